This is an optimization exercise on Yosys and OpenROAD, whose aim is small area, a short achievable clock period and few clock cycles per item, not a production implementation.
Where RTL was checked, it was by simulation tests only, not by an equivalence proof against the original.
The runs stand in the order in which they began. Some may have run side by side, so a run need not build on the results above it, and the first need not be the original design.
The series may have gaps, and a smaller design here may also do less where the tests do not look.
The RTL of run 2 was laid out without a check of its function.
Power and IR drop assume default switching activity.

==> design/flow/design.v <==
module stream_minhash_sketcher #(
  parameter int unsigned SKETCH_SIZE         = 16,
  parameter int unsigned H1_WIDTH            = 32,
  parameter int unsigned H2_WIDTH            = 32,
  parameter int unsigned LOG2_NUM_OF_BUCKETS = 8,
  parameter int unsigned DEDUP               = 1,
  parameter int unsigned CNT_WIDTH           = 16
) (
  input  logic                                       clk,
  input  logic                                       reset_n,
  input  logic                                       in_valid,
  output logic                                       in_ready,
  input  logic [H1_WIDTH-1:0]                        in_h1,
  input  logic [H2_WIDTH-1:0]                        in_h2,
  input  logic                                       in_last,
  output logic                                       sketch_valid,
  input  logic                                       sketch_ready,
  output logic [SKETCH_SIZE*LOG2_NUM_OF_BUCKETS-1:0] sketch_bucket,
  output logic [SKETCH_SIZE*H1_WIDTH-1:0]            sketch_h1,
  output logic [$clog2(SKETCH_SIZE+1)-1:0]           sketch_count,
  output logic [CNT_WIDTH-1:0]                       kmer_count
);
  localparam int unsigned CW = $clog2(SKETCH_SIZE + 1);
  localparam int unsigned L  = LOG2_NUM_OF_BUCKETS;
  typedef enum logic {COLLECT, DONE} state_t;
  state_t               state, state_nxt;
  logic                 started;
  logic                 in_ready_d, sketch_valid_d;
  logic                 accept, clear, dup, insert;
  logic [SKETCH_SIZE-1:0] le, le_prev;
  logic [H1_WIDTH-1:0]  h1_q  [SKETCH_SIZE];
  logic [L-1:0]         bkt_q [SKETCH_SIZE];
  logic [H1_WIDTH-1:0]  h1_sh [SKETCH_SIZE];
  logic [L-1:0]         bkt_sh[SKETCH_SIZE];
  logic [H1_WIDTH-1:0]  h1_nxt [SKETCH_SIZE];
  logic [L-1:0]         bkt_nxt[SKETCH_SIZE];
  logic [CW-1:0]        count_q;
  logic [CNT_WIDTH-1:0] kmer_q;
  always_ff @(posedge clk or negedge reset_n) begin
    if (!reset_n) started <= 1'b0;
    else          started <= 1'b1;
  end
  always_ff @(posedge clk or negedge reset_n) begin
    if (!reset_n) state <= COLLECT;
    else          state <= state_nxt;
  end
  always_comb begin
    state_nxt    = state;
    in_ready_d     = 1'b0;
    sketch_valid_d = 1'b0;
    case (state)
      COLLECT: begin
        in_ready_d = started;
        if (in_valid && started && in_last) state_nxt = DONE;
      end
      DONE: begin
        sketch_valid_d = 1'b1;
        if (sketch_ready) state_nxt = COLLECT;
      end
      default: state_nxt = COLLECT;
    endcase
  end
  assign accept = in_valid & in_ready_d;
  assign clear  = sketch_valid_d & sketch_ready;
  always_comb begin
    dup = 1'b0;
    le  = '0;
    for (int unsigned i = 0; i < SKETCH_SIZE; i++) begin
      if (32'(count_q) > i) begin
        if (h1_q[i] == in_h1) dup = 1'b1;
        le[i] = (h1_q[i] <= in_h1);
      end
    end
    le_prev   = {le[SKETCH_SIZE-2:0], 1'b1};
    insert    = !((DEDUP != 0) && dup) && !le[SKETCH_SIZE-1];
    h1_sh[0]  = in_h1;
    bkt_sh[0] = in_h2[L-1:0];
    for (int unsigned i = 1; i < SKETCH_SIZE; i++) begin
      h1_sh[i]  = h1_q[i-1];
      bkt_sh[i] = bkt_q[i-1];
    end
    for (int unsigned i = 0; i < SKETCH_SIZE; i++) begin
      if (le[i]) begin
        h1_nxt[i]  = h1_q[i];
        bkt_nxt[i] = bkt_q[i];
      end else if (le_prev[i]) begin
        h1_nxt[i]  = in_h1;
        bkt_nxt[i] = in_h2[L-1:0];
      end else begin
        h1_nxt[i]  = h1_sh[i];
        bkt_nxt[i] = bkt_sh[i];
      end
    end
  end
  always_ff @(posedge clk or negedge reset_n) begin
    if (!reset_n) begin
      for (int unsigned i = 0; i < SKETCH_SIZE; i++) begin
        h1_q[i]  <= '1;
        bkt_q[i] <= '0;
      end
      count_q <= '0;
      kmer_q  <= '0;
    end else if (clear) begin
      for (int unsigned i = 0; i < SKETCH_SIZE; i++) begin
        h1_q[i]  <= '1;
        bkt_q[i] <= '0;
      end
      count_q <= '0;
      kmer_q  <= '0;
    end else if (accept) begin
      if (kmer_q != '1) kmer_q <= kmer_q + 1'b1;
      if (insert) begin
        for (int unsigned i = 0; i < SKETCH_SIZE; i++) begin
          h1_q[i]  <= h1_nxt[i];
          bkt_q[i] <= bkt_nxt[i];
        end
        if (count_q != CW'(SKETCH_SIZE)) count_q <= count_q + 1'b1;
      end
    end
  end
  for (genvar g = 0; g < SKETCH_SIZE; g++) begin : g_pack
    assign sketch_h1[g*H1_WIDTH +: H1_WIDTH] = h1_q[g];
    assign sketch_bucket[g*L +: L]           = bkt_q[g];
  end
  assign in_ready     = in_ready_d;
  assign sketch_valid = sketch_valid_d;
  assign sketch_count = count_q;
  assign kmer_count   = kmer_q;
endmodule
==> design/flow/run.sh <==
#!/bin/bash
# synth_recipe.tcl (not shown) runs the flow's synth.tcl, then flattens the netlist and writes it again
# the make line also repeats each setting of config.mk as NAME=value (left out here)
make -C /OpenROAD-flow-scripts/flow DESIGN_CONFIG=/design/flow/config.mk WORK_HOME=/design/flow/orfs CLKGATE_MAP_FILE= SYNTH_SCRIPT=/design/flow/synth_recipe.tcl finish
==> design/flow/config.mk <==
export PLATFORM = sky130hd
export DESIGN_NAME = stream_minhash_sketcher
export DESIGN_NICKNAME = stream_minhash_sketcher
export VERILOG_FILES = /design/flow/design.v
export SDC_FILE = /design/flow/constraint.sdc
export NUM_CORES = 4
export LEC_CHECK = 0
export CAP_MARGIN = 20
export CORE_MARGIN = 2
export CORE_UTILIZATION = 40
export SLEW_MARGIN = 20
==> design/flow/constraint.sdc <==
create_clock -name core_clock -period 5.0 [get_ports {clk}]
set_input_delay 1.0000 -clock core_clock [delete_from_list [all_inputs] [get_ports {clk}]]
set_output_delay 1.0000 -clock core_clock [all_outputs]
set_load 0.01 [all_outputs]
==> flow_metrics.tcl, run 1 <==
set metrics [dict create \
    hold_slack_ns 0.470 \
    path_common_cell "buf_4" \
    syn_to_final_growth_pct 31.3 \
    yosysTopAreaCellShare 0.300 \
    cp_num_cells 17 \
    max-cap-violations 0 \
    ys_types 78 \
    grt_overflow 0 \
    grt_pass1_wl_um 278000 \
    status "finished clean" \
    wl_met2_um 84700 \
    avgSynthCellArea_um2 9.59 \
    gp_congestion 0.953 \
    crit_path_top_delay_cell "nor4_1" \
    hold_buffers 0 \
    post_cts_resized 0 \
    synthCells 4679 \
    track_usage 0.319 \
    crit_family "buffers and inverters" \
    clock_skew_ns 0.0290 \
    async_reset_ff_frac 1.00 \
    synth_common_cells "a21oi_1, mux2i_1, ha_1" \
    wl_met3_um 16200 \
    power_density_mw_per_mm2 635 \
    antenna_cells 0 \
    die_x_um 339 \
    io_buffers 707 \
    viasPerCell 6.01 \
    antenna_found_initial 3 \
    cp.arrival_ns 5.26 \
    nets 6048 \
    ir_worst_vdd_uv 359 \
    netlist_top_cells_area "dfstp_2, ha_1, mux2i_1, dfrtp_1, a21oi_1" \
    cp-start-kind "input port" \
    hold_class "in -> async" \
    fin_crit_ns 4.70 \
    worst_slew_pin_slew_ns 1.30 \
    synth_seq_area_share 0.384 \
    numCtsBuffers 81 \
    max_clock_freq_mhz 213 \
    setup_viol 0 \
    htreeDepth 3 \
    fillers 10119 \
    required_ns 5.56 \
    clk_pin_slew_ns 0.06 \
    die-area_mm2 0.115 \
    path_class "in -> reg" \
    clockRootBuffer "clkbuf_16" \
    drc 0 \
    critPathCaptureType "flop" \
    clk_path_buf_depth 3 \
    rr_worst_depth 10 \
    drt_iter0_drc 3418 \
    rows 122 \
    ant_nets 0 \
    die_h_um 339 \
    synth_edf_count 0 \
    synthMostInstantiatedCell "a21oi_1" \
    synth_ff_type "dfstp_2" \
    grt_max_degree 106 \
    clk_latency_ns 0.67 \
    vias 42185 \
    ys_warn_count 7 \
    routedWlPerCell_um 27.2 \
    ioPinCount 732 \
    worstPathMaxFanout 42 \
    drive_above_1_share 0.190 \
    yosysTopAreaCell "dfstp_2" \
    synth-seq-cells 663 \
    post_cts_buffers 0 \
    synth_area_mm2 0.0449 \
    core_area_mm2 0.111 \
    crit_buf_inv 8 \
    finalHoldViolations 0 \
    leakage_nw 24.6 \
    routed_wl_um 190000 \
    min_period_over_period 0.940 \
    relSlewSlack 0.126 \
    start_util 0.404 \
    total_power_mw 37.4 \
    cts_tree "built" \
    dpl.hpwl_um 147000 \
    crit_path_cell_trace "clkdlybuf4s50_1 > buf_4 > inv_1 > buf_4 > ha_1 > and4_1 > nor4b_1 > buf_4 > nand3_1 > buf_4 > o211ai_1 > nor4_1 > buf_4 > and3_2 > buf_12 > nor2_1 > a211oi_1" \
    firstDrtPassIters 7 \
    cts.sinks 663 \
    wl_met1_um 81100 \
    rsz0062_at_grt "false" \
    top_layer_used "met5" \
    first_global_vias 41161 \
    synth_nets 5266 \
    max_stage_delay_ns 0.99 \
    final_max_slew_viol_count 0 \
]
[metal layers]
metal / track usage / up-vias
met1: 0.427 / 21127
met3: 0.0697 / 335
li1: - / 19068
met5: 0 / -
met2: 0.496 / 1653
met4: 0.135 / 2
[final cells by class]
type	instances	area, µm²	area share
Clock buffer	128	2510	0.0426
Clock inverter	20	189	0.00321
Inverter	70	263	0.00446
Multi-Input combinational cell	3596	26100	0.443
Sequential cell	663	17200	0.292
Tap cell	1488	1860	0.0316
Timing Repair Buffer	1049	10800	0.183
[sequential cells by signal (all words and copies together), names as in the netlist]
register and cells:
started 1, count_q 5, kmer_q 16, state 1, bkt_q 128, h1_q 512
[worst register-to-register path: cells and delay by family, from the launching register on]
family / cells / cell delay [ns]
and+or+nand+nor: 4 / 1.67
AOI/OAI and AO/OA: 4 / 1.66
buffers and inverters: 2 / 0.51
DFF: 1 / 0.49
[power breakdown]
group	switching, mW	internal (mW)	total (mW)
Sequential	3.68	9.09	12.8
Combinational	9.31	9.22	18.5
Clock	2.55	3.59	6.14
Total	15.5	21.9	37.4
[cell usage in the layout (no fill, tap or decap), types with 7 or more instances in the layout]
cell type and n:
nor2b_1 59, nor3_1 253, a211oi_1 113, nand4_1 126, o221ai_1 7, nand3_1 113, clkinv_2 11, nor2_1 356
a31oi_1 34, o21ai_0 191, dfstp_2 512, clkbuf_8 22, a21oi_1 638, clkdlybuf4s50_1 705, o211ai_1 23, clkbuf_1 21
nor4_1 20, dfrtp_1 151, o22ai_1 63, a21boi_0 14, buf_12 89, a21o_1 55, a31o_2 8, inv_1 70
nand2_1 185, ha_1 518, and4_1 11, mux2i_1 575, buf_4 253, o31a_1 68, o21a_1 9, clkbuf_16 85
a211oi_2 16
[through the flow]
stage	worst slack (ns)	TNS (ns)	cells	util	area, µm²
finish	0.300	0	7014	0.531	58900
CTS	0.456	0	7014	0.531	58900
floorplan	1.07	0	4679	-	44900
global route	0.288	0	7014	0.531	58900
global placement	-0.199	-45.52	6866	0.507	56200
detailed placement	-0.232	-59.01	6866	0.507	56200
[kinds of logic (layout without fill, tap and decap cells)]
logic type               after synthesis  in the layout  synth area share
AO/OA/AOI/OAI                       1306           1306             0.176
XOR/XNOR                               8              8           0.00156
adder cells (fa/ha/maj)              518            518             0.144
buffers and inverters                420           1267            0.0382
flip-flops                           663            663             0.384
multiplexers                         576            576             0.129
other                                  1              1         0.0000836
AND/OR/NAND/NOR                     1187           1187             0.127
[worst paths after layout]
path / start / to / slack (ns)
worst max register to register: count_q[0] / bkt_q[2][3] / 0.58
worst min register to register: h1_q[10][9] / h1_q[11][9] / 0.51
worst min-delay path: reset_n / count_q[1] / 0.47
max in group asynchronous: reset_n / kmer_q[12] / 3.45
min in group core_clock: h1_q[10][9] / h1_q[11][9] / 0.51
worst max-delay path: in_h1[22] / bkt_q[2][3] / 0.30
Testbench counts, summed over its fixed seeds: cycles 217,382, items 216,574.
==> run 2, diff against run 1 <==
==> design/flow/design.v (replaced) <==
module stream_minhash_sketcher #(
  parameter int unsigned SKETCH_SIZE         = 16,
  parameter int unsigned H1_WIDTH            = 32,
  parameter int unsigned H2_WIDTH            = 32,
  parameter int unsigned LOG2_NUM_OF_BUCKETS = 8,
  parameter int unsigned DEDUP               = 1,
  parameter int unsigned CNT_WIDTH           = 16
) (
  input  logic                                       clk,
  input  logic                                       reset_n,
  input  logic                                       in_valid,
  output logic                                       in_ready,
  input  logic [H1_WIDTH-1:0]                        in_h1,
  input  logic [H2_WIDTH-1:0]                        in_h2,
  input  logic                                       in_last,
  output logic                                       sketch_valid,
  input  logic                                       sketch_ready,
  output logic [SKETCH_SIZE*LOG2_NUM_OF_BUCKETS-1:0] sketch_bucket,
  output logic [SKETCH_SIZE*H1_WIDTH-1:0]            sketch_h1,
  output logic [$clog2(SKETCH_SIZE+1)-1:0]           sketch_count,
  output logic [CNT_WIDTH-1:0]                       kmer_count
);
  localparam int unsigned S  = SKETCH_SIZE;
  localparam int unsigned W  = H1_WIDTH;
  localparam int unsigned CW = $clog2(SKETCH_SIZE + 1);
  localparam int unsigned L  = LOG2_NUM_OF_BUCKETS;
  logic rdy_q;      
  logic p_v, c_v;   
  logic sv_q;       
  logic fp_q;       
  logic proc, c_load;
  assign proc   = c_v & ~sv_q;
  assign c_load = ~c_v | ~sv_q;
  logic p_v_n, c_v_n, sv_n;
  logic p_last, c_last;
  assign p_v_n = rdy_q ? in_valid : p_v;
  assign c_v_n = c_load ? p_v : c_v;
  assign sv_n  = (proc & c_last) | (sv_q & ~sketch_ready);
  always_ff @(posedge clk or negedge reset_n) begin
    if (!reset_n) begin
      rdy_q <= 1'b0;
      p_v   <= 1'b0;
      c_v   <= 1'b0;
      sv_q  <= 1'b0;
      fp_q  <= 1'b1;
    end else begin
      rdy_q <= ~p_v_n | ~c_v_n | ~sv_n;
      p_v   <= p_v_n;
      c_v   <= c_v_n;
      sv_q  <= sv_n;
      if (proc) fp_q <= c_last;
    end
  end
  logic [W-1:0] p_x;
  logic [L-1:0] p_b;
  always_ff @(posedge clk) begin
    if (rdy_q) begin
      p_x    <= in_h1;
      p_b    <= in_h2[L-1:0];
      p_last <= in_last;
    end
  end
  logic [W-1:0] h1_q  [S];
  logic [L-1:0] bkt_q [S];
  logic [CW-1:0] count_q;
  logic [CNT_WIDTH-1:0] kmer_q;
  logic [W-1:0] c_x;
  logic [L-1:0] c_b;
  logic [S-1:0] c_le;       
  logic         c_eqany;    
  logic         c_e, c_eqe;  
  logic         c_corr;     
  logic [S-1:0] le_n, eq_n;
  logic         fresh_now;
  assign fresh_now = proc & fp_q;
  always_comb begin
    for (int unsigned i = 0; i < S; i++) begin
      logic vld;
      vld     = (32'(count_q) > i) & ~fresh_now;
      le_n[i] = vld & (h1_q[i] <= p_x);
      eq_n[i] = vld & (h1_q[i] == p_x);
    end
  end
  always_ff @(posedge clk) begin
    if (c_load) begin
      c_x     <= p_x;
      c_b     <= p_b;
      c_last  <= p_last;
      c_le    <= le_n;
      c_eqany <= |eq_n;
      c_e     <= (c_x <= p_x);
      c_eqe   <= (c_x == p_x);
      c_corr  <= proc;
    end
  end
  logic [S-1:0] pl_q;    
  logic         pins_q;  
  logic [S-1:0] le;
  logic         dup, ins;
  always_comb begin
    if (c_corr & pins_q) begin
      for (int unsigned i = 0; i < S; i++) begin
        if (pl_q[i])                       le[i] = c_le[i];
        else if (i == 0 || pl_q[i-1])      le[i] = c_e;
        else                               le[i] = c_le[i-1];
      end
      dup = c_eqany | c_eqe;
    end else begin
      le  = c_le;
      dup = c_eqany;
    end
    ins = ~((DEDUP != 0) & dup) & ~le[S-1];
  end
  logic [W-1:0] xf;
  logic [L-1:0] bf;
  assign xf = c_x | {W{fp_q}};
  assign bf = c_b & {L{~fp_q}};
  always_ff @(posedge clk) begin
    if (proc) begin
      if (fp_q) begin
        h1_q[0]  <= c_x;
        bkt_q[0] <= c_b;
        for (int unsigned i = 1; i < S; i++) begin
          h1_q[i]  <= xf;
          bkt_q[i] <= bf;
        end
      end else if (ins) begin
        if (!le[0]) begin
          h1_q[0]  <= c_x;
          bkt_q[0] <= c_b;
        end
        for (int unsigned i = 1; i < S; i++) begin
          if (!le[i]) begin
            if (le[i-1]) begin
              h1_q[i]  <= xf;
              bkt_q[i] <= bf;
            end else begin
              h1_q[i]  <= h1_q[i-1];
              bkt_q[i] <= bkt_q[i-1];
            end
          end
        end
      end
    end
  end
  always_ff @(posedge clk) begin
    if (proc) begin
      if (fp_q) begin
        count_q <= CW'(1);
        kmer_q  <= CNT_WIDTH'(1);
        pl_q    <= '0;
        pins_q  <= 1'b1;
      end else begin
        if (kmer_q != '1) kmer_q <= kmer_q + 1'b1;
        if (ins && count_q != CW'(S)) count_q <= count_q + 1'b1;
        pl_q   <= le;
        pins_q <= ins;
      end
    end
  end
  for (genvar g = 0; g < S; g++) begin : g_pack
    assign sketch_h1[g*W +: W]  = h1_q[g];
    assign sketch_bucket[g*L +: L] = bkt_q[g];
  end
  assign in_ready     = rdy_q;
  assign sketch_valid = sv_q;
  assign sketch_count = count_q;
  assign kmer_count   = kmer_q;
endmodule
==> flow_metrics.tcl, run 2 <==
set metrics [dict create \
    nets 5753 \
    die_x_um 345 \
    drc 0 \
    vias 40487 \
    swShare 0.461 \
    routedWlPerCell_um 30.0 \
    finalHoldViolations 0 \
    use_met2 0.545 \
    clock_skew_ns 0.0310 \
    numCtsBuffers 95 \
    fin_util 0.510 \
    relSlewSlack 0.237 \
    setup_viol 0 \
    crit_buf_inv 2 \
    grt_max_degree 208 \
    grt_use_met1 0.415 \
    largest_register_ffs 512 \
    register_area_mm2 0.0236 \
    power_density_mw_per_mm2 879 \
    die-area_mm2 0.119 \
    grt_pass1_wl_um 283000 \
    use_met3 0.0861 \
    start_util 0.402 \
    gp_congestion 0.937 \
    routed_wl_um 202000 \
    total_power_mw 51.9 \
    first_global_vias 38726 \
    fin_crit_ns 3.58 \
    critical_path.startpoint "p_x[31]" \
    antenna_cells 0 \
    p_comb_frac 0.527 \
    worst_slew_pin_slew_ns 1.14 \
    required_ns 5.41 \
    crit_path_cell_trace "inv_1 > buf_4 > ha_1 > and4_1 > nand4_1 > nor3_1 > a21boi_0 > o21ai_0" \
    viasPerCell 6.01 \
    cts.sinks 785 \
    rsz0062_at_grt "false" \
    fillers 10479 \
    ir_worst_vdd_uv 526 \
    post_cts_resized 0 \
    dp_cells 6561 \
    htreeDepth 3 \
    hold_class "reg -> reg" \
    path_class "reg -> reg" \
    p_int_mw 28.0 \
    finalNonFillerCells 6736 \
    min_period_over_period 0.717 \
    cts_tree "built" \
    ys_types 63 \
    synth-seq-cells 785 \
    max_clock_freq_mhz 279 \
    seq_power_share 0.335 \
    rr_startpoint "p_x[31]" \
    cp_num_cells 8 \
    status "finished clean" \
    netlist_top_cells_area "edfxtp_1, ha_1, nand2_1, nand3b_1, a21oi_1" \
    avgSynthCellArea_um2 10.5 \
    rrSetupSlack_ns 1.42 \
    max_stage_delay_ns 0.74 \
    async_reset_ff_frac 0.00637 \
    synth_seq_area_share 0.507 \
    ioPinCount 732 \
    synth_area_mm2 0.0465 \
    rr_worst_depth 8 \
    reg_top3 "h1_q: 512 flops, bkt_q: 128 flops" \
    die_h_um 345 \
    post_cts_buffers 0 \
    grt_busiest_layer "met2" \
    synthMostInstantiatedCell "nand2_1" \
    critPathCaptureType "flop" \
    io_buffers 707 \
    core_area_mm2 0.116 \
    worstPathMaxFanout 12 \
    cp.arrival_ns 3.99 \
    ys_warn_count 5 \
    top_register "h1_q" \
    grt_overflow 0 \
    multi_input_area_mm2 0.0220 \
    hold_buffers 0 \
    yosysTopAreaCell "edfxtp_1" \
    crit_family "simple AND/OR/NAND/NOR gates" \
    crit_path_top_delay_cell "inv_1" \
    firstDrtPassIters 6 \
    synth_common_cells "nand2_1, edfxtp_1, ha_1" \
    r2r-end "c_le[10]" \
    max-cap-violations 0 \
    switchingPower_mw 23.9 \
    clk_latency_ns 0.70 \
    final_common_cell "nand2_1" \
    yosysTopAreaCellShare 0.504 \
    clk_pin_slew_ns 0.06 \
    endpoint "c_le[10]" \
    final_cell_mix "nand2_1, edfxtp_1, clkdlybuf4s50_1" \
    drt_iter0_drc 4565 \
    final.setup.tns_ns 0 \
    synth_nets 5061 \
    syn_to_final_growth_pct 26.9 \
    final_max_slew_viol_count 0 \
    dpl.hpwl_um 147000 \
    cp-start-kind "flop" \
    synth_edf_count 780 \
    track_usage 0.331 \
    ant_nets 0 \
    synthCells 4442 \
    pwr-share-clk 0.138 \
    rows 125 \
    leakage_nw 23.2 \
    clk_path_buf_depth 3 \
    synth_ff_type "edfxtp_1" \
    clockRootBuffer "clkbuf_16" \
    drive_above_1_share 0.0625 \
    antenna_found_initial 4 \
]
[run 2: stage by stage]
step                      setup slack [ns]  instance area [µm²]  hold slack (ns)
after floorplan                       1.40                46500            0.400
after global placement                1.71                55900            0.402
after detailed placement              1.65                55900            0.405
after CTS                             1.63                59000            0.419
after global routing                  1.50                59000            0.433
final                                 1.42                59000            0.417
[run 2: cells by family (layout without fill, tap and decap cells)]
family	count (synthesis)	count (layout)	synth area share
adders and majority gates	550	550	0.148
and+or+nand+nor	2091	2091	0.223
AOI/OAI and AO/OA	661	661	0.0872
muxes	25	25	0.00549
DFF	785	785	0.507
xor gates and xnor gates	15	15	0.00283
buffers and inverters	315	1085	0.0266
[run 2: layout make-up]
class / instances / area share
Timing Repair Buffer: 838 / 0.137
Inverter: 72 / 0.00458
Multi-Input combinational cell: 3342 / 0.374
Clock buffer: 114 / 0.0420
Clock inverter: 61 / 0.0107
Sequential cell: 785 / 0.399
Tap cell: 1524 / 0.0323
[run 2: layer usage]
metal / part of all wire / wire length (µm)
met4: 0.047 / 9570
met2: 0.47 / 94700
met1: 0.38 / 77000
met3: 0.10 / 21000
met5: 0.000064 / 13
[run 2: worst min-delay path by stage]
stage / from / end / cells past startpoint
after global placement: p_b[3] / c_b[3] / 0
final: p_b[4] / c_b[4] / 0
after floorplan: p_b[0] / c_b[0] / 0
after CTS: p_b[4] / c_b[4] / 0
after global routing: p_b[0] / c_b[0] / 0
after detailed placement: p_b[4] / c_b[4] / 0
[run 2: power by group through the flow]
stage / clock network, mW / registers [mW] / logic (mW)
6_report: 7.14 / 17.4 / 27.4
5_1_grt: 7.44 / 17.6 / 29.7
4_1_cts: 7.20 / 17.4 / 27.1
3_5_place_dp: 0 / 17.4 / 27.0
3_3_place_gp: 0 / 17.5 / 26.2
2_1_floorplan: 0 / 16.5 / 13.1
==> run 3, diff against run 2 <==
==> design/flow/design.v (replaced) <==
module stream_minhash_sketcher #(
  parameter int unsigned SKETCH_SIZE         = 16,
  parameter int unsigned H1_WIDTH            = 32,
  parameter int unsigned H2_WIDTH            = 32,
  parameter int unsigned LOG2_NUM_OF_BUCKETS = 8,
  parameter int unsigned DEDUP               = 1,
  parameter int unsigned CNT_WIDTH           = 16
) (
  input  logic                                       clk,
  input  logic                                       reset_n,
  input  logic                                       in_valid,
  output logic                                       in_ready,
  input  logic [H1_WIDTH-1:0]                        in_h1,
  input  logic [H2_WIDTH-1:0]                        in_h2,
  input  logic                                       in_last,
  output logic                                       sketch_valid,
  input  logic                                       sketch_ready,
  output logic [SKETCH_SIZE*LOG2_NUM_OF_BUCKETS-1:0] sketch_bucket,
  output logic [SKETCH_SIZE*H1_WIDTH-1:0]            sketch_h1,
  output logic [$clog2(SKETCH_SIZE+1)-1:0]           sketch_count,
  output logic [CNT_WIDTH-1:0]                       kmer_count
);
  localparam int unsigned S  = SKETCH_SIZE;
  localparam int unsigned W  = H1_WIDTH;
  localparam int unsigned CW = $clog2(SKETCH_SIZE + 1);
  localparam int unsigned L  = LOG2_NUM_OF_BUCKETS;
  logic started;    
  logic rdy_q;      
  logic p_v, c_v;   
  logic sv_q;       
  logic fp_q;       
  logic p_last, c_last;
  logic accept;
  assign accept = in_valid & rdy_q;
  always_ff @(posedge clk or negedge reset_n) begin
    if (!reset_n) begin
      started <= 1'b0;
      rdy_q   <= 1'b0;
      p_v     <= 1'b0;
      c_v     <= 1'b0;
      sv_q    <= 1'b0;
      fp_q    <= 1'b1;
    end else begin
      started <= 1'b1;
      rdy_q   <= (rdy_q & ~(in_valid & in_last)) | (sv_q & sketch_ready) | ~started;
      p_v     <= accept;
      c_v     <= p_v;
      sv_q    <= (c_v & c_last) | (sv_q & ~sketch_ready);
      if (c_v) fp_q <= c_last;
    end
  end
  logic [W-1:0] p_x;
  logic [L-1:0] p_b;
  always_ff @(posedge clk) begin
    p_x    <= in_h1;
    p_b    <= in_h2[L-1:0];
    p_last <= in_last;
  end
  logic [W-1:0] h1_q  [S];
  logic [L-1:0] bkt_q [S];
  logic [CW-1:0] count_q;
  logic [CNT_WIDTH-1:0] kmer_q;
  logic [W-1:0] c_x;
  logic [L-1:0] c_b;
  logic [S-1:0] c_le;    
  logic         c_dup;   
  logic [S-1:0] cur_le;    
  logic         cur_ins;   
  assign cur_le  = fp_q ? '0 : c_le;
  assign cur_ins = c_v & (fp_q | (~c_dup & ~c_le[S-1]));
  logic [S-1:0] le_n, eq_n, le_c;
  logic         e_n, eqe_n;
  logic         fresh_now;
  assign fresh_now = c_v & fp_q;
  assign e_n       = (c_x <= p_x);
  assign eqe_n     = (c_x == p_x);
  always_comb begin
    for (int unsigned i = 0; i < S; i++) begin
      logic vld;
      vld     = (32'(count_q) > i) & ~fresh_now;
      le_n[i] = vld & (h1_q[i] <= p_x);
      eq_n[i] = vld & (h1_q[i] == p_x);
    end
    for (int unsigned i = 0; i < S; i++) begin
      if (!cur_ins || cur_le[i])            le_c[i] = le_n[i];
      else if (i == 0 || cur_le[i-1])       le_c[i] = e_n;
      else                                  le_c[i] = le_n[i-1];
    end
  end
  always_ff @(posedge clk) begin
    c_x    <= p_x;
    c_b    <= p_b;
    c_last <= p_last;
    c_le   <= le_c;
    c_dup  <= (DEDUP != 0) & (|eq_n | (cur_ins & eqe_n));
  end
  logic ins;
  assign ins = ~c_dup & ~c_le[S-1];
  logic [S-1:0] sel_k, sel_x, sel_s;
  always_comb begin
    for (int unsigned i = 0; i < S; i++) begin
      logic below;   
      below = (i == 0) ? 1'b1 : c_le[i-1];
      if (!c_v) begin
        sel_k[i] = 1'b1; sel_x[i] = 1'b0; sel_s[i] = 1'b0;
      end else if (fp_q) begin
        sel_k[i] = 1'b0; sel_x[i] = 1'b1; sel_s[i] = 1'b0;
      end else begin
        sel_k[i] = c_dup | c_le[i];
        sel_x[i] = ~c_dup & ~c_le[i] & below;
        sel_s[i] = ~c_dup & ~below;
      end
    end
  end
  logic [W-1:0] xf;
  logic [L-1:0] bf;
  assign xf = c_x | {W{fp_q}};
  assign bf = c_b & {L{~fp_q}};
  always_ff @(posedge clk) begin
    h1_q[0]  <= ({W{sel_k[0]}} & h1_q[0])  | ({W{sel_x[0]}} & c_x);
    bkt_q[0] <= ({L{sel_k[0]}} & bkt_q[0]) | ({L{sel_x[0]}} & c_b);
    for (int unsigned i = 1; i < S; i++) begin
      h1_q[i]  <= ({W{sel_k[i]}} & h1_q[i])  | ({W{sel_x[i]}} & xf) | ({W{sel_s[i]}} & h1_q[i-1]);
      bkt_q[i] <= ({L{sel_k[i]}} & bkt_q[i]) | ({L{sel_x[i]}} & bf) | ({L{sel_s[i]}} & bkt_q[i-1]);
    end
  end
  always_ff @(posedge clk) begin
    if (c_v) begin
      if (fp_q) begin
        count_q <= CW'(1);
        kmer_q  <= CNT_WIDTH'(1);
      end else begin
        if (kmer_q != '1) kmer_q <= kmer_q + 1'b1;
        if (ins && count_q != CW'(S)) count_q <= count_q + 1'b1;
      end
    end
  end
  for (genvar g = 0; g < S; g++) begin : g_pack
    assign sketch_h1[g*W +: W]     = h1_q[g];
    assign sketch_bucket[g*L +: L] = bkt_q[g];
  end
  assign in_ready     = rdy_q;
  assign sketch_valid = sv_q;
  assign sketch_count = count_q;
  assign kmer_count   = kmer_q;
endmodule
--- a/design/flow/config.mk
+++ b/design/flow/config.mk
@@ -7,2 +7,3 @@
 export LEC_CHECK = 0
+export ABC_AREA = 1
 export CAP_MARGIN = 20
@@ -10,2 +11,3 @@
 export CORE_UTILIZATION = 40
+export SETUP_SLACK_MARGIN = 2.7
 export SLEW_MARGIN = 20
==> flow_metrics.tcl, run 3 <==
set metrics [dict create \
    grt_max_degree 60 \
    final_cell_mix "nand2_1, nand3_1, ha_1" \
    yosysTopAreaCell "dfxtp_1" \
    largest_register_ffs 512 \
    finalNonFillerCells 8266 \
    worstPathMaxFanout 7 \
    dp_cells 7696 \
    max-cap-violations 0 \
    fillers 9732 \
    drc 0 \
    power_density_mw_per_mm2 702 \
    yosysTopAreaCellShare 0.354 \
    grt_overflow 0 \
    dpl.hpwl_um 141000 \
    relSlewSlack 0.299 \
    rsz0062_at_grt "true" \
    final_common_cell "nand2_1" \
    io_buffers 707 \
    antenna_found_initial 7 \
    status "finished clean" \
    vias 44833 \
    worst_slew_pin_slew_ns 1.05 \
    total_power_mw 40.3 \
    synth_nets 6434 \
    synth-seq-cells 766 \
    grt_pass1_wl_um 281000 \
    max_clock_freq_mhz 400 \
    netlist_top_cells_area "dfxtp_1, nand2_1, ha_1, nand3_1, a21oi_1" \
    path_class "reg -> reg" \
    htreeDepth 3 \
    synthCells 5815 \
    synthMostInstantiatedCell "nand2_1" \
    final_max_slew_viol_count 0 \
    cts_tree "built" \
    top_register "h1_q" \
    die-area_mm2 0.107 \
    hold_buffers 0 \
    gp_congestion 0.942 \
    finalHoldViolations 0 \
    clock_skew_ns 0.0262 \
    hold_start "p_b[1]" \
    core_area_mm2 0.104 \
    numCtsBuffers 90 \
    setup_viol 0 \
    routed_wl_um 195000 \
    fin_area_mm2 0.0574 \
    critPathCaptureType "flop" \
    cp-start-kind "flop" \
    nets 7430 \
    cts.sinks 766 \
    ant_nets 0 \
    rows 118 \
    synth_seq_area_share 0.373 \
    cp.arrival_ns 3.14 \
    preCtsSetupSlack_ns 1.28 \
    min_period_over_period 0.500 \
    firstDrtPassIters 6 \
    synth_edf_count 21 \
    rr_startpoint "count_q[4]" \
    die_h_um 327 \
    clk_latency_ns 0.69 \
    fin_ws_ns 2.50 \
    multi_input_area_mm2 0.0250 \
    placed_area_mm2 0.0503 \
    track_usage 0.353 \
    reg_top3 "h1_q: 512 flops, bkt_q: 128 flops" \
    die_x_um 327 \
    synth_ff_type "dfxtp_1" \
    fin_util 0.553 \
    ioPinCount 732 \
    fin_crit_ns 2.50 \
    hold_class "reg -> reg" \
    leakage_nw 27.8 \
    drt_iter0_drc 4063 \
    start_util 0.403 \
    clk_path_buf_depth 3 \
    first_global_vias 42215 \
    synth_common_cells "nand2_1, dfxtp_1, nand3_1" \
    avgSynthCellArea_um2 7.19 \
    drive_above_1_share 0.304 \
    register_area_mm2 0.0169 \
    final.setup.tns_ns 0 \
    ir_worst_vdd_uv 328 \
    viasPerCell 5.42 \
    clk_pin_slew_ns 0.06 \
    ys_warn_count 5 \
    routedWlPerCell_um 23.6 \
    syn_to_final_growth_pct 37.2 \
    async_reset_ff_frac 0.00783 \
    clockRootBuffer "clkbuf_16" \
    required_ns 5.64 \
    hold_slack_ns 0.326 \
    synth_area_mm2 0.0418 \
    ys_types 43 \
    critical_path.startpoint "count_q[4]" \
]
run 3: cell types whose count changed after synthesis, sizes merged, moves of 40 or more:
cell	before	now
nand3	35	706
nand2	1231	2453
nor2	91	220
nand3b	450	1
nand4	105	48
nor2b	66	2
buf	35	119
a21o	73	17
and4	40	0
clkbuf	208	157
edfxtp	780	21
dfxtp	0	739
inv	72	268
run 3: layout make-up:
class / count / area share
timing repair buffer: 1171 / 0.165
antenna: 2 / 0.0000873
sequential: 766 / 0.294
tap: 1380 / 0.0301
clock inverter: 35 / 0.00997
multi-input combinational: 4514 / 0.435
inverter: 268 / 0.0200
clock buffer: 130 / 0.0456
run 3: logic make-up after synthesis:
family,after synthesis,share of synthesized area
flops,766,0.373
mux,30,0.00808
fa+ha+maj,550,0.165
compound gates,416,0.0551
other cells,1,0.0000897
buf+inv,544,0.0529
simple gates,3507,0.346
xor+xnor,1,0.000210
run 3: power by group:
| part | internal, mW | switching, mW | total [mW] | leakage (nW) |
|---|---|---|---|---|
| Combinational | 8.26 | 11.9 | 20.1 | 19.6 |
| Clock | 4.27 | 2.90 | 7.17 | 1.57 |
| Sequential | 9.88 | 3.08 | 13.0 | 6.63 |
run 3: critical path, stage by stage, from the launching register on:
cell and delay (ns):
edfxtp_1 0.46, buf_4 0.19, clkinvlp_4 0.16, nand2_1 0.16
nand2_4 0.13, buf_4 0.20, nand2_1 0.05, o21ai_0 0.07
inv_1 0.20, nand3_1 0.15, nor2_2 0.25, nand2_1 0.16
nand2_1 0.10, o21ai_0 0.10, nand2_1 0.10
run 3: repair_timing:
action	CTS	global route
gates cloned	6	3
setup endpoints to repair	1341	347
pin swaps	52	26
gates resized for setup	3513	100
setup buffers	378	16
run 3: final timing paths:
kind | endpoint | slack, ns | cells after the start
worst min register to register | c_b[1] | 0.33 | 0
max in group asynchronous | fp_q | 4.19 | 1
worst max-delay path | c_le[3] | 2.50 | 14
worst max register to register | c_le[3] | 2.50 | 14
min in group asynchronous | started | 0.54 | 1
worst min-delay path | c_b[1] | 0.33 | 0
run 3: per-layer routing:
layer | vias up | routed length [µm] | track usage
li1 | 21115 | - | -
met1 | 21229 | 76300 | 0.428
met2 | 2035 | 89000 | 0.579
met3 | 448 | 19200 | 0.0905
met4 | 6 | 10500 | 0.173
met5 | - | 47 | 0
Testbench counts for the RTL of run 3, summed over its fixed seeds: cycles 218,982, items 216,574.
==> run 4, diff against run 3 <==
--- a/design/flow/design.v
+++ b/design/flow/design.v
@@ -26,8 +26,13 @@
   localparam int unsigned L  = LOG2_NUM_OF_BUCKETS;
+  logic [W-1:0]         h1_q  [S];
+  logic [L-1:0]         bkt_q [S];
+  logic [S-1:0]         fill_q;    
+  logic [CW-1:0]        count_q;
+  logic [CNT_WIDTH-1:0] kmer_q;
   logic started;    
   logic rdy_q;      
-  logic p_v, c_v;   
+  logic c_v;        
+  logic c_last;     
   logic sv_q;       
   logic fp_q;       
-  logic p_last, c_last;
   logic accept;
@@ -38,3 +43,2 @@
       rdy_q   <= 1'b0;
-      p_v     <= 1'b0;
       c_v     <= 1'b0;
@@ -45,4 +49,3 @@
       rdy_q   <= (rdy_q & ~(in_valid & in_last)) | (sv_q & sketch_ready) | ~started;
-      p_v     <= accept;
-      c_v     <= p_v;
+      c_v     <= accept;
       sv_q    <= (c_v & c_last) | (sv_q & ~sketch_ready);
@@ -51,33 +54,19 @@
   end
-  logic [W-1:0] p_x;
-  logic [L-1:0] p_b;
-  always_ff @(posedge clk) begin
-    p_x    <= in_h1;
-    p_b    <= in_h2[L-1:0];
-    p_last <= in_last;
-  end
-  logic [W-1:0] h1_q  [S];
-  logic [L-1:0] bkt_q [S];
-  logic [CW-1:0] count_q;
-  logic [CNT_WIDTH-1:0] kmer_q;
   logic [W-1:0] c_x;
   logic [L-1:0] c_b;
-  logic [S-1:0] c_le;    
-  logic         c_dup;   
+  logic [S-1:0] c_le;     
+  logic         c_rej;    
+  logic         c_fresh;  
   logic [S-1:0] cur_le;    
   logic         cur_ins;   
-  assign cur_le  = fp_q ? '0 : c_le;
-  assign cur_ins = c_v & (fp_q | (~c_dup & ~c_le[S-1]));
+  assign cur_le  = c_fresh ? '0 : c_le;
+  assign cur_ins = c_fresh | (~c_rej & ~c_le[S-1]);
   logic [S-1:0] le_n, eq_n, le_c;
   logic         e_n, eqe_n;
-  logic         fresh_now;
-  assign fresh_now = c_v & fp_q;
-  assign e_n       = (c_x <= p_x);
-  assign eqe_n     = (c_x == p_x);
+  assign e_n   = (c_x <= in_h1);
+  assign eqe_n = (c_x == in_h1);
   always_comb begin
     for (int unsigned i = 0; i < S; i++) begin
-      logic vld;
-      vld     = (32'(count_q) > i) & ~fresh_now;
-      le_n[i] = vld & (h1_q[i] <= p_x);
-      eq_n[i] = vld & (h1_q[i] == p_x);
+      le_n[i] = fill_q[i] & ~c_fresh & (h1_q[i] <= in_h1);
+      eq_n[i] = fill_q[i] & ~c_fresh & (h1_q[i] == in_h1);
     end
@@ -89,11 +78,14 @@
   end
+  logic fresh_n;
+  assign fresh_n = c_v ? c_last : fp_q;
   always_ff @(posedge clk) begin
-    c_x    <= p_x;
-    c_b    <= p_b;
-    c_last <= p_last;
-    c_le   <= le_c;
-    c_dup  <= (DEDUP != 0) & (|eq_n | (cur_ins & eqe_n));
+    c_x     <= in_h1;
+    c_b     <= in_h2[L-1:0];
+    c_last  <= in_last;
+    c_le    <= le_c;
+    c_fresh <= accept & fresh_n;
+    c_rej   <= ~accept | ((DEDUP != 0) & ~fresh_n & (|eq_n | (cur_ins & eqe_n)));
   end
   logic ins;
-  assign ins = ~c_dup & ~c_le[S-1];
+  assign ins = ~c_rej & ~c_le[S-1];
   logic [S-1:0] sel_k, sel_x, sel_s;
@@ -102,12 +94,6 @@
       logic below;   
-      below = (i == 0) ? 1'b1 : c_le[i-1];
-      if (!c_v) begin
-        sel_k[i] = 1'b1; sel_x[i] = 1'b0; sel_s[i] = 1'b0;
-      end else if (fp_q) begin
-        sel_k[i] = 1'b0; sel_x[i] = 1'b1; sel_s[i] = 1'b0;
-      end else begin
-        sel_k[i] = c_dup | c_le[i];
-        sel_x[i] = ~c_dup & ~c_le[i] & below;
-        sel_s[i] = ~c_dup & ~below;
-      end
+      below    = (i == 0) ? 1'b1 : c_le[i-1];
+      sel_k[i] = ~c_fresh & (c_rej | c_le[i]);
+      sel_x[i] = c_fresh | (~c_rej & ~c_le[i] & below);
+      sel_s[i] = ~c_fresh & ~c_rej & ~below;
     end
@@ -116,4 +102,4 @@
   logic [L-1:0] bf;
-  assign xf = c_x | {W{fp_q}};
-  assign bf = c_b & {L{~fp_q}};
+  assign xf = c_x | {W{c_fresh}};
+  assign bf = c_b & {L{~c_fresh}};
   always_ff @(posedge clk) begin
@@ -126,12 +112,9 @@
   end
+  logic count_inc, kmer_inc;
+  assign count_inc = ins & ~fill_q[S-1];
+  assign kmer_inc  = c_v & (kmer_q != '1);
   always_ff @(posedge clk) begin
-    if (c_v) begin
-      if (fp_q) begin
-        count_q <= CW'(1);
-        kmer_q  <= CNT_WIDTH'(1);
-      end else begin
-        if (kmer_q != '1) kmer_q <= kmer_q + 1'b1;
-        if (ins && count_q != CW'(S)) count_q <= count_q + 1'b1;
-      end
-    end
+    fill_q  <= c_fresh ? S'(1) : (count_inc ? {fill_q[S-2:0], 1'b1} : fill_q);
+    count_q <= c_fresh ? CW'(1) : count_q + CW'(count_inc);
+    kmer_q  <= c_fresh ? CNT_WIDTH'(1) : kmer_q + CNT_WIDTH'(kmer_inc);
   end
==> design/flow/flow/run.sh (new file) <==
#!/bin/bash
# The standard layout (standard.sh, with its standard synthesis), except that the
# port buffers are made from the smallest buffer cell, sky130_fd_sc_hd__buf_1, instead of
# the default choice. Every port still gets its own buffer.
set -euo pipefail
export BUFFER_PORTS_ARGS="-buffer_cell sky130_fd_sc_hd__buf_1"
bash standard.sh > standard.log 2>&1
==> design/flow/standard.sh (new file) <==
#!/bin/bash
# synth_recipe.tcl (not shown) runs the flow's synth.tcl, then flattens the netlist and writes it again
# the make line also repeats each setting of config.mk as NAME=value (left out here)
make -C /OpenROAD-flow-scripts/flow DESIGN_CONFIG=/design/flow/config.mk WORK_HOME=/design/flow/orfs CLKGATE_MAP_FILE= SYNTH_SCRIPT=/design/flow/synth_recipe.tcl "${@:-finish}"
--- a/design/flow/config.mk
+++ b/design/flow/config.mk
@@ -13 +13,2 @@
 export SLEW_MARGIN = 20
+export TNS_END_PERCENT = 5
removed: design/flow/run.sh
==> flow_metrics.tcl, run 4 <==
set metrics [dict create \
    largest_register_ffs 480 \
    antenna_cells 0 \
    io_buffers 707 \
    crit_path_cell_trace "buf_1" \
    synth_adder_area_share 0.169 \
    cp.arrival_ns 1.54 \
    hold_class "in -> async" \
    clk_path_buf_depth 3 \
    ioPinCount 732 \
    antenna_found_initial 3 \
    firstDrtPassIters 6 \
    synth_mux_area_frac 0.000277 \
    cts.sinks 740 \
    yosysTopAreaCellShare 0.343 \
    ant_nets 0 \
    status "finished clean" \
    die_x_um 323 \
    max_clock_freq_mhz 393 \
    dpl.hpwl_um 141000 \
    critical_path.startpoint "h1_q[9][14]" \
    synth_simple_gate_area_frac 0.228 \
    drive_above_1_share 0.110 \
    synthXorXnorAreaFrac 0.000863 \
    grt_overflow 0 \
    rr_worst_depth 6 \
    final_common_cell "nand2_1" \
    cp_num_cells 1 \
    rrSetupSlack_ns 2.55 \
    placed_area_mm2 0.0447 \
    worst_slew_pin_slew_ns 1.32 \
    synth-seq-cells 740 \
    rows 116 \
    final.setup.tns_ns 0 \
    clock_skew_ns 0.0209 \
    synth_seq_area_share 0.376 \
    fin_area_mm2 0.0501 \
    synth_nets 5831 \
    final_max_slew_viol_count 0 \
    grt_max_degree 50 \
    ys_types 45 \
    ir_worst_vdd_uv 297 \
    die_h_um 323 \
    synth_compound_area_frac 0.163 \
    reg_top3 "h1_q: 480 flops, bkt_q: 120 flops, c_x: 32 flops" \
    synthMostInstantiatedCell "nand2_1" \
    cts_tree "built" \
    routed_wl_um 188000 \
    top_register "h1_q" \
    worstPathMaxFanout 4 \
    synth_area_mm2 0.0406 \
    setup_viol 0 \
    power_density_mw_per_mm2 685 \
    synth_common_cells "nand2_1, dfxtp_1, ha_1" \
    die-area_mm2 0.104 \
    required_ns 4.00 \
    drc 0 \
    endpoint "sketch_h1[302]" \
    track_usage 0.346 \
    numCtsBuffers 88 \
    register_area_mm2 0.0153 \
    clk_latency_ns 0.70 \
    first_global_vias 38054 \
    synth_ff_type "dfxtp_1" \
    fin_crit_ns 2.54 \
    fillers 9935 \
    routedWlPerCell_um 25.5 \
    max-cap-violations 0 \
    max_stage_delay_ns 0.62 \
    start_util 0.405 \
    yosysTopAreaCell "dfxtp_1" \
    cp-start-kind "flop" \
    rsz0062_at_grt "true" \
    htreeDepth 3 \
    synth_edf_count 40 \
    finalHoldViolations 0 \
    nets 6576 \
    synth_comb_area_leader "simple AND/OR/NAND/NOR gates" \
    crit_family "flip-flops" \
    relSlewSlack 0.121 \
    path_class "reg -> out" \
    syn_to_final_growth_pct 23.4 \
    leakage_nw 23.4 \
    clk_pin_slew_ns 0.06 \
    grt_pass1_wl_um 264000 \
    rr_startpoint "c_fresh" \
    min_period_over_period 0.508 \
    ys_warn_count 5 \
    viasPerCell 5.62 \
    synthCells 5214 \
    r2r-end "bkt_q[12][7]" \
    gp_congestion 0.938 \
    multi_input_area_mm2 0.0241 \
    drt_iter0_drc 3424 \
    crit_path_top_delay_cell "dfxtp_1" \
    netlist_top_cells_area "dfxtp_1, ha_1, nand2_1, a22oi_1, inv_1" \
    core_area_mm2 0.100 \
    clockRootBuffer "clkbuf_16" \
    critPathCaptureType "primary output" \
    avgSynthCellArea_um2 7.78 \
    final_cell_mix "nand2_1, buf_1, dfxtp_1" \
    crit_buf_inv 1 \
    vias 41480 \
    async_reset_ff_frac 0.00676 \
]
## run 4: cell count changes in the layout (fill, tap and decap cells not counted), moves of 97 or more
cell and change:
nand2_1 -719, buf_1 +691, nand3_1 -605, dfxtp_1 +521, a22oi_1 +476, buf_4 -371, dfxtp_2 -345, buf_2 -322
clkdlybuf4s15_2 -228, dfxtp_4 -220, o221ai_1 +97
## run 4: worst reg2reg max path: stages, from the launching register on
cell and delay (ns):
dfxtp_4 0.63, clkinv_8 0.27, buf_12 0.25, a21oi_4 0.54, buf_4 0.48, nand2_1 0.11, o221ai_1 0.11
## run 4: worst min-delay path by stage
stage,to,startpoint
floorplan,flop,c_b[7]
global placement,flop,c_x[0]
detailed placement,flop,c_x[0]
CTS,c_v,reset_n
global route,sv_q,reset_n
finish,started,reset_n
## run 4: final cells by class
cell class,instances,area share
multi-input cells,3857,0.481
inverters,374,0.0292
well taps,1357,0.0339
repair buffers,898,0.0930
flip-flops and latches,740,0.304
clock buffers,123,0.0500
clock inverters,37,0.00804
## run 4: cells by family (layout without fill, tap and decap cells)
| kind of cell | count (synthesis) | after routing |
|---|---|---|
| AO/OA/AOI/OAI | 975 | 975 |
| XOR/XNOR | 4 | 4 |
| adder cells (fa/ha/maj) | 548 | 548 |
| buffers and inverters | 621 | 1432 |
| flip-flops | 740 | 740 |
| multiplexers | 1 | 1 |
| other | 1 | 1 |
| AND/OR/NAND/NOR | 2324 | 2328 |
## run 4: through the flow
stage	instances	power (mW)	worst slack [ns]	utilization	hold WS [ns]
2_1_floorplan	5214	19.8	2.32	-	0.408
4_1_cts	7336	33.7	2.33	0.482	0.147
3_3_place_gp	7118	26.5	1.26	0.446	0.410
6_report	7386	34.3	2.46	0.500	0.164
5_1_grt	7386	36.6	2.44	0.500	0.179
3_5_place_dp	7119	26.9	1.25	0.446	0.414
## run 4: where the power goes
group | internal, mW | switching [mW] | leakage, nW
combinational | 5.32 | 10.6 | 15.7
clock | 3.78 | 2.84 | 1.45
sequential | 8.66 | 3.14 | 6.27
total | 17.8 | 16.6 | 23.4
## run 4: repair_timing
action,CTS,global route
endpoints found under the setup margin,1026,855
pin swaps,15,75
gates cloned,5,6
resized for setup,65,305
setup buffers,52,43
hold buffers,0,0
## run 4: routing by layer
metal  share of wire  routed length, µm  GRT usage  up-vias
li1                -                  -          -    19276
met1            0.39              73700      0.423    19790
met2            0.44              83200      0.548     1902
met3           0.099              18600     0.0907      510
met4           0.068              12800      0.201        2
met5        0.000074                 14          0        -
Testbench counts for the RTL of run 4, summed over its fixed seeds: cycles 218,182, items 216,574.
==> run 5, diff against run 4 <==
--- a/design/flow/config.mk
+++ b/design/flow/config.mk
@@ -11,3 +11,3 @@
 export CORE_UTILIZATION = 40
-export SETUP_SLACK_MARGIN = 2.7
+export SETUP_SLACK_MARGIN = 2.85
 export SLEW_MARGIN = 20
==> flow_metrics.tcl, run 5 <==
set metrics [dict create \
    status "finished clean" \
    preCtsSetupSlack_ns 1.25 \
    largest_register_ffs 480 \
    synth_edf_count 40 \
    grt_overflow 0 \
    ir_worst_vdd_uv 272 \
    final.setup.tns_ns 0 \
    htreeDepth 3 \
    nets 6593 \
    numCtsBuffers 88 \
    first_global_vias 38376 \
    synth_ff_type "dfxtp_1" \
    cts_tree "built" \
    antenna_found_initial 2 \
    firstDrtPassIters 6 \
    power_density_mw_per_mm2 682 \
    crit_path_top_delay_cell "dfxtp_1" \
    rsz0062_at_grt "true" \
    ys_warn_count 5 \
    clk_pin_slew_ns 0.06 \
    crit_path_cell_trace "buf_1" \
    final_common_cell "nand2_1" \
    worst_slew_pin_slew_ns 1.22 \
    max-cap-violations 0 \
    total_power_mw 34.8 \
    synth_nets 5831 \
    min_period_over_period 0.492 \
    hold_class "in -> async" \
    dpl.hpwl_um 141000 \
    worstPathMaxFanout 4 \
    grt_pass1_wl_um 266000 \
    synth-seq-cells 740 \
    start_util 0.405 \
    relSlewSlack 0.189 \
    yosysTopAreaCell "dfxtp_1" \
    fin_crit_ns 2.46 \
    syn_to_final_growth_pct 25.7 \
    clock_skew_ns 0.0204 \
    rows 116 \
    core_area_mm2 0.100 \
    crit_buf_inv 1 \
    antenna_cells 0 \
    die_h_um 323 \
    final_cell_mix "nand2_1, buf_1, dfxtp_1" \
    gp_congestion 0.938 \
    track_usage 0.349 \
    clk_latency_ns 0.70 \
    routedWlPerCell_um 25.5 \
    crit_family "flip-flops" \
    grt_max_degree 50 \
    fin_ws_ns 2.54 \
    top_register "h1_q" \
    routed_wl_um 189000 \
    avgSynthCellArea_um2 7.78 \
    fin_area_mm2 0.0510 \
    synthCells 5214 \
    ioPinCount 732 \
    cp.arrival_ns 1.46 \
    final_max_slew_viol_count 0 \
    clockRootBuffer "clkbuf_16" \
    required_ns 4.00 \
    cts.sinks 740 \
    netlist_top_cells_area "dfxtp_1, ha_1, nand2_1, a22oi_1, inv_1" \
    drc 0 \
    synthMostInstantiatedCell "nand2_1" \
    rr_worst_depth 7 \
    viasPerCell 5.61 \
    cp_num_cells 1 \
    finalHoldViolations 0 \
    ant_nets 0 \
    cp-start-kind "flop" \
    yosysTopAreaCellShare 0.343 \
    die-area_mm2 0.104 \
    setup_viol 0 \
    critPathCaptureType "primary output" \
    vias 41553 \
    placed_area_mm2 0.0447 \
    synth_seq_area_share 0.376 \
    rrSetupSlack_ns 2.65 \
    ys_types 45 \
    clk_path_buf_depth 3 \
    reg_top3 "h1_q: 480 flops, bkt_q: 120 flops, c_x: 32 flops" \
    die_x_um 323 \
    synth_common_cells "nand2_1, dfxtp_1, ha_1" \
    max_stage_delay_ns 0.50 \
    path_class "reg -> out" \
    io_buffers 707 \
    async_reset_ff_frac 0.00676 \
    drive_above_1_share 0.132 \
    max_clock_freq_mhz 407 \
    leakage_nw 23.7 \
    drt_iter0_drc 3276 \
    synth_area_mm2 0.0406 \
]
[run 5: per-stage QoR]
stage	hold slack, ns	cells	utilization
after global routing	0.179	7403	0.509
after floorplan	0.408	5214	-
after detailed placement	0.414	7119	0.446
final	0.166	7403	0.509
after global placement	0.410	7118	0.446
after CTS	0.147	7359	0.491
[run 5: final timing paths]
| path | to | from |
|---|---|---|
| max | sketch_h1[383] | h1_q[11][31] |
| min | c_v | reset_n |
| max reg2reg | h1_q[5][28] | c_rej |
| min reg2reg | flop | c_x[0] |
| max in group asynchronous | fp_q | reset_n |
| min in group core_clock | c_b[6] | in_h2[6] |
[run 5: cell families (layout without fill, tap and decap cells)]
logic type | after synthesis | after routing | share of synthesized area
AND/OR/NAND/NOR | 2324 | 2328 | 0.228
AO/OA/AOI/OAI | 975 | 975 | 0.163
flip-flops | 740 | 740 | 0.376
buffers and inverters | 621 | 1449 | 0.0629
adder cells (fa/ha/maj) | 548 | 548 | 0.169
XOR/XNOR | 4 | 4 | 0.000863
other | 1 | 1 | 0.0000924
multiplexers | 1 | 1 | 0.000277
[run 5: layer usage]
metal  track usage  wire, µm
met4         0.200     12600
met3        0.0928     18700
met5             0        14
met1         0.426     73700
met2         0.554     83800
[run 5: where the power goes]
group	internal (mW)	switching (mW)	leakage (nW)	total, mW
clock network	3.78	2.84	1.45	6.63
registers	8.72	3.15	6.28	11.9
logic	5.62	10.7	16.0	16.3
total	18.1	16.7	23.7	34.8
[run 5: timing repair]
item / CTS / global route
setup buffers: 72 / 42
cloned: 8 / 1
pin swaps: 43 / 96
hold buffers: 0 / 0
gates resized for setup: 236 / 431
endpoints found under the setup margin: 1296 / 936
[run 5: layout make-up]
type | instances | area, µm²
clock inverters | 37 | 403
flip-flops and latches | 740 | 15300
multi-input cells | 3857 | 24500
clock buffers | 123 | 2510
fillers | 9866 | 49300
inverters | 374 | 1470
repair buffers | 915 | 5110
well taps | 1357 | 1700
==> run 6, diff against run 5 <==
--- a/design/flow/config.mk
+++ b/design/flow/config.mk
@@ -11,4 +11,4 @@
 export CORE_UTILIZATION = 40
-export SETUP_SLACK_MARGIN = 2.85
+export SETUP_SLACK_MARGIN = 2.7
 export SLEW_MARGIN = 20
-export TNS_END_PERCENT = 5
+export TNS_END_PERCENT = 12
==> flow_metrics.tcl, run 6 <==
set metrics [dict create \
    cp.arrival_ns 1.49 \
    yosysTopAreaCell "dfxtp_1" \
    required_ns 4.00 \
    crit_path_top_delay_cell "buf_1" \
    crit_buf_inv 1 \
    synth-seq-cells 740 \
    synth_comb_area_leader "simple AND/OR/NAND/NOR gates" \
    avgSynthCellArea_um2 7.78 \
    clk_path_buf_depth 3 \
    clockRootBuffer "clkbuf_16" \
    synth_seq_area_share 0.376 \
    core_area_mm2 0.100 \
    track_usage 0.346 \
    grt_overflow 0 \
    crit_path_cell_trace "buf_1" \
    gp_congestion 0.938 \
    fillers 9989 \
    dpl.hpwl_um 141000 \
    clock_skew_ns 0.0227 \
    synth_adder_area_share 0.169 \
    leakage_nw 23.3 \
    grt_max_degree 50 \
    max_clock_freq_mhz 402 \
    die-area_mm2 0.104 \
    fin_crit_ns 2.49 \
    clk_pin_slew_ns 0.06 \
    worst_slew_pin_slew_ns 1.30 \
    drc 0 \
    yosysTopAreaCellShare 0.343 \
    syn_to_final_growth_pct 22.7 \
    ant_nets 0 \
    htreeDepth 3 \
    cts.sinks 740 \
    ir_worst_vdd_uv 295 \
    status "finished clean" \
    grt_pass1_wl_um 265000 \
    ys_warn_count 5 \
    r2r-end "h1_q[9][0]" \
    path_class "reg -> out" \
    preCtsSetupSlack_ns 1.25 \
    drive_above_1_share 0.105 \
    first_global_vias 38135 \
    viasPerCell 5.60 \
    reg_top3 "h1_q: 480 flops, bkt_q: 120 flops, c_x: 32 flops" \
    start_util 0.405 \
    critPathCaptureType "primary output" \
    rr_worst_depth 6 \
    max_stage_delay_ns 0.41 \
    routed_wl_um 187000 \
    numCtsBuffers 88 \
    routedWlPerCell_um 25.4 \
    synth_mux_area_frac 0.000277 \
    async_reset_ff_frac 0.00676 \
    total_power_mw 34.3 \
    synth_nets 5831 \
    final.setup.tns_ns 0 \
    synthXorXnorAreaFrac 0.000863 \
    io_buffers 707 \
    firstDrtPassIters 5 \
    synth_edf_count 40 \
    final_cell_mix "nand2_1, buf_1, dfxtp_1" \
    crit_family "buffers and inverters" \
    synth_simple_gate_area_frac 0.228 \
    antenna_found_initial 3 \
    vias 41322 \
    ys_types 45 \
    ioPinCount 732 \
    die_x_um 323 \
    finalHoldViolations 0 \
    synth_ff_type "dfxtp_1" \
    final_max_slew_viol_count 0 \
    min_period_over_period 0.498 \
    rr_startpoint "c_rej" \
    fin_ws_ns 2.51 \
    nets 6564 \
    hold_class "in -> async" \
    max-cap-violations 0 \
    cp-start-kind "flop" \
    clk_latency_ns 0.70 \
    final_common_cell "nand2_1" \
    rrSetupSlack_ns 2.56 \
    cts_tree "built" \
    rows 116 \
    synth_compound_area_frac 0.163 \
    synthCells 5214 \
    drt_iter0_drc 3366 \
    synth_common_cells "nand2_1, dfxtp_1, ha_1" \
    largest_register_ffs 480 \
    top_register "h1_q" \
    synthMostInstantiatedCell "nand2_1" \
    rsz0062_at_grt "true" \
    setup_viol 0 \
    synth_area_mm2 0.0406 \
    worstPathMaxFanout 4 \
    relSlewSlack 0.136 \
    netlist_top_cells_area "dfxtp_1, ha_1, nand2_1, a22oi_1, inv_1" \
    power_density_mw_per_mm2 688 \
    die_h_um 323 \
]
[run 6: power breakdown]
| part | internal, mW | total (mW) | switching, mW |
|---|---|---|---|
| clock | 3.78 | 6.61 | 2.83 |
| combinational | 5.30 | 15.9 | 10.6 |
| sequential | 8.66 | 11.8 | 3.14 |
| total | 17.7 | 34.3 | 16.5 |
[run 6: kinds of logic after synthesis]
family,Yosys count
AOI/OAI and AO/OA,975
xor gates and xnor gates,4
adders and majority gates,548
buffers and inverters,621
DFF,740
muxes,1
other,1
and+or+nand+nor,2324
[run 6: cell type report]
| cell class | instances | area, µm² | share of cell area |
|---|---|---|---|
| timing repair buffer | 886 | 4440 | 0.0893 |
| multi-input combinational | 3857 | 24000 | 0.483 |
| clock buffer | 123 | 2510 | 0.0503 |
| tap | 1357 | 1700 | 0.0341 |
| sequential | 740 | 15300 | 0.306 |
| antenna | 1 | 2.50 | 0.0000503 |
| inverter | 374 | 1450 | 0.0292 |
| clock inverter | 37 | 403 | 0.00809 |
[run 6: worst max path at each step]
stage,cells past startpoint,end,start,slack (ns)
after floorplan,10,c_le[0],in_h1[31],2.32
after global placement,12,c_le[0],in_h1[31],1.26
after detailed placement,12,c_le[0],in_h1[31],1.25
after CTS,6,bkt_q[9][4],c_rej,2.43
after global routing,6,bkt_q[9][1],c_rej,2.48
final,1,sketch_h1[337],h1_q[10][17],2.51
[run 6: stage by stage]
stage / std cells / hold slack (ns) / util / area, µm²
2_1_floorplan: 5214 / 0.408 / - / 40600
3_3_place_gp: 7118 / 0.410 / 0.446 / 44700
3_5_place_dp: 7119 / 0.414 / 0.446 / 44700
4_1_cts: 7341 / 0.147 / 0.485 / 48600
5_1_grt: 7374 / 0.179 / 0.496 / 49800
6_report: 7375 / 0.169 / 0.497 / 49800
[run 6: routing by layer]
metal | wire [µm] | vias to the layer above | GRT usage
li1 | - | 19269 | -
met1 | 73000 | 19632 | 0.421
met2 | 82800 | 1918 | 0.549
met3 | 18700 | 501 | 0.0948
met4 | 12800 | 2 | 0.201
met5 | 14 | - | 0
[run 6: timing repair]
item	CTS	global route
endpoints found under the setup margin	1026	826
gates resized for setup	117	226
setup buffers	57	32
hold buffers	0	0
cloned	5	1
pin swaps	22	64
==> run 7, diff against run 6 <==
--- a/design/flow/config.mk
+++ b/design/flow/config.mk
@@ -11,4 +11,5 @@
 export CORE_UTILIZATION = 40
-export SETUP_SLACK_MARGIN = 2.7
+export PLACE_DENSITY = 0.45
+export SETUP_SLACK_MARGIN = 2.85
 export SLEW_MARGIN = 20
-export TNS_END_PERCENT = 12
+export TNS_END_PERCENT = 5
==> flow_metrics.tcl, run 7 <==
set metrics [dict create \
    status "finished clean" \
    grt_pass1_wl_um 269000 \
    leakage_nw 23.7 \
    clk_latency_ns 0.69 \
    synth_ff_type "dfxtp_1" \
    synthXorXnorAreaFrac 0.000863 \
    synth_mux_area_frac 0.000277 \
    max-cap-violations 0 \
    antenna_found_initial 2 \
    synthMostInstantiatedCell "nand2_1" \
    ant_nets 0 \
    synth_seq_area_share 0.376 \
    async_reset_ff_frac 0.00676 \
    synth_area_mm2 0.0406 \
    crit_path_top_delay_cell "dfxtp_1" \
    clk_pin_slew_ns 0.06 \
    switchingPower_mw 16.8 \
    drive_above_1_share 0.134 \
    p_int_mw 18.1 \
    hold_buffers 0 \
    final.setup.tns_ns 0 \
    first_global_vias 37626 \
    synth_nets 5831 \
    multi_input_area_mm2 0.0245 \
    hold_class "in -> async" \
    synth-seq-cells 740 \
    yosysTopAreaCellShare 0.343 \
    largest_register_ffs 480 \
    grt_max_degree 43 \
    relSlewSlack 0.256 \
    register_area_mm2 0.0153 \
    ys_warn_count 5 \
    required_ns 4.00 \
    routed_wl_um 193000 \
    clockRootBuffer "clkbuf_16" \
    final_max_slew_viol_count 0 \
    netlist_top_cells_area "dfxtp_1, ha_1, nand2_1, a22oi_1, inv_1" \
    final_cell_mix "nand2_1, dfxtp_1, buf_1" \
    fin_util 0.507 \
    core_area_mm2 0.100 \
    reg_top3 "h1_q: 480 flops, bkt_q: 120 flops, c_x: 32 flops" \
    pwr-share-clk 0.186 \
    fin_crit_ns 2.41 \
    avgSynthCellArea_um2 7.78 \
    viasPerCell 5.52 \
    track_usage 0.356 \
    rows 116 \
    setup_viol 0 \
    ioPinCount 732 \
    clk_path_buf_depth 3 \
    start_util 0.405 \
    synth_comb_area_leader "simple AND/OR/NAND/NOR gates" \
    gp_congestion 0.921 \
    swShare 0.481 \
    final_common_cell "nand2_1" \
    die_h_um 323 \
    fillers 10230 \
    crit_family "flip-flops" \
    vias 40778 \
    htreeDepth 3 \
    drt_iter0_drc 3075 \
    rr_worst_depth 6 \
    synth_adder_area_share 0.169 \
    yosysTopAreaCell "dfxtp_1" \
    p_comb_frac 0.471 \
    firstDrtPassIters 8 \
    rr_startpoint "c_rej" \
    synth_simple_gate_area_frac 0.228 \
    crit_buf_inv 1 \
    critPathCaptureType "primary output" \
    cts.sinks 740 \
    rrSetupSlack_ns 2.65 \
    worst_slew_pin_slew_ns 1.11 \
    synth_edf_count 40 \
    drc 0 \
    numCtsBuffers 90 \
    power_density_mw_per_mm2 684 \
    min_period_over_period 0.481 \
    seq_power_share 0.343 \
    io_buffers 707 \
    clock_skew_ns 0.0222 \
    path_class "reg -> out" \
    dpl.hpwl_um 143000 \
    worstPathMaxFanout 4 \
    syn_to_final_growth_pct 25.3 \
    rsz0062_at_grt "true" \
    crit_path_cell_trace "buf_1" \
    die_x_um 323 \
    top_register "h1_q" \
    ys_types 45 \
    synthCells 5214 \
    synth_compound_area_frac 0.163 \
    synth_common_cells "nand2_1, dfxtp_1, ha_1" \
    routedWlPerCell_um 26.1 \
    cp-start-kind "flop" \
    nets 6579 \
    cts_tree "built" \
    grt_overflow 0 \
    finalHoldViolations 0 \
    cp.arrival_ns 1.41 \
    max_clock_freq_mhz 416 \
    die-area_mm2 0.104 \
    r2r-end "bkt_q[12][2]" \
    max_stage_delay_ns 0.47 \
    ir_worst_vdd_uv 300 \
]
run 7: cell counts after synthesis:
No cell type changed its count.
run 7: per-stage QoR:
step	cell area, µm²	total power [mW]	hold WS, ns	worst slack [ns]	cells
final	50900	34.8	0.177	2.59	7391
after global routing	50900	37.1	0.187	2.56	7391
after CTS	48800	33.9	0.154	2.57	7328
after detailed placement	44900	27.1	0.413	1.23	7115
after global placement	44800	26.8	0.412	1.24	7110
after floorplan	40600	19.8	0.408	2.32	5214
run 7: worst max path at each step:
| stage | start | cells after the start | end | slack [ns] |
|---|---|---|---|---|
| after global placement | in_h1[3] | 13 | c_le[0] | 1.24 |
| after CTS | h1_q[11][31] | 1 | sketch_h1[383] | 2.57 |
| after global routing | in_h1[7] | 14 | c_rej | 2.56 |
| final | h1_q[1][4] | 1 | sketch_h1[36] | 2.59 |
| after detailed placement | in_h1[3] | 13 | c_le[0] | 1.23 |
| after floorplan | in_h1[31] | 10 | c_le[0] | 2.32 |
run 7: power groups by stage:
stage | clock (mW) | combinational, mW | sequential [mW]
2_1_floorplan | 0 | 7.97 | 11.9
3_3_place_gp | 0 | 14.9 | 11.9
3_5_place_dp | 0 | 15.2 | 11.9
4_1_cts | 6.56 | 15.6 | 11.8
5_1_grt | 6.78 | 18.1 | 12.2
6_report | 6.47 | 16.4 | 11.9
run 7: cell type report:
class / instances / share of cell area
antenna: 1 / 0.0000492
inverter: 374 / 0.0285
multi-input combinational: 3860 / 0.481
timing repair buffer: 896 / 0.101
sequential: 740 / 0.301
tap: 1357 / 0.0334
clock inverter: 25 / 0.00428
clock buffer: 138 / 0.0510
run 7: kinds of logic after synthesis:
family	Yosys count
and+or+nand+nor	2324
AOI/OAI and AO/OA	975
DFF	740
buffers and inverters	621
adders and majority gates	548
xor gates and xnor gates	4
other	1
muxes	1
run 7: layer usage:
metal / share of wire / up-vias / GRT usage
li1: - / 19307 / -
met1: 0.40 / 19534 / 0.433
met2: 0.47 / 1558 / 0.597
met3: 0.081 / 379 / 0.0825
met4: 0.052 / 0 / 0.160
met5: 0 / - / 0
run 7: timing repair:
item                                     CTS  global route
gates resized for setup                  182           426
pin swaps                                 39            83
gates cloned                               7             5
setup buffers                             43            57
endpoints found under the setup margin  1337          1118
==> run 8, diff against run 7 <==
--- a/design/flow/design.v
+++ b/design/flow/design.v
@@ -67,12 +67,21 @@
   assign eqe_n = (c_x == in_h1);
+  logic [S-1:0] vld;
+  assign vld = fill_q & {S{~c_fresh}};
+  logic [S-1:0] pick_own, pick_beat, pick_low;   
   always_comb begin
     for (int unsigned i = 0; i < S; i++) begin
-      le_n[i] = fill_q[i] & ~c_fresh & (h1_q[i] <= in_h1);
-      eq_n[i] = fill_q[i] & ~c_fresh & (h1_q[i] == in_h1);
+      logic own, beat;
+      own  = ~cur_ins | cur_le[i];
+      beat = ~own & ((i == 0) || cur_le[i-1]);
+      pick_own[i]  = own & vld[i];
+      pick_beat[i] = beat;
+      pick_low[i]  = (i == 0) ? 1'b0 : (~own & ~beat & vld[i-1]);
     end
     for (int unsigned i = 0; i < S; i++) begin
-      if (!cur_ins || cur_le[i])            le_c[i] = le_n[i];
-      else if (i == 0 || cur_le[i-1])       le_c[i] = e_n;
-      else                                  le_c[i] = le_n[i-1];
+      le_n[i] = h1_q[i] <= in_h1;
+      eq_n[i] = vld[i] & (h1_q[i] == in_h1);
     end
+    for (int unsigned i = 0; i < S; i++)
+      le_c[i] = (pick_own[i] & le_n[i]) | (pick_beat[i] & e_n) |
+                ((i == 0) ? 1'b0 : (pick_low[i] & le_n[i-1]));
   end
--- a/design/flow/config.mk
+++ b/design/flow/config.mk
@@ -11,3 +11,2 @@
 export CORE_UTILIZATION = 40
-export PLACE_DENSITY = 0.45
 export SETUP_SLACK_MARGIN = 2.85
==> flow_metrics.tcl, run 8 <==
set metrics [dict create \
    cp-start-kind "flop" \
    final.setup.tns_ns 0 \
    worstPathMaxFanout 4 \
    largest_register_ffs 480 \
    worst_slew_pin_slew_ns 1.01 \
    yosysTopAreaCellShare 0.342 \
    synthMostInstantiatedCell "nand2_1" \
    ir_worst_vdd_uv 304 \
    synth-seq-cells 740 \
    clockRootBuffer "clkbuf_16" \
    final_cell_mix "nand2_1, dfxtp_1, ha_1" \
    ys_types 40 \
    status "finished clean" \
    netlist_top_cells_area "dfxtp_1, nand2_1, ha_1, a22oi_1, a21oi_1" \
    clock_skew_ns 0.0276 \
    vias 40722 \
    die-area_mm2 0.104 \
    finalHoldViolations 0 \
    reg_top3 "h1_q: 480 flops, bkt_q: 120 flops, c_x: 32 flops" \
    synth_seq_area_share 0.375 \
    critPathCaptureType "primary output" \
    cts.sinks 740 \
    async_reset_ff_frac 0.00676 \
    fin_util 0.518 \
    seq_power_share 0.333 \
    synthCells 5354 \
    synth_nets 5971 \
    max_clock_freq_mhz 430 \
    antenna_found_initial 1 \
    preCtsSetupSlack_ns 1.40 \
    core_area_mm2 0.100 \
    die_x_um 323 \
    dpl.hpwl_um 120000 \
    cp.arrival_ns 1.33 \
    fin_crit_ns 2.33 \
    grt_overflow 0 \
    final_common_cell "nand2_1" \
    crit_path_cell_trace "buf_1" \
    avgSynthCellArea_um2 7.60 \
    routedWlPerCell_um 22.6 \
    drive_above_1_share 0.160 \
    synth_common_cells "nand2_1, dfxtp_1, ha_1" \
    grt_pass1_wl_um 241000 \
    clk_path_buf_depth 3 \
    p_comb_frac 0.460 \
    die_h_um 323 \
    htreeDepth 3 \
    p_int_mw 18.9 \
    yosysTopAreaCell "dfxtp_1" \
    setup_viol 0 \
    switchingPower_mw 16.0 \
    crit_family "flip-flops" \
    leakage_nw 24.8 \
    final_max_slew_viol_count 0 \
    relSlewSlack 0.326 \
    io_buffers 707 \
    max-cap-violations 0 \
    top_register "h1_q" \
    fin_ws_ns 2.67 \
    swShare 0.458 \
    ys_warn_count 4 \
    power_density_mw_per_mm2 671 \
    clk_latency_ns 0.69 \
    first_global_vias 37696 \
    drt_iter0_drc 2800 \
    crit_buf_inv 1 \
    min_period_over_period 0.465 \
    synth_edf_count 40 \
    rows 116 \
    start_util 0.405 \
    viasPerCell 5.39 \
    antenna_cells 0 \
    nets 6739 \
    synth_area_mm2 0.0407 \
    gp_congestion 0.918 \
    ant_nets 0 \
    grt_max_degree 60 \
    hold_buffers 0 \
    placed_area_mm2 0.0444 \
    ioPinCount 732 \
    hold_class "in -> async" \
    numCtsBuffers 89 \
    syn_to_final_growth_pct 27.9 \
    hold_slack_ns 0.169 \
    synth_ff_type "dfxtp_1" \
    required_ns 4.00 \
    clk_pin_slew_ns 0.06 \
    pwr-share-clk 0.207 \
    drc 0 \
    rsz0062_at_grt "true" \
    path_class "reg -> out" \
    firstDrtPassIters 5 \
    crit_path_top_delay_cell "dfxtp_1" \
    max_stage_delay_ns 0.38 \
    routed_wl_um 171000 \
    fin_area_mm2 0.0520 \
    cts_tree "built" \
    track_usage 0.309 \
]
## run 8: changes by cell type in the layout (fill, tap and decap cells not counted), sizes merged, moves of 24 or more
| cell | before | now |
|---|---|---|
| clkbuf | 187 | 140 |
| nand4 | 43 | 9 |
| nor2 | 339 | 363 |
| o221ai | 97 | 0 |
| inv | 364 | 230 |
| nand3 | 107 | 176 |
| clkinvlp | 11 | 35 |
| nand2 | 1771 | 2070 |
## run 8: worst paths after layout
| check | endpoint | from | cells after the start | slack (ns) |
|---|---|---|---|---|
| min in group core_clock | c_b[7] | in_h2[7] | 1 | 0.41 |
| setup reg to reg | h1_q[5][15] | c_rej | 6 | 2.77 |
| hold reg to reg | rdy_q | started | 1 | 0.43 |
| hold / removal | rdy_q | reset_n | 1 | 0.17 |
| setup / recovery | sketch_h1[362] | h1_q[11][10] | 1 | 2.67 |
| max in group asynchronous | fp_q | reset_n | 1 | 4.56 |
## run 8: cell type report
cell class                      count  area, µm²
Fill cell                       10038      48400
Multi-Input combinational cell   4141      25500
Sequential cell                   740      15300
Timing Repair Buffer              894       5300
Clock buffer                      116       2500
Tap cell                         1357       1700
Inverter                          256       1090
Clock inverter                     51        737
## run 8: cell families after synthesis
family / after synthesis / synth area share
buffers and inverters: 531 / 0.0569
adders and majority gates: 548 / 0.169
xor gates and xnor gates: 5 / 0.00108
AOI/OAI and AO/OA: 890 / 0.144
other: 1 / 0.0000922
DFF: 740 / 0.375
and+or+nand+nor: 2639 / 0.255
## run 8: timing repair
item / in CTS / in global routing
pin swaps: 40 / 62
resized for setup: 373 / 309
endpoints found under the setup margin: 1351 / 1224
hold endpoints to repair: 0 / 0
setup buffers: 123 / 19
cloned: 52 / 12
## run 8: stage by stage
step	power, mW	instances
final	34.9	7555
after global routing	37.4	7555
after CTS	34.3	7520
after detailed placement	25.8	7178
after global placement	25.3	7178
after floorplan	20.0	5354
## run 8: power by group through the flow
stage                     clock network [mW]  logic [mW]  registers [mW]
after global placement                     0        13.8            11.5
after global routing                    7.57        17.8            12.0
after floorplan                            0        7.97            12.0
final                                   7.22        16.0            11.6
after CTS                               7.32        15.5            11.5
after detailed placement                   0        14.1            11.6
## run 8: routing by layer
| metal | routed length, µm | vias to the layer above | track usage |
|---|---|---|---|
| met5 | 0 | - | 0 |
| met2 | 79700 | 1449 | 0.519 |
| met4 | 10000 | 0 | 0.156 |
| li1 | - | 19695 | - |
| met1 | 68300 | 19190 | 0.371 |
| met3 | 12900 | 388 | 0.0664 |
Testbench counts for the RTL of run 8, summed over its fixed seeds: cycles 218,182, items 216,574.
==> run 9, diff against run 8 <==
--- a/design/flow/config.mk
+++ b/design/flow/config.mk
@@ -11,2 +11,3 @@
 export CORE_UTILIZATION = 40
+export GPL_ROUTABILITY_DRIVEN = 0
 export SETUP_SLACK_MARGIN = 2.85
==> flow_metrics.tcl, run 9 <==
set metrics [dict create \
    largest_register_ffs 480 \
    leakage_nw 24.8 \
    drt_iter0_drc 2800 \
    dpl.hpwl_um 120000 \
    drive_above_1_share 0.160 \
    hold_slack_ns 0.169 \
    crit_path_cell_trace "buf_1" \
    synth_simple_gate_area_frac 0.255 \
    worstPathMaxFanout 4 \
    setup_viol 0 \
    required_ns 4.00 \
    synth_compound_area_frac 0.144 \
    crit_path_top_delay_cell "dfxtp_1" \
    antenna_cells 0 \
    die_h_um 323 \
    placed_area_mm2 0.0444 \
    synth-seq-cells 740 \
    cts.sinks 740 \
    top_register "h1_q" \
    die_x_um 323 \
    max_clock_freq_mhz 430 \
    clockRootBuffer "clkbuf_16" \
    critPathCaptureType "primary output" \
    fin_area_mm2 0.0520 \
    max_stage_delay_ns 0.38 \
    finalHoldViolations 0 \
    htreeDepth 3 \
    synthMostInstantiatedCell "nand2_1" \
    syn_to_final_growth_pct 27.9 \
    min_period_over_period 0.465 \
    synth_adder_area_share 0.169 \
    synth_area_mm2 0.0407 \
    synth_edf_count 40 \
    netlist_top_cells_area "dfxtp_1, nand2_1, ha_1, a22oi_1, a21oi_1" \
    synth_ff_type "dfxtp_1" \
    rr_worst_depth 6 \
    grt_pass1_wl_um 241000 \
    clk_pin_slew_ns 0.06 \
    pwr-share-clk 0.207 \
    track_usage 0.309 \
    synthXorXnorAreaFrac 0.00108 \
    fillers 10038 \
    clk_latency_ns 0.69 \
    rows 116 \
    ioPinCount 732 \
    rsz0062_at_grt "true" \
    viasPerCell 5.39 \
    dp_cells 7178 \
    crit_family "flip-flops" \
    max-cap-violations 0 \
    rr_startpoint "c_rej" \
    firstDrtPassIters 5 \
    synth_comb_area_leader "simple AND/OR/NAND/NOR gates" \
    routed_wl_um 171000 \
    numCtsBuffers 89 \
    vias 40722 \
    start_util 0.405 \
    status "finished clean" \
    final_max_slew_viol_count 0 \
    path_class "reg -> out" \
    grt_overflow 0 \
    clock_skew_ns 0.0276 \
    p_int_mw 18.9 \
    reg_top3 "h1_q: 480 flops, bkt_q: 120 flops, c_x: 32 flops" \
    cp-start-kind "flop" \
    relSlewSlack 0.326 \
    cts_tree "built" \
    io_buffers 707 \
    hold_class "in -> async" \
    seq_power_share 0.333 \
    first_global_vias 37696 \
    power_density_mw_per_mm2 671 \
    final.setup.tns_ns 0 \
    synth_mux_area_frac 0 \
    total_power_mw 34.9 \
    nets 6739 \
    core_area_mm2 0.100 \
    ys_warn_count 4 \
    routedWlPerCell_um 22.6 \
    ys_types 40 \
    synthCells 5354 \
    cp.arrival_ns 1.33 \
    antenna_found_initial 1 \
    fin_crit_ns 2.33 \
    swShare 0.458 \
    r2r-end "h1_q[5][15]" \
    ir_worst_vdd_uv 304 \
    finalNonFillerCells 7555 \
    clk_path_buf_depth 3 \
    ant_nets 0 \
    yosysTopAreaCellShare 0.342 \
    synth_nets 5971 \
    yosysTopAreaCell "dfxtp_1" \
    drc 0 \
    async_reset_ff_frac 0.00676 \
    rrSetupSlack_ns 2.77 \
    die-area_mm2 0.104 \
    worst_slew_pin_slew_ns 1.01 \
    crit_buf_inv 1 \
    critical_path.startpoint "h1_q[11][10]" \
    synth_seq_area_share 0.375 \
    final_cell_mix "nand2_1, dfxtp_1, ha_1" \
    synth_common_cells "nand2_1, dfxtp_1, ha_1" \
    grt_max_degree 60 \
    avgSynthCellArea_um2 7.60 \
    switchingPower_mw 16.0 \
    p_comb_frac 0.460 \
    final_common_cell "nand2_1" \
]
[run 9: stage by stage]
stage | util | setup slack, ns
global placement | 0.442 | 1.45
detailed placement | 0.442 | 1.40
CTS | 0.501 | 2.66
global route | 0.518 | 2.63
floorplan | - | 2.39
finish | 0.518 | 2.67
[run 9: what timing repair did]
item | CTS | global route
setup buffers | 123 | 19
hold buffers | 0 | 0
setup endpoints to repair | 1351 | 1224
gates cloned | 52 | 12
resized for setup | 373 | 309
pin swaps | 40 | 62
[run 9: power groups by stage]
stage          Clock [mW]  Sequential [mW]  Combinational (mW)
2_1_floorplan           0             12.0                7.97
3_3_place_gp            0             11.5                13.8
3_5_place_dp            0             11.6                14.1
4_1_cts              7.32             11.5                15.5
5_1_grt              7.57             12.0                17.8
6_report             7.22             11.6                16.0
[run 9: cells by family after synthesis]
group                      after synthesis
DFF                                    740
other                                    1
buffers and inverters                  531
and+or+nand+nor                       2639
adders and majority gates              548
AOI/OAI and AO/OA                      890
xor gates and xnor gates                 5
[run 9: worst max-delay path by stage]
stage          cells past startpoint              to
3_3_place_gp                      11           c_rej
6_report                           1  sketch_h1[362]
3_5_place_dp                      11           c_rej
5_1_grt                            1  sketch_h1[179]
4_1_cts                            1    sketch_h1[0]
2_1_floorplan                     14         c_le[1]
[run 9: cell type report]
| class | instances | area (µm²) | share of cell area |
|---|---|---|---|
| clock inverter | 51 | 737 | 0.0142 |
| sequential | 740 | 15300 | 0.294 |
| timing repair buffer | 894 | 5300 | 0.102 |
| multi-input combinational | 4141 | 25500 | 0.489 |
| inverter | 256 | 1090 | 0.0209 |
| clock buffer | 116 | 2500 | 0.0480 |
| tap | 1357 | 1700 | 0.0326 |
[run 9: routing by layer]
metal	global-route usage	vias to the layer above	share of wire	routed length, µm
li1	-	19695	-	-
met1	0.371	19190	0.40	68300
met2	0.519	1449	0.47	79700
met3	0.0664	388	0.075	12900
met4	0.156	0	0.059	10000
met5	0	-	0	0
==> run 10, diff against run 9 <==
--- a/design/flow/config.mk
+++ b/design/flow/config.mk
@@ -11,5 +11,4 @@
 export CORE_UTILIZATION = 40
-export GPL_ROUTABILITY_DRIVEN = 0
 export SETUP_SLACK_MARGIN = 2.85
 export SLEW_MARGIN = 20
-export TNS_END_PERCENT = 5
+export TNS_END_PERCENT = 2.5
==> flow_metrics.tcl, run 10 <==
set metrics [dict create \
    synth_common_cells "nand2_1, dfxtp_1, ha_1" \
    max_clock_freq_mhz 423 \
    syn_to_final_growth_pct 25.2 \
    preCtsSetupSlack_ns 1.49 \
    yosysTopAreaCellShare 0.342 \
    fin_ws_ns 2.63 \
    track_usage 0.299 \
    top_register "h1_q" \
    drc 0 \
    max_stage_delay_ns 0.38 \
    synth_compound_area_frac 0.144 \
    synth_simple_gate_area_frac 0.255 \
    cp-start-kind "flop" \
    nets 6697 \
    ys_warn_count 4 \
    netlist_top_cells_area "dfxtp_1, nand2_1, ha_1, a22oi_1, a21oi_1" \
    cts.sinks 740 \
    final.setup.tns_ns 0 \
    vias 39897 \
    fin_area_mm2 0.0509 \
    worst_slew_pin_slew_ns 1.10 \
    switchingPower_mw 15.7 \
    synth_adder_area_share 0.169 \
    routed_wl_um 165000 \
    cp.arrival_ns 1.37 \
    synth_nets 5971 \
    start_util 0.405 \
    total_power_mw 34.2 \
    async_reset_ff_frac 0.00676 \
    cts_tree "built" \
    numCtsBuffers 90 \
    swShare 0.459 \
    final_max_slew_viol_count 0 \
    io_buffers 707 \
    grt_pass1_wl_um 235000 \
    synth-seq-cells 740 \
    clk_path_buf_depth 3 \
    clk_pin_slew_ns 0.06 \
    drt_iter0_drc 2826 \
    reg_top3 "h1_q: 480 flops, bkt_q: 120 flops, c_x: 32 flops" \
    synthCells 5354 \
    setup_viol 0 \
    max-cap-violations 0 \
    p_int_mw 18.5 \
    synth_mux_area_frac 0 \
    finalHoldViolations 0 \
    synthXorXnorAreaFrac 0.00108 \
    core_area_mm2 0.100 \
    crit_path_cell_trace "buf_1" \
    leakage_nw 24.2 \
    synth_ff_type "dfxtp_1" \
    path_class "reg -> out" \
    required_ns 4.00 \
    placed_area_mm2 0.0445 \
    gp_congestion 0.903 \
    synth_seq_area_share 0.375 \
    htreeDepth 3 \
    largest_register_ffs 480 \
    synthMostInstantiatedCell "nand2_1" \
    crit_family "flip-flops" \
    ys_types 40 \
    synth_edf_count 40 \
    firstDrtPassIters 9 \
    rows 116 \
    synth_comb_area_leader "simple AND/OR/NAND/NOR gates" \
    dpl.hpwl_um 120000 \
    viasPerCell 5.31 \
    antenna_found_initial 1 \
    critPathCaptureType "primary output" \
    clockRootBuffer "clkbuf_16" \
    seq_power_share 0.338 \
    grt_max_degree 65 \
    status "finished clean" \
    final_common_cell "nand2_1" \
    drive_above_1_share 0.135 \
    relSlewSlack 0.264 \
    first_global_vias 36746 \
    rsz0062_at_grt "true" \
    synth_area_mm2 0.0407 \
    pwr-share-clk 0.209 \
    clock_skew_ns 0.0223 \
    die_x_um 323 \
    yosysTopAreaCell "dfxtp_1" \
    clk_latency_ns 0.70 \
    min_period_over_period 0.473 \
    crit_buf_inv 1 \
    final_cell_mix "nand2_1, dfxtp_1, buf_1" \
    hold_class "in -> async" \
    die-area_mm2 0.104 \
    die_h_um 323 \
    routedWlPerCell_um 22.0 \
    worstPathMaxFanout 4 \
    ioPinCount 732 \
    p_comb_frac 0.453 \
    avgSynthCellArea_um2 7.60 \
    crit_path_top_delay_cell "dfxtp_1" \
    hold_buffers 0 \
    power_density_mw_per_mm2 671 \
    ant_nets 0 \
    fin_crit_ns 2.37 \
    ir_worst_vdd_uv 304 \
    grt_overflow 0 \
]
-- run 10: cell families (layout without fill, tap and decap cells) --
group / Yosys count / count (layout)
AOI/OAI and AO/OA: 890 / 894
xor gates and xnor gates: 5 / 5
adders and majority gates: 548 / 548
buffers and inverters: 531 / 1294
DFF: 740 / 740
other: 1 / 2
and+or+nand+nor: 2639 / 2673
-- run 10: worst paths after layout --
path / start / end / slack (ns) / cells after the start
max in group asynchronous: reset_n / fp_q / 4.57 / 1
min in group core_clock: in_h2[7] / c_b[7] / 0.40 / 1
worst min register to register: c_b[2] / flop / 0.43 / 0
worst max-delay path: h1_q[5][24] / sketch_h1[184] / 2.63 / 1
worst max register to register: c_fresh / bkt_q[6][1] / 2.68 / 6
worst min-delay path: reset_n / sv_q / 0.16 / 1
-- run 10: timing repair --
| action | 4_1_cts | 5_1_grt |
|---|---|---|
| endpoints found under the hold margin | 0 | 0 |
| setup endpoints to repair | 1350 | 1293 |
| pin swaps | 23 | 80 |
| resized for setup | 227 | 276 |
| setup buffers | 80 | 41 |
| cloned | 31 | 10 |
-- run 10: layer usage --
metal,share of wire,GRT usage
met1,0.42,0.375
met3,0.073,0.0656
met5,0,0
met2,0.46,0.495
met4,0.048,0.127
-- run 10: area by class of cell --
class | instances | area [µm²]
fill | 9971 | 49500
multi-input combinational | 4121 | 24800
sequential | 740 | 15300
timing repair buffer | 871 | 4910
clock buffer | 125 | 2520
tap | 1357 | 1700
inverter | 256 | 1080
clock inverter | 42 | 646
antenna | 1 | 2.50
-- run 10: power by group through the flow --
| stage | Sequential (mW) | Combinational, mW | Clock (mW) |
|---|---|---|---|
| 6_report | 11.5 | 15.5 | 7.14 |
| 3_3_place_gp | 11.5 | 13.8 | 0 |
| 5_1_grt | 11.9 | 17.3 | 7.47 |
| 3_5_place_dp | 11.6 | 14.2 | 0 |
| 2_1_floorplan | 12.0 | 7.97 | 0 |
| 4_1_cts | 11.4 | 15.0 | 7.25 |
-- run 10: through the flow --
step	hold slack (ns)	std cells	utilization
finish	0.162	7513	0.507
detailed placement	0.416	7180	0.443
global placement	0.410	7174	0.441
floorplan	0.408	5354	-
CTS	0.137	7458	0.492
global route	0.157	7513	0.507

-- port drivers added, routing unchanged --
In the flow no input, the clock included, has a driving cell. The finished layouts below were timed again as built, in two steps.
Step 1: set_driving_cell puts a clkbuf_16 on clk and a buf_2 on each other input, an assumption about the parent block.
Step 2, shift: input delay + t, output delay - t, t = (earliest + latest rising clock arrival at the registers) / 2. This alone moves slack from input paths to output paths.
Three values: ideal ports, drivers, drivers and shift; two values: the first two.
run	t (ns)	setup slack, ns	worst setup path after step 2	worst data-port slew with drivers (ns)	pins driven straight from the clock port
run 1	0.734	0.300 / 0.354 / -0.380	input to register	0.08	1
run 2	0.759	1.416 / 1.416 / 1.416	register to register	0.06	1
run 3	0.757	2.498 / 2.498 / 2.498	register to register	0.10	1
run 4	0.768	2.458 / 2.384 / 1.872	input to register	0.06	1
run 5	0.765	2.540 / 2.464 / 1.920	input to register	0.07	1
run 6	0.764	2.512 / 2.440 / 1.888	input to register	0.06	1
run 7	0.751	2.593 / 2.520 / 1.875	input to register	0.11	1
run 8	0.746	2.675 / 2.601 / 2.015	input to register	0.06	1
run 9	0.746	2.675 / 2.601 / 2.015	input to register	0.06	1
run 10	0.762	2.634 / 2.557 / 1.970	input to register	0.06	1
Met with ideal ports but missed after step 2: setup timing in run 1. For run 7, which loses most, drivers alone change the setup slack by -0.073 ns; drivers and shift together by -0.718 ns.
